This is an optimization exercise on Yosys and OpenROAD, whose aim is small area, not a production implementation. Only simulation tests tie the RTL to the original design; equivalence was not proved. Order is by start time. A run may have started before the one above it ended, and the first run may already hold edits. Not every run is shown, and edits may drop behaviour that the tests do not exercise. Power figures rest on the tool's default switching activity, not on a simulated workload.

==> flow/design.v <==
module rf_ao22 (input logic a1, a2, b1, b2, output logic y);
    assign y = (a1 & a2) | (b1 & b2);
endmodule
module rf_aoi222 (input logic a1, a2, b1, b2, c1, c2, output logic y);
    assign y = ~((a1 & a2) | (b1 & b2) | (c1 & c2));
endmodule
module rf_and3 (input logic a, b, c, output logic y);
    assign y = a & b & c;
endmodule
module rf_and4 (input logic a, b, c, d, output logic y);
    assign y = a & b & c & d;
endmodule
module rf_or_ao22 (input logic t0, t1, t2, a1, a2, b1, b2, output logic y);
    assign y = ~(t0 & t1 & t2 & ~((a1 & a2) | (b1 & b2)));
endmodule
module rf_nor2 (input logic a, b, output logic y);
    assign y = ~(a | b);
endmodule
module user_project_addr_space_regfile #(
    parameter int unsigned DEPTH        = 16,
    parameter logic [31:0] BASE_ADDR    = 32'h3000_0000,
    parameter int unsigned WAIT_CYCLES  = 0,
    parameter logic [31:0] READ_DEFAULT = 32'h0000_0777
) (
    input  logic        wb_clk_i,
    input  logic        wb_rst_i,
    input  logic        wbs_stb_i,
    input  logic        wbs_cyc_i,
    input  logic        wbs_we_i,
    input  logic [3:0]  wbs_sel_i,
    input  logic [31:0] wbs_dat_i,
    input  logic [31:0] wbs_adr_i,
    output logic        wbs_ack_o,
    output logic [31:0] wbs_dat_o,
    output logic [15:0] access_cnt_o,
    output logic [31:0] last_addr_o
);
    logic             init_q;
    logic [31:0]      mem [16];
    logic [31:0]      mem_n [16];
    logic             acc, hit, wr, rd;
    logic [15:0]      wsel_n, rsel;
    logic [3:0]       sel_n;
    logic [15:0][3:0] lane_we, lane_keep;
    logic [31:0]      rdata;
    logic             hold_dat, miss_n;
    assign acc = wbs_cyc_i & wbs_stb_i & ~wbs_ack_o;
    assign hit = (wbs_adr_i[31:6] == BASE_ADDR[31:6]);
    assign wr  = acc & wbs_we_i & hit;
    assign rd  = acc & ~wbs_we_i;
    assign hold_dat = ~rd;
    assign miss_n   = ~(rd & ~hit);
    assign sel_n    = ~wbs_sel_i;
    for (genvar r = 0; r < 16; r++) begin : g_word
        assign wsel_n[r] = ~(wr & (wbs_adr_i[5:2] == 4'(r)));
        assign rsel[r]   = rd & hit & init_q & (wbs_adr_i[5:2] == 4'(r));
        for (genvar l = 0; l < 4; l++) begin : g_lane
            rf_nor2 u_we   (.a(wsel_n[r]), .b(sel_n[l]), .y(lane_we[r][l]));
            rf_nor2 u_keep (.a(lane_we[r][l]), .b(~init_q), .y(lane_keep[r][l]));
        end
        for (genvar b = 0; b < 32; b++) begin : g_bit
            rf_ao22 u_w (
                .a1(lane_we[r][b/8]), .a2(wbs_dat_i[b]), .b1(lane_keep[r][b/8]), .b2(mem[r][b]),
                .y(mem_n[r][b])
            );
        end
    end
    for (genvar b = 0; b < 32; b++) begin : g_rd
        logic [4:0] t;
        logic       u;
        for (genvar k = 0; k < 5; k++) begin : g_t
            rf_aoi222 u_t (
                .a1(rsel[3*k]),   .a2(mem[3*k][b]),
                .b1(rsel[3*k+1]), .b2(mem[3*k+1][b]),
                .c1(rsel[3*k+2]), .c2(mem[3*k+2][b]),
                .y(t[k])
            );
        end
        if (READ_DEFAULT[b]) begin : g_one
            rf_and4 u_u (.a(t[0]), .b(t[1]), .c(t[2]), .d(miss_n), .y(u));
        end else begin : g_zero
            rf_and3 u_u (.a(t[0]), .b(t[1]), .c(t[2]), .y(u));
        end
        rf_or_ao22 u_or (
            .t0(u), .t1(t[3]), .t2(t[4]),
            .a1(rsel[15]), .a2(mem[15][b]), .b1(hold_dat), .b2(wbs_dat_o[b]),
            .y(rdata[b])
        );
    end
    logic [31:0] last_n;
    for (genvar b = 0; b < 32; b++) begin : g_last
        rf_ao22 u_l (.a1(acc), .a2(wbs_adr_i[b]), .b1(~acc), .b2(last_addr_o[b]), .y(last_n[b]));
    end
    always_ff @(posedge wb_clk_i) begin
        for (int r = 0; r < 16; r++) mem[r] <= mem_n[r];
    end
    always_ff @(posedge wb_clk_i or posedge wb_rst_i) begin
        if (wb_rst_i) begin
            init_q       <= 1'b0;
            wbs_ack_o    <= 1'b0;
            wbs_dat_o    <= '0;
            access_cnt_o <= '0;
            last_addr_o  <= '0;
        end else begin
            init_q    <= 1'b1;
            wbs_ack_o <= acc;
            wbs_dat_o <= rdata;
            last_addr_o <= last_n;
            if (acc && access_cnt_o != 16'hFFFF) access_cnt_o <= access_cnt_o + 16'd1;
        end
    end
endmodule
==> flow/run.sh <==
#!/bin/bash
# synth_recipe.tcl (not shown) runs the flow's synth.tcl, then flattens the netlist and writes it again
# the make line also repeats each setting of config.mk as NAME=value (left out here)
make -C /OpenROAD-flow-scripts/flow DESIGN_CONFIG=/design/flow/config.mk WORK_HOME=/design/flow/orfs CLKGATE_MAP_FILE= SYNTH_SCRIPT=/design/flow/synth_recipe.tcl finish
==> flow/config.mk <==
export PLATFORM = sky130hd
export DESIGN_NAME = user_project_addr_space_regfile
export DESIGN_NICKNAME = user_project_addr_space_regfile
export VERILOG_FILES = /design/flow/design.v
export SDC_FILE = /design/flow/constraint.sdc
export NUM_CORES = 4
export LEC_CHECK = 0
export CAP_MARGIN = 20
export CORE_MARGIN = 2
export CORE_UTILIZATION = 40
export SLEW_MARGIN = 20
export SYNTH_HIERARCHICAL = 1
export SYNTH_MINIMUM_KEEP_SIZE = 0
==> flow/constraint.sdc <==
create_clock -name core_clock -period 10.0 [get_ports {wb_clk_i}]
set_input_delay 2.0000 -clock core_clock [delete_from_list [all_inputs] [get_ports {wb_clk_i}]]
set_output_delay 2.0000 -clock core_clock [all_outputs]
set_load 0.01 [all_outputs]
==> results of run 1 <==
[cells by family after synthesis]
| logic type | synth area share [%] |
|---|---|
| buffers and inverters | 0.339 |
| AND/OR/NAND/NOR | 7.47 |
| other | 0.0181 |
| XOR/XNOR | 0.593 |
| flip-flops | 59.5 |
| AO/OA/AOI/OAI | 32.0 |
| multiplexers | 0.0544 |
| adder cells (fa/ha/maj) | 0.0605 |
[flip-flops by register name (all words and copies together) (netlist names)]
name          cells
wbs_dat_o        32
wbs_ack_o         1
mem             512
init_q            1
last_addr_o      32
access_cnt_o     16
[Yosys stat by module (local to each module, per instance)]
module                           cell area, sq um  flops+latches  cells inside  copies in the design
user_project_addr_space_regfile             13200            594           737                     1
rf_ao22                                      8.76              0             1                   544
rf_nor2                                      3.75              0             1                   128
rf_and4                                      8.76              0             1                     9
rf_aoi222                                    10.0              0             1                   160
rf_or_ao22                                   13.8              0             2                    32
rf_and3                                      6.26              0             1                    23
[cell type report]
type	instances	area [sq um]
multi-input combinational	1055	8360
inverter	10	43.8
clock inverter	22	302
fill	4555	25900
clock buffer	88	1730
tap	680	851
sequential	594	12300
timing repair buffer	173	1680
[layout by cell type, fill, tap and decap left out, drive strengths merged, types with 12 or more instances in the layout]
master	netlist	layout
a22o	544	544
dfxtp	512	512
buf	2	20
nand4	43	43
and3	23	23
nand2	18	18
nor3	14	14
a222oi	160	160
a22oi	32	32
xor2	12	12
dfrtp	82	82
nor2	147	147
clkbuf	4	88
and4	21	21
clkinv	0	13
clkdlybuf4s50	0	153
[layer usage]
metal	GRT usage (%)	vias up
li1	-	7563
met1	34.6	8549
met2	38.8	895
met3	5.57	131
met4	8.37	0
met5	0	-
[report_power, final]
| part | internal [uW] | switching, uW | total (uW) |
|---|---|---|---|
| Combinational | 130 | 176 | 306 |
| Sequential | 2410 | 38.8 | 2450 |
| Clock | 1370 | 946 | 2320 |
| Total | 3910 | 1160 | 5070 |
[final timing paths]
path / start / end / slack, ns / cells after the start
worst max-delay path: wbs_adr_i[7] / mem[9][19] / 4.39 / 8
worst min-delay path: mem[14][5] / mem[14][5] / 0.47 / 1
worst max register to register: wbs_ack_o / mem[9][19] / 6.24 / 7
worst min register to register: mem[14][5] / mem[14][5] / 0.47 / 1
max in group asynchronous: wb_rst_i / wbs_dat_o[24] / 7.42 / 2
min in group asynchronous: wb_rst_i / access_cnt_o[15] / 1.91 / 2
[metrics by stage]
| stage | setup WS (ns) | area (sq um) |
|---|---|---|
| after global placement | 3.89 | 23200 |
| after floorplan | 4.11 | 20700 |
| final | 4.39 | 25300 |
| after global routing | 4.12 | 25300 |
| after detailed placement | 3.86 | 23200 |
| after CTS | 4.50 | 25300 |
==> notes.md, run 1 <==
first-iteration detailed-routing DRC count 2506; dominant synthesized flop cell dfxtp_1; crit-path max FO 16; non-filler instance count after layout 2622; setup_tns 0 ns; relative slew slack 31.9%; drt drc 0; slowest CP cell nor2_1; fin util 49.3%; total die area 53600 sq um; Synth Area per Inst 12.4 sq um; Placer Congestion 0.841; Period minus WS final 5.61 ns; post-detail-place hpwl 44300 um; Gate Count Post-Synth 1665; cts hold-fix bufs 0; CTS tree done; max-cap viol count 0; global-route wire length before repair 104000 um; Area Overhead vs Synth 22.1%; TritonCTS Buffers 59; clk sinks 594; count leader, synth a22o_1; Fin. Hold Viols 0; crit start category input pin; Crit Path Class in2reg; core area 51200 sq um; Yosys top cell area share 49.5%; Buf/Inv on CP 1; num rows 83; crit-path most repeated cell nor2_1; Lkg Pwr 0.00955 uW; worst min path class reg2reg; vias in the first global route 16700; WHS 0.471 ns; Final Net Count 1967; initial antenna violation count 0; post-synthesis sequential element count 594; Post-synth EDFFs 0; Placed Instances 2512; # Post-CTS Setup Buffers 0; Final Total Pwr 5070 uW; Crit. End Element flip-flop; port buffer count 153; Routed WL 68900 um; Vias 17100; # IOs 154; clock-pin slew on the worst setup and hold paths 0.06 ns; setup violators final 0; Via density 6.54; crit-path leading delay family simple AND/OR/NAND/NOR gates; H-tree levels 2; Final ANT Viol Nets 0; All-Layer GR Usage 25.0%; uppermost layer routed met4; critical path, cell by cell clkdlybuf4s50_1, nor4_1, nand4_2, nor4_4, nand2_1, nor2_1, nor2_1, a22o_1; met3 WL post-DR 6090 um; Synth cell types 38; Yosys warning total 10; RSZ-0062 raised after global routing false; Area contributors post-synth dfxtp_1 50%, a22o_1 23%, dfrtp_1 9.9%; fmax 0.178 GHz; Critical Path AT 6.11 ns; met2 WL 31000 um; Max Clock Skew 0.00952 ns; max incr delay on CP 0.87 ns; Metal-1 WL 29700 um; pwr dens 201 nW/um^2; CTS root buffer clkbuf_16; status no timing/DRC/antenna violations; Routed WL per cell 26.3 um; largest area contributor in the netlist dfxtp_1; worst-case clock buffer depth 3; post-synthesis sequential area ratio 59.5%; clock latency on the worst-skew pair 0.61 ns; ANT cells 0; post-synth net total 1739; Initial Util 40.4%; Least-Margin Pin Slew 1.02 ns; most instantiated cells after synthesis 544 x a22o_1, 512 x dfxtp_1, 160 x a222oi_1; die width 231 um; largest net degree at the start of global routing 83; Max Transition Viols Final 0; Pre-Repair DR Iteration Count 10; Final Cycle Share 56.1%; fraction of layout cells with a size suffix above 1 6.80%; worst path required time 10.50 ns; CTS resizes 0; total grt overflow 0; Synth Cell Area 20700 sq um; die height 231 um; Post-synth ARST share 13.8%; Worst VDD drop 138 uV
==> run 2: changes to the inputs <==
--- a/flow/config.mk
+++ b/flow/config.mk
@@ -7,7 +7,7 @@
 export LEC_CHECK = 0
 export CAP_MARGIN = 20
 export CORE_MARGIN = 2
-export CORE_UTILIZATION = 40
+export CORE_UTILIZATION = 60
 export SLEW_MARGIN = 20
 export SYNTH_HIERARCHICAL = 1
 export SYNTH_MINIMUM_KEEP_SIZE = 0
==> notes.md, run 2 <==
uppermost layer routed met4; status no timing/DRC/antenna violations; Initial Util 60.3%; Post-synth EDFFs 0; largest area contributor in the netlist dfxtp_1; post-synth net total 1739; post-synthesis sequential area ratio 59.5%; Gate Count Post-Synth 1665; relative slew slack 33.7%; post-detail-place hpwl 40500 um; dominant synthesized flop cell dfxtp_1; Final ANT Viol Nets 0; Final Cycle Share 56.3%; Routed WL 64600 um; critical path, cell by cell clkdlybuf4s50_1, nor4_1, nand3_1, nor4_4, nand2_1, nor2_1, nor2_1, a22o_1; worst min path class reg2reg; Yosys top cell area share 49.5%; port buffer count 153; final worst slack 4.37 ns; worst-case clock buffer depth 3; H-tree levels 2; slowest CP cell nor4_4; global-route wire length before repair 99000 um; worst path required time 10.50 ns; Placer Congestion 0.878; total die area 36000 sq um; die height 190 um; Lkg Pwr 0.00946 uW; CTS root buffer clkbuf_16; Least-Margin Pin Slew 0.991 ns; All-Layer GR Usage 35.1%; crit start category input pin; die width 190 um; count leader, synth a22o_1; fraction of layout cells with a size suffix above 1 6.55%; Metal-1 WL 27300 um; Place WS 3.97 ns; fin util 72.5%; Critical Path AT 6.13 ns; first-iteration detailed-routing DRC count 2591; largest net degree at the start of global routing 67; crit-path leading delay family simple AND/OR/NAND/NOR gates; # IOs 154; max-cap viol count 0; Synth Cell Area 20700 sq um; Routed WL per cell 27.0 um; Crit. End Element flip-flop; total grt overflow 0; drt drc 0; Final Net Count 1968; setup violators final 0; commonest non-fill, non-tap cell in the layout a22o_1; Buf/Inv on CP 1; Period minus WS final 5.63 ns; ANT cells 0; Area contributors post-synth dfxtp_1 50%, a22o_1 23%, dfrtp_1 9.9%; cts hold-fix bufs 0; post-synthesis sequential element count 594; met2 WL 28200 um; Fin. Hold Viols 0; RSZ-0062 raised after global routing false; most instantiated cells after synthesis 544 x a22o_1, 512 x dfxtp_1, 160 x a222oi_1; max reg flops 512; most frequent cells in the layout 544 x a22o_1, 512 x dfxtp_1, 160 x a222oi_1, 153 x clkdlybuf4s50_1, 146 x nor2_1; core area 34300 sq um; vias in the first global route 16700; fillers 2420; fmax 0.178 GHz; Synth Area per Inst 12.4 sq um; WHS 0.471 ns; # Post-CTS Setup Buffers 0; CTS resizes 0; Pre-Repair DR Iteration Count 8; crit-path max FO 16; Worst VDD drop 210 uV; post-layout instance area 24900 sq um; met3 WL post-DR 7040 um; Post-synth ARST share 13.8%; TritonCTS Buffers 58; clock latency on the worst-skew pair 0.61 ns; Yosys warning total 10; num rows 68; clk sinks 594; Crit Path Class in2reg; pwr dens 198 nW/um^2; cell area after placement 23000 sq um; initial antenna violation count 0; CTS tree done; Top Registers mem: 512 flops, last_addr_o: 32 flops, wbs_dat_o: 32 flops; Via density 7.23; Area Overhead vs Synth 20.1%; crit-path most repeated cell nor2_1; Max Clock Skew 0.0271 ns; Synth cell types 38; max incr delay on CP 0.76 ns; setup_tns 0 ns; Most flops, register mem; Max Transition Viols Final 0; clock-pin slew on the worst setup and hold paths 0.06 ns; Vias 17300
==> run 2: power by group <==
part / total [uW] / switching, uW / leakage, uW / internal (uW)
clock: 2180 / 900 / 0.000929 / 1280
sequential: 2450 / 40.4 / 0.00518 / 2410
combinational: 304 / 173 / 0.00335 / 130
==> run 2: per-module statistics from Yosys, one instance, submodules excluded <==
| module | cell area (sq um) | cells | copies in the design |
|---|---|---|---|
| rf_and3 | 6.26 | 1 | 23 |
| rf_nor2 | 3.75 | 1 | 128 |
| rf_or_ao22 | 13.8 | 2 | 32 |
| rf_aoi222 | 10.0 | 1 | 160 |
| user_project_addr_space_regfile | 13200 | 737 | 1 |
| rf_ao22 | 8.76 | 1 | 544 |
| rf_and4 | 8.76 | 1 | 9 |
==> run 2: per-layer routing <==
metal	track usage [%]	vias to the layer above
met5	0	-
li1	-	7573
met3	7.32	129
met4	12.1	0
met1	51.0	8580
met2	52.3	1038
==> run 2: worst paths after layout <==
check,from,end,slack (ns),cells past startpoint
min reg2reg,mem[10][15],mem[10][15],0.47,1
max,wbs_adr_i[18],mem[15][16],4.37,8
min in group asynchronous,wb_rst_i,wbs_dat_o[21],1.69,2
max in group asynchronous,wb_rst_i,wbs_dat_o[6],7.08,3
max reg2reg,wbs_ack_o,mem[15][16],6.59,7
min,mem[10][15],mem[10][15],0.47,1
==> run 2: cell families (layout without fill, tap and decap cells) <==
| kind of cell | Yosys count | in the layout | synth area share (%) |
|---|---|---|---|
| buffers and inverters | 16 | 291 | 0.339 |
| adders and majority gates | 1 | 1 | 0.0605 |
| other | 1 | 1 | 0.0181 |
| and+or+nand+nor | 299 | 299 | 7.47 |
| muxes | 1 | 1 | 0.0544 |
| DFF | 594 | 594 | 59.5 |
| AOI/OAI and AO/OA | 739 | 739 | 32.0 |
| xor gates and xnor gates | 14 | 14 | 0.593 |
==> run 2: area by class of cell <==
type | count | area [sq um] | share of cell area, %
Sequential cell | 594 | 12300 | 49.5
Multi-Input combinational cell | 1055 | 8340 | 33.6
Clock buffer | 90 | 1710 | 6.89
Inverter | 10 | 40.0 | 0.161
Tap cell | 455 | 569 | 2.29
Clock inverter | 16 | 191 | 0.770
Timing Repair Buffer | 175 | 1700 | 6.83
==> run 2: metrics by stage <==
step	cells	power, uW
2_1_floorplan	1665	2600
3_3_place_gp	2289	2790
3_5_place_dp	2289	2800
4_1_cts	2395	4950
5_1_grt	2395	5060
6_report	2395	4930
==> run 3: changes to the inputs <==
==> flow/flow/run.sh (new file) <==
#!/bin/bash
set -euo pipefail
CTS="-sink_clustering_enable -repair_clock_nets -dont_use_dummy_load -buf_list sky130_fd_sc_hd__clkbuf_4 -root_buf sky130_fd_sc_hd__clkbuf_16"
bash standard.sh \
  "BUFFER_PORTS_ARGS=-buffer_cell sky130_fd_sc_hd__buf_1" \
  "CTS_ARGS=$CTS" \
  finish > flow_make.log 2>&1
==> flow/standard.sh (new file) <==
#!/bin/bash
# synth_recipe.tcl (not shown) runs the flow's synth.tcl, then flattens the netlist and writes it again
# the make line also repeats each setting of config.mk as NAME=value (left out here)
make -C /OpenROAD-flow-scripts/flow DESIGN_CONFIG=/design/flow/config.mk WORK_HOME=/design/flow/orfs CLKGATE_MAP_FILE= SYNTH_SCRIPT=/design/flow/synth_recipe.tcl "${@:-finish}"
--- a/flow/config.mk
+++ b/flow/config.mk
@@ -7,7 +7,7 @@
 export LEC_CHECK = 0
 export CAP_MARGIN = 20
 export CORE_MARGIN = 2
-export CORE_UTILIZATION = 60
+export CORE_UTILIZATION = 40
 export SLEW_MARGIN = 20
 export SYNTH_HIERARCHICAL = 1
 export SYNTH_MINIMUM_KEEP_SIZE = 0
removed: flow/run.sh
==> notes.md, run 3 <==
crit-path most repeated cell nor2_1; H-tree levels 4; dominant synthesized flop cell dfxtp_1; Final Cycle Share 52.7%; Synth Area per Inst 12.4 sq um; non-filler instance count after layout 2670; setup violators final 0; worst-case clock buffer depth 3; Simple-Gate Fraction of Synth Area 7.47%; die height 231 um; Gate Count Post-Synth 1665; final worst slack 4.73 ns; post-synthesis sequential element count 594; Routed WL per cell 25.8 um; Final Net Count 2065; Max Transition Viols Final 0; first-iteration detailed-routing DRC count 2474; crit start category input pin; Place WS 4.18 ns; count leader, synth a22o_1; fraction of layout cells with a size suffix above 1 9.75%; post-synthesis mux area share 0.0544%; post-synthesis xor/xnor area fraction 0.593%; worst path required time 10.52 ns; Worst VDD drop 111 uV; compound-gate portion of the synthesized area 32.0%; HP Start mem[13][31]; Pre-Repair DR Iteration Count 7; max-cap viol count 0; Placed Instances 2513; reg-to-reg endpoint mem[1][7]; R2R depth 8; num rows 83; vias in the first global route 17300; Area Overhead vs Synth 13.4%; max incr delay on CP 0.88 ns; post-synthesis sequential area ratio 59.5%; # IOs 154; fmax 0.190 GHz; drt drc 0; CTS root buffer clkbuf_16; Crit Path Class in2reg; Hold Crit Depth 1; status no timing/DRC/antenna violations; initial antenna violation count 1; Post-synth ARST share 13.8%; most frequent cells in the layout 544 x a22o_1, 512 x dfxtp_1, 160 x a222oi_1, 155 x clkbuf_4, 153 x buf_1; total grt overflow 0; worst r2r src wbs_ack_o; Via density 6.56; CTS tree done; # Post-CTS Setup Buffers 0; Least-Margin Pin Slew 1.14 ns; fillers 4755; adder-cell area share of the yosys netlist 0.0605%; critical path, cell by cell buf_1, nand2_1, nor2_2, buf_4, inv_2, nor4_4, nand3_1, nor2_1, nor2_1, a22o_1; max reg flops 512; Synth cell types 38; Vias 17500; Endpoint, Worst Hold mem[13][31]; Most flops, register mem; RSZ-0062 raised after global routing false; Max Clock Skew 0.0676 ns; worst reg2reg setup slack 5.81 ns; slowest CP cell nor4_4; clock-pin slew on the worst setup and hold paths 0.05 ns; Lkg Pwr 0.00889 uW; Initial Util 40.4%; post-layout instance area 23500 sq um; Routed WL 69000 um; post-detail-place hpwl 44800 um; worst min path class reg2reg; largest area contributor in the netlist dfxtp_1; Period minus WS final 5.27 ns; setup_tns 0 ns; Synth Cell Area 20700 sq um; Top Registers mem: 512 flops, last_addr_o: 32 flops, wbs_dat_o: 32 flops; cts hold-fix bufs 0; WHS 0.466 ns; Placer Congestion 0.839; Final ANT Viol Nets 0; core area 51200 sq um; Post-synth EDFFs 0; pwr dens 182 nW/um^2; Crit. End Element flip-flop; crit-path max FO 45; clk sinks 594; Critical Path AT 5.79 ns; TritonCTS Buffers 156; most instantiated cells after synthesis 544 x a22o_1, 512 x dfxtp_1, 160 x a222oi_1; Area contributors post-synth dfxtp_1 50%, a22o_1 23%, dfrtp_1 9.9%; Yosys warning total 10; relative slew slack 24.2%; largest net degree at the start of global routing 65; Fin. Hold Viols 0; port buffer count 153; post-synth net total 1739; Yosys top cell area share 49.5%; cell area after placement 22300 sq um; largest family of logic cells by synthesized area compound AO/OA/AOI/OAI gates; global-route wire length before repair 106000 um; All-Layer GR Usage 25.6%; die width 231 um; commonest non-fill, non-tap cell in the layout a22o_1; total die area 53600 sq um; clock latency on the worst-skew pair 0.68 ns; CTS resizes 0
-- run 3: cell counts after synthesis --
No cell type changed its count.
-- run 3: cells by family (layout without fill, tap and decap cells) --
group | Yosys count | in the layout
xor gates and xnor gates | 14 | 14
DFF | 594 | 594
adders and majority gates | 1 | 1
muxes | 1 | 1
other | 1 | 2
buffers and inverters | 16 | 340
AOI/OAI and AO/OA | 739 | 739
and+or+nand+nor | 299 | 299
-- run 3: how the worst max path moves through the flow --
stage / start / end / slack [ns]
2_1_floorplan: wbs_cyc_i / wbs_dat_o[0] / 4.11
3_3_place_gp: wbs_cyc_i / wbs_dat_o[0] / 3.99
3_5_place_dp: wbs_cyc_i / mem[12][13] / 4.18
4_1_cts: wbs_cyc_i / mem[12][10] / 4.89
5_1_grt: wbs_cyc_i / mem[12][24] / 4.58
6_report: wbs_cyc_i / mem[1][7] / 4.73
-- run 3: worst max-delay path: cells and delay by family --
family / cells / cell delay (ns)
AND/OR/NAND/NOR: 6 / 2.64
AO/OA/AOI/OAI: 1 / 0.32
buffers and inverters: 3 / 0.79
-- run 3: layout make-up --
class / count / area, sq um / share of cell area [%]
sequential: 594 / 12300 / 52.4
antenna: 1 / 2.50 / 0.0107
clock buffer: 156 / 1190 / 5.06
timing repair buffer: 174 / 732 / 3.12
tap: 680 / 851 / 3.62
inverter: 10 / 40.0 / 0.171
multi-input combinational: 1055 / 8360 / 35.6
-- run 3: per-module statistics from Yosys, one instance, submodules excluded --
module | cells inside | flops+latches | copies in the design | cell area, sq um
rf_and4 | 1 | 0 | 9 | 8.76
rf_aoi222 | 1 | 0 | 160 | 10.0
rf_and3 | 1 | 0 | 23 | 6.26
rf_ao22 | 1 | 0 | 544 | 8.76
user_project_addr_space_regfile | 737 | 594 | 1 | 13200
rf_or_ao22 | 2 | 0 | 32 | 13.8
rf_nor2 | 1 | 0 | 128 | 3.75
-- run 3: report_power, final --
group | total [uW] | switching, uW | internal (uW)
Combinational | 233 | 171 | 61.3
Sequential | 2450 | 40.2 | 2410
Clock | 1590 | 867 | 722
Total | 4270 | 1080 | 3200
-- run 3: through the flow --
step	util, %	total power, uW
after floorplan	-	2600
after CTS	45.8	4320
after global routing	45.8	4460
after global placement	43.5	2730
final	45.8	4270
after detailed placement	43.5	2730
-- run 3: routing by layer --
layer	share of wire, %	track usage [%]	vias up
met5	0	0	-
met4	2.8	9.88	0
met3	8.6	6.48	116
met2	44	37.5	919
met1	45	36.1	8714
li1	-	-	7756
==> run 4: changes to the inputs <==
==> flow/flow/run.sh (replaced) <==
#!/bin/bash
set -euo pipefail
CTS="-sink_clustering_enable -repair_clock_nets -dont_use_dummy_load -buf_list sky130_fd_sc_hd__clkbuf_4 -root_buf sky130_fd_sc_hd__clkbuf_16 -sink_clustering_size 8 -sink_clustering_max_diameter 40"
bash standard.sh \
  "BUFFER_PORTS_ARGS=-buffer_cell sky130_fd_sc_hd__buf_1" \
  "CTS_ARGS=$CTS" \
  finish > flow_make.log 2>&1
--- a/flow/config.mk
+++ b/flow/config.mk
@@ -7,7 +7,7 @@
 export LEC_CHECK = 0
 export CAP_MARGIN = 20
 export CORE_MARGIN = 2
-export CORE_UTILIZATION = 40
+export CORE_UTILIZATION = 60
 export SLEW_MARGIN = 20
 export SYNTH_HIERARCHICAL = 1
 export SYNTH_MINIMUM_KEEP_SIZE = 0
==> notes.md, run 4 <==
CTS root buffer clkbuf_16; total grt overflow 0; Period minus WS final 5.30 ns; Crit. End Element flip-flop; Gate Count Post-Synth 1665; most instantiated cells after synthesis 544 x a22o_1, 512 x dfxtp_1, 160 x a222oi_1; post-layout instance area 22800 sq um; Final Cycle Share 53.0%; cts hold-fix bufs 0; Post-synth ARST share 13.8%; met2 WL 27200 um; ANT cells 0; clock latency on the worst-skew pair 0.56 ns; total die area 36000 sq um; reg-to-reg endpoint mem[10][22]; Crit Path Class in2reg; Metal-1 WL 27700 um; # IOs 154; compound-gate portion of the synthesized area 32.0%; Routed WL per cell 26.2 um; num rows 68; drt drc 0; Endpoint, Worst Hold mem[4][20]; dominant synthesized flop cell dfxtp_1; Placer Congestion 0.889; post-detail-place hpwl 40100 um; worst-case clock buffer depth 3; adder-cell area share of the yosys netlist 0.0605%; Final ANT Viol Nets 0; TritonCTS Buffers 88; clk sinks 594; largest net degree at the start of global routing 61; sequential cell area 12300 sq um; Simple-Gate Fraction of Synth Area 7.47%; worst min path class reg2reg; Area Overhead vs Synth 10.3%; first-iteration detailed-routing DRC count 2278; crit start category input pin; largest family of logic cells by synthesized area compound AO/OA/AOI/OAI gates; commonest non-fill, non-tap cell in the layout a22o_1; RSZ-0062 raised after global routing false; Critical Path AT 5.74 ns; Synth cell types 38; Area contributors post-synth dfxtp_1 50%, a22o_1 23%, dfrtp_1 9.9%; Yosys top cell area share 49.5%; CTS resizes 0; Pre-Repair DR Iteration Count 8; Synth Area per Inst 12.4 sq um; max-cap viol count 0; post-synthesis sequential area ratio 59.5%; setup violators final 0; pwr dens 174 nW/um^2; Final Net Count 1997; global-route wire length before repair 95400 um; count leader, synth a22o_1; Worst VDD drop 132 uV; met3 WL post-DR 6030 um; Routed WL 62300 um; core area 34300 sq um; Hold Crit Depth 1; Lkg Pwr 0.00862 uW; post-synthesis sequential element count 594; Most flops, register mem; die height 190 um; Post-synth EDFFs 0; All-Layer GR Usage 34.0%; port buffer count 153; fillers 2731; # Post-CTS Setup Buffers 0; initial antenna violation count 0; Initial Util 60.3%; Synth Cell Area 20700 sq um; R2R depth 7; HP Start mem[4][20]; fmax 0.189 GHz; worst r2r src wbs_ack_o; status no timing/DRC/antenna violations; die width 190 um; cell area after placement 22000 sq um; Top Registers mem: 512 flops, last_addr_o: 32 flops, wbs_dat_o: 32 flops; worst path required time 10.44 ns; CTS tree done; Least-Margin Pin Slew 1.04 ns; post-synth net total 1739; Multi-input gate area 8360 sq um; Max Transition Viols Final 0; setup_tns 0 ns; relative slew slack 30.6%; largest area contributor in the netlist dfxtp_1; uppermost layer routed met4; crit-path max FO 16; Vias 17000; max reg flops 512; clock-pin slew on the worst setup and hold paths 0.08 ns; Via density 7.14; worst reg2reg setup slack 6.20 ns; fraction of layout cells with a size suffix above 1 6.61%; H-tree levels 3; Fin. Hold Viols 0; Max Clock Skew 0.0489 ns; Yosys warning total 10; post-synthesis mux area share 0.0544%; vias in the first global route 16200; post-synthesis xor/xnor area fraction 0.593%; most frequent cells in the layout 544 x a22o_1, 512 x dfxtp_1, 160 x a222oi_1, 153 x buf_1, 146 x nor2_1
## run 4: cell counts after synthesis
No cell type changed its count.
## run 4: worst max path at each step
stage,start,endpoint,cells after the start
global route,wbs_adr_i[21],mem[9][23],8
floorplan,wbs_cyc_i,wbs_dat_o[0],10
global placement,wbs_adr_i[21],mem[10][16],8
detailed placement,wbs_adr_i[21],mem[10][16],8
CTS,wbs_adr_i[21],mem[10][22],8
finish,wbs_adr_i[21],mem[10][22],8
## run 4: critical path: stages
cell	delay (ns)
buf_1	0.09
nor4_1	0.42
nand3_1	0.48
nor4_4	0.76
nand2_1	0.46
nor2_1	0.82
nor2_1	0.39
a22o_1	0.30
## run 4: area by class of cell
cell class                 count  share of cell area (%)
sequential                   594                    53.9
multi-input combinational   1055                    36.6
clock buffer                  88                    3.59
timing repair buffer         174                    3.21
tap                          455                    2.49
inverter                      10                   0.175
## run 4: metrics by stage
step	hold slack, ns	power [uW]	utilization, %	instances	setup slack, ns
finish	0.470	3970	66.6	2376	4.70
detailed placement	0.452	2720	64.1	2288	4.24
CTS	0.470	4000	66.5	2376	4.84
global placement	0.450	2720	64.1	2288	4.28
floorplan	0.438	2600	-	1665	4.11
global route	0.483	4130	66.6	2376	4.64
## run 4: routing by layer
metal | GRT usage, % | vias to the layer above
li1 | - | 7582
met1 | 49.2 | 8344
met3 | 8.19 | 106
met5 | 0 | -
met4 | 10.6 | 0
met2 | 50.6 | 926
## run 4: per-module statistics from Yosys, one instance, submodules excluded
module / copies in the design / flip-flops and latches
rf_or_ao22: 32 / 0
rf_and4: 9 / 0
rf_ao22: 544 / 0
rf_and3: 23 / 0
rf_aoi222: 160 / 0
user_project_addr_space_regfile: 1 / 594
rf_nor2: 128 / 0
## run 4: cell families after synthesis
| group | after synthesis |
|---|---|
| AO/OA/AOI/OAI | 739 |
| flip-flops | 594 |
| AND/OR/NAND/NOR | 299 |
| buffers and inverters | 16 |
| XOR/XNOR | 14 |
| adder cells (fa/ha/maj) | 1 |
| other | 1 |
| multiplexers | 1 |
## run 4: power by group
group          total (uW)  switching [uW]  leakage, uW  internal, uW
clock                1300             771     0.000474           528
sequential           2450            38.5      0.00518          2410
combinational         229             167      0.00297          61.5
total                3970             977      0.00862          3000
==> run 5: changes to the inputs <==
==> flow/flow/run.sh (replaced) <==
#!/bin/bash
set -euo pipefail
CTS="-sink_clustering_enable -repair_clock_nets -dont_use_dummy_load -buf_list sky130_fd_sc_hd__clkbuf_8 -root_buf sky130_fd_sc_hd__clkbuf_16 -sink_clustering_size 16 -sink_clustering_max_diameter 50"
bash standard.sh \
  "BUFFER_PORTS_ARGS=-buffer_cell sky130_fd_sc_hd__buf_1" \
  "CTS_ARGS=$CTS" \
  finish > flow_make.log 2>&1
==> notes.md, run 5 <==
commonest non-fill, non-tap cell in the layout a22o_1; setup_tns 0 ns; Final ANT Viol Nets 0; R2R depth 7; Routed WL per cell 26.5 um; Post-synth EDFFs 0; # IOs 154; Final Total Pwr 3900 uW; die height 190 um; worst reg2reg setup slack 6.20 ns; Area Overhead vs Synth 9.88%; cts hold-fix bufs 0; pwr dens 172 nW/um^2; Most flops, register mem; H-tree levels 2; global-route wire length before repair 94200 um; Placer Congestion 0.889; Hold Crit Depth 1; crit path launch wbs_adr_i[21]; critical path, cell by cell buf_1, nor4_1, nand3_1, nor4_4, nand2_1, nor2_1, nor2_1, a22o_1; worst-case clock buffer depth 3; slowest CP cell nor2_1; Crit Path Class in2reg; fin util 66.3%; most instantiated cells after synthesis 544 x a22o_1, 512 x dfxtp_1, 160 x a222oi_1; Synth cell types 38; port buffer count 153; Yosys warning total 10; Comb pwr share 5.9%; clk sinks 594; Psw 948 uW; Top Registers mem: 512 flops, last_addr_o: 32 flops, wbs_dat_o: 32 flops; TritonCTS Buffers 49; RSZ-0062 raised after global routing false; Routed WL 62000 um; Initial Util 60.3%; Sequential Power Share 62.7%; Synth Cell Area 20700 sq um; most frequent cells in the layout 544 x a22o_1, 512 x dfxtp_1, 160 x a222oi_1, 153 x buf_1, 146 x nor2_1; Area contributors post-synth dfxtp_1 50%, a22o_1 23%, dfrtp_1 9.9%; Max Transition Viols Final 0; Synth Area per Inst 12.4 sq um; Critical Path AT 5.72 ns; CTS resizes 0; post-synthesis sequential element count 594; Least-Margin Pin Slew 1.02 ns; fmax 0.189 GHz; worst min path class reg2reg; setup violators final 0; crit-path most repeated cell nor2_1; Pre-Repair DR Iteration Count 6; worst path required time 10.45 ns; crit start category input pin; Final Net Count 1958; vias in the first global route 15900; Vias 16800; first-iteration detailed-routing DRC count 2222; Yosys top cell area share 49.5%; fraction of layout cells with a size suffix above 1 4.68%; die width 190 um; crit-path max FO 16; max-cap viol count 0; # Post-CTS Setup Buffers 0; max reg flops 512; post-synthesis sequential area ratio 59.5%; CTS tree done; initial antenna violation count 0; Post-synth ARST share 13.8%; Clk pwr share 31.5%; drt drc 0; max incr delay on CP 0.82 ns; All-Layer GR Usage 33.6%; total grt overflow 0; largest net degree at the start of global routing 61; post-synth net total 1739; relative slew slack 31.8%; clock latency on the worst-skew pair 0.56 ns; Gate Count Post-Synth 1665; Setup crit end mem[10][17]; CTS root buffer clkbuf_16; Crit. End Element flip-flop; status no timing/DRC/antenna violations; Via density 7.19; clock-pin slew on the worst setup and hold paths 0.08 ns; reg-to-reg endpoint mem[10][17]; count leader, synth a22o_1; post-detail-place hpwl 40100 um; Fin. Hold Viols 0; core area 34300 sq um; dominant synthesized flop cell dfxtp_1; largest area contributor in the netlist dfxtp_1; Period minus WS final 5.28 ns; Sw Ratio 24.3%; total die area 36000 sq um; Lkg Pwr 0.00852 uW; worst r2r src wbs_ack_o; Max Clock Skew 0.0451 ns; Final Cycle Share 52.8%; Worst VDD drop 124 uV; num rows 68; P_int 2960 uW
==> run 5: how the worst min path moves through the flow <==
stage | startpoint | end | slack [ns]
after floorplan | mem[0][0] | mem[0][0] | 0.44
after global placement | mem[0][26] | mem[0][26] | 0.45
after detailed placement | mem[2][29] | mem[2][29] | 0.45
after CTS | mem[7][13] | mem[7][13] | 0.47
after global routing | mem[7][13] | mem[7][13] | 0.47
final | mem[7][13] | mem[7][13] | 0.47
==> run 5: stage by stage <==
| step | hold slack (ns) | setup slack (ns) | area [sq um] | instances |
|---|---|---|---|---|
| after CTS | 0.471 | 4.85 | 22700 | 2337 |
| after global placement | 0.450 | 4.28 | 22000 | 2288 |
| after detailed placement | 0.452 | 4.24 | 22000 | 2288 |
| final | 0.472 | 4.72 | 22700 | 2338 |
| after global routing | 0.475 | 4.62 | 22700 | 2337 |
| after floorplan | 0.438 | 4.11 | 20700 | 1665 |
==> run 5: worst max-delay path: cells and delay by family <==
kind | cells | cell delay [ns]
AND/OR/NAND/NOR | 6 | 3.33
AO/OA/AOI/OAI | 1 | 0.30
buffers and inverters | 1 | 0.09
==> run 5: area by class of cell <==
cell class | count | area, sq um
diodes | 1 | 2.50
fillers | 2710 | 11600
multi-input cells | 1055 | 8360
clock buffers | 49 | 731
repair buffers | 174 | 732
flip-flops and latches | 594 | 12300
well taps | 455 | 569
inverters | 10 | 40.0
==> run 5: metal layers <==
metal | vias to the layer above | wire length, um | track usage (%)
li1 | 7480 | - | -
met1 | 8271 | 27500 | 48.8
met2 | 942 | 26900 | 50.5
met3 | 110 | 6060 | 7.86
met4 | 0 | 1570 | 9.06
met5 | - | 0 | 0
==> run 5: cells by family (layout without fill, tap and decap cells) <==
logic type | count (synthesis) | after routing | synth area share, %
simple gates | 299 | 299 | 7.47
fa+ha+maj | 1 | 1 | 0.0605
compound gates | 739 | 739 | 32.0
buf+inv | 16 | 233 | 0.339
mux | 1 | 1 | 0.0544
other cells | 1 | 2 | 0.0181
flops | 594 | 594 | 59.5
xor+xnor | 14 | 14 | 0.593
==> run 5: modules after synthesis, one instance, submodules excluded <==
module                           cell area [sq um]  times used  flip-flops and latches  cells inside
user_project_addr_space_regfile              13200           1                     594           737
rf_and4                                       8.76           9                       0             1
rf_ao22                                       8.76         544                       0             1
rf_or_ao22                                    13.8          32                       0             2
rf_nor2                                       3.75         128                       0             1
rf_and3                                       6.26          23                       0             1
rf_aoi222                                     10.0         160                       0             1
==> run 5: power by group through the flow <==
stage	combinational (uW)	clock, uW	sequential [uW]
after floorplan	89.0	0	2510
after global placement	224	0	2500
after detailed placement	226	0	2500
after CTS	226	1250	2450
after global routing	245	1340	2450
final	229	1230	2450
==> run 6: changes to the inputs <==
--- a/flow/config.mk
+++ b/flow/config.mk
@@ -7,7 +7,7 @@
 export LEC_CHECK = 0
 export CAP_MARGIN = 20
 export CORE_MARGIN = 2
-export CORE_UTILIZATION = 60
+export CORE_UTILIZATION = 75
 export SLEW_MARGIN = 20
 export SYNTH_HIERARCHICAL = 1
 export SYNTH_MINIMUM_KEEP_SIZE = 0
==> notes.md, run 6 <==
Gate Count Post-Synth 1665; Post-synth EDFFs 0; vias in the first global route 17000; Synth cell types 38; max-cap viol count 0; final worst slack 4.78 ns; core area 27000 sq um; Simple-Gate Fraction of Synth Area 7.47%; most frequent cells in the layout 544 x a22o_1, 512 x dfxtp_1, 160 x a222oi_1, 153 x buf_1, 146 x nor2_1; Place WS 4.42 ns; CTS root buffer clkbuf_16; status no timing/DRC/antenna violations; count leader, synth a22o_1; port buffer count 153; initial antenna violation count 0; post-detail-place hpwl 39000 um; max reg flops 512; fillers 1599; Lkg Pwr 0.00846 uW; compound-gate portion of the synthesized area 32.0%; Initial Util 76.6%; Max Clock Skew 0.0280 ns; setup_tns 0 ns; clk sinks 594; Final ANT Viol Nets 0; largest family of logic cells by synthesized area compound AO/OA/AOI/OAI gates; clock-pin slew on the worst setup and hold paths 0.09 ns; Crit. End Element flip-flop; worst-case clock buffer depth 3; cts hold-fix bufs 0; All-Layer GR Usage 42.1%; Routed WL per cell 28.2 um; die width 170 um; RSZ-0062 raised after global routing false; Yosys top cell area share 49.5%; Pre-Repair DR Iteration Count 7; Post-synth ARST share 13.8%; post-synthesis xor/xnor area fraction 0.593%; adder-cell area share of the yosys netlist 0.0605%; CTS tree done; # IOs 154; first-iteration detailed-routing DRC count 3077; slowest CP cell nor4_4; setup violators final 0; ANT cells 0; fraction of layout cells with a size suffix above 1 4.43%; total grt overflow 0; Most flops, register mem; clock latency on the worst-skew pair 0.53 ns; post-layout instance area 22500 sq um; die height 170 um; pwr dens 170 nW/um^2; Vias 17600; Via density 7.96; Area Overhead vs Synth 8.68%; crit-path max FO 16; drt drc 0; relative slew slack 25.3%; cell area after placement 21800 sq um; Final Net Count 1950; Max Transition Viols Final 0; num rows 60; Least-Margin Pin Slew 1.12 ns; Yosys warning total 10; post-synthesis sequential area ratio 59.5%; TritonCTS Buffers 44; Top Registers mem: 512 flops, last_addr_o: 32 flops, wbs_dat_o: 32 flops; Synth Cell Area 20700 sq um; total die area 28900 sq um; Critical Path AT 5.62 ns; post-synthesis mux area share 0.0544%; crit-path most repeated cell nor2_1; most instantiated cells after synthesis 544 x a22o_1, 512 x dfxtp_1, 160 x a222oi_1; commonest non-fill, non-tap cell in the layout a22o_1; largest area contributor in the netlist dfxtp_1; max incr delay on CP 0.77 ns; Final Total Pwr 3830 uW; worst path required time 10.40 ns; Routed WL 62600 um; Fin. Hold Viols 0; Synth Area per Inst 12.4 sq um; Final Cycle Share 52.2%; H-tree levels 2; Worst VDD drop 153 uV; Crit Path Class in2reg; CTS resizes 0; # Post-CTS Setup Buffers 0; Period minus WS final 5.22 ns; dominant synthesized flop cell dfxtp_1; fin util 83.2%; post-synth net total 1739; post-synthesis sequential element count 594; largest net degree at the start of global routing 64; critical path, cell by cell buf_1, nor4_1, nand4_2, nor4_4, nand2_1, nor2_1, nor2_1, a22o_1; worst min path class reg2reg; fmax 0.192 GHz; global-route wire length before repair 95300 um; crit start category input pin; Area contributors post-synth dfxtp_1 50%, a22o_1 23%, dfrtp_1 9.9%; Placer Congestion 0.888
run 6: worst paths after layout:
kind | startpoint | endpoint | slack, ns | depth (start not counted)
max | wbs_adr_i[8] | mem[11][25] | 4.78 | 8
min | mem[13][27] | mem[13][27] | 0.48 | 1
max reg2reg | wbs_ack_o | mem[11][25] | 5.99 | 9
min reg2reg | mem[13][27] | mem[13][27] | 0.48 | 1
max in group asynchronous | wb_rst_i | access_cnt_o[11] | 7.32 | 3
min in group asynchronous | wb_rst_i | last_addr_o[15] | 1.42 | 2
run 6: layer usage:
metal | track usage (%) | vias to the layer above | routed length (um)
met4 | 21.4 | 0 | 3200
met2 | 64.2 | 1412 | 28000
met3 | 8.86 | 258 | 7860
li1 | - | 7477 | -
met5 | 0 | - | 0
met1 | 57.3 | 8482 | 23500
run 6: Yosys stat by module, one instance, submodules excluded:
module	times used	flip-flops and latches	cell area (sq um)
user_project_addr_space_regfile	1	594	13200
rf_or_ao22	32	0	13.8
rf_aoi222	160	0	10.0
rf_and4	9	0	8.76
rf_ao22	544	0	8.76
rf_and3	23	0	6.26
rf_nor2	128	0	3.75
run 6: layout make-up:
cell class | count | area, sq um | share of cell area (%)
clock buffers | 44 | 662 | 2.94
well taps | 341 | 427 | 1.90
flip-flops and latches | 594 | 12300 | 54.7
multi-input cells | 1055 | 8350 | 37.1
repair buffers | 171 | 709 | 3.15
inverters | 10 | 38.8 | 0.172
run 6: cell families after synthesis:
| logic type | Yosys count |
|---|---|
| buffers and inverters | 16 |
| XOR/XNOR | 14 |
| other | 1 |
| multiplexers | 1 |
| AO/OA/AOI/OAI | 739 |
| AND/OR/NAND/NOR | 299 |
| adder cells (fa/ha/maj) | 1 |
| flip-flops | 594 |
run 6: power breakdown:
part	total (uW)	switching [uW]	internal (uW)
registers	2450	37.6	2410
clock network	1160	712	443
logic	230	169	61.6
run 6: worst max-delay path: cells and delay by family:
kind	cells	cell delay [ns]
AND/OR/NAND/NOR	6	3.19
AO/OA/AOI/OAI	1	0.32
buffers and inverters	1	0.10
run 6: through the flow:
step / instances / hold slack, ns
after floorplan: 1665 / 0.438
after global placement: 2171 / 0.450
after detailed placement: 2171 / 0.453
after CTS: 2215 / 0.477
after global routing: 2215 / 0.489
final: 2215 / 0.478
==> run 7: changes to the inputs <==
==> flow/design.v (replaced) <==
module rf_inv   (input logic a, output logic y);                 assign y = ~a;                endmodule
module rf_nand2 (input logic a, b, output logic y);              assign y = ~(a & b);          endmodule
module rf_nand3 (input logic a, b, c, output logic y);           assign y = ~(a & b & c);      endmodule
module rf_nor2  (input logic a, b, output logic y);              assign y = ~(a | b);          endmodule
module rf_and2  (input logic a, b, output logic y);              assign y = a & b;             endmodule
module rf_and3  (input logic a, b, c, output logic y);           assign y = a & b & c;         endmodule
module rf_and4  (input logic a, b, c, d, output logic y);        assign y = a & b & c & d;     endmodule
module rf_or2   (input logic a, b, output logic y);              assign y = a | b;             endmodule
module rf_xor2  (input logic a, b, output logic y);              assign y = a ^ b;             endmodule
module rf_ao22 (input logic a1, a2, b1, b2, output logic y);
    assign y = (a1 & a2) | (b1 & b2);
endmodule
module rf_aoi222 (input logic a1, a2, b1, b2, c1, c2, output logic y);
    assign y = ~((a1 & a2) | (b1 & b2) | (c1 & c2));
endmodule
module rf_or_ao22 (input logic t0, t1, t2, a1, a2, b1, b2, output logic y);
    assign y = ~(t0 & t1 & t2 & ~((a1 & a2) | (b1 & b2)));
endmodule
module rf_hit (input logic [25:0] a, output logic y);
    assign y = (a == 26'h0C0_0000);
endmodule
module rf_notfull (input logic [15:0] c, output logic y);
    assign y = ~&c;
endmodule
module user_project_addr_space_regfile #(
    parameter int unsigned DEPTH        = 16,
    parameter logic [31:0] BASE_ADDR    = 32'h3000_0000,
    parameter int unsigned WAIT_CYCLES  = 0,
    parameter logic [31:0] READ_DEFAULT = 32'h0000_0777
) (
    input  logic        wb_clk_i,
    input  logic        wb_rst_i,
    input  logic        wbs_stb_i,
    input  logic        wbs_cyc_i,
    input  logic        wbs_we_i,
    input  logic [3:0]  wbs_sel_i,
    input  logic [31:0] wbs_dat_i,
    input  logic [31:0] wbs_adr_i,
    output logic        wbs_ack_o,
    output logic [31:0] wbs_dat_o,
    output logic [15:0] access_cnt_o,
    output logic [31:0] last_addr_o
);
    logic             init_q;
    logic [31:0]      mem   [16];
    logic [31:0]      mem_n [16];
    logic cs_n, acc, acc_n, we_n, hit, wr, rdh, hold_dat, miss_n, init_n;
    logic a2n, a3n, a4n, a5n;
    logic [3:0]  lo, lo_n, hiw, hir_n, sel_n;
    logic [15:0] wsel_n, rsel;
    rf_nand2 u_cs   (.a(wbs_cyc_i), .b(wbs_stb_i), .y(cs_n));
    rf_nor2  u_acc  (.a(cs_n), .b(wbs_ack_o), .y(acc));              
    rf_inv   u_accn (.a(acc), .y(acc_n));
    rf_inv   u_wen  (.a(wbs_we_i), .y(we_n));
    rf_hit   u_hit  (.a(wbs_adr_i[31:6]), .y(hit));
    rf_and3  u_wr   (.a(acc), .b(wbs_we_i), .c(hit), .y(wr));          
    rf_and4  u_rdh  (.a(acc), .b(we_n), .c(hit), .d(init_q), .y(rdh));  
    rf_nand2 u_hold (.a(acc), .b(we_n), .y(hold_dat));                 
    rf_or2   u_miss (.a(hit), .b(hold_dat), .y(miss_n));               
    rf_inv   u_initn(.a(init_q), .y(init_n));
    rf_inv   u_a2n (.a(wbs_adr_i[2]), .y(a2n));
    rf_inv   u_a3n (.a(wbs_adr_i[3]), .y(a3n));
    rf_inv   u_a4n (.a(wbs_adr_i[4]), .y(a4n));
    rf_inv   u_a5n (.a(wbs_adr_i[5]), .y(a5n));
    rf_nor2  u_lo0 (.a(wbs_adr_i[2]), .b(wbs_adr_i[3]), .y(lo[0]));
    rf_nor2  u_lo1 (.a(a2n), .b(wbs_adr_i[3]), .y(lo[1]));
    rf_nor2  u_lo2 (.a(wbs_adr_i[2]), .b(a3n), .y(lo[2]));
    rf_nor2  u_lo3 (.a(a2n), .b(a3n), .y(lo[3]));
    rf_or2   u_ln0 (.a(wbs_adr_i[2]), .b(wbs_adr_i[3]), .y(lo_n[0]));
    rf_nand2 u_ln1 (.a(wbs_adr_i[2]), .b(a3n), .y(lo_n[1]));
    rf_nand2 u_ln2 (.a(a2n), .b(wbs_adr_i[3]), .y(lo_n[2]));
    rf_nand2 u_ln3 (.a(wbs_adr_i[2]), .b(wbs_adr_i[3]), .y(lo_n[3]));
    rf_and3  u_hw0 (.a(wr), .b(a4n), .c(a5n), .y(hiw[0]));
    rf_and3  u_hw1 (.a(wr), .b(wbs_adr_i[4]), .c(a5n), .y(hiw[1]));
    rf_and3  u_hw2 (.a(wr), .b(a4n), .c(wbs_adr_i[5]), .y(hiw[2]));
    rf_and3  u_hw3 (.a(wr), .b(wbs_adr_i[4]), .c(wbs_adr_i[5]), .y(hiw[3]));
    rf_nand3 u_hr0 (.a(rdh), .b(a4n), .c(a5n), .y(hir_n[0]));
    rf_nand3 u_hr1 (.a(rdh), .b(wbs_adr_i[4]), .c(a5n), .y(hir_n[1]));
    rf_nand3 u_hr2 (.a(rdh), .b(a4n), .c(wbs_adr_i[5]), .y(hir_n[2]));
    rf_nand3 u_hr3 (.a(rdh), .b(wbs_adr_i[4]), .c(wbs_adr_i[5]), .y(hir_n[3]));
    for (genvar r = 0; r < 16; r++) begin : g_dec
        rf_nand2 u_ws (.a(lo[r % 4]), .b(hiw[r / 4]), .y(wsel_n[r]));
        rf_nor2  u_rs (.a(lo_n[r % 4]), .b(hir_n[r / 4]), .y(rsel[r]));
    end
    for (genvar l = 0; l < 4; l++) begin : g_sel
        rf_inv u_sn (.a(wbs_sel_i[l]), .y(sel_n[l]));
    end
    logic [15:0][3:0] lane_we, lane_keep;
    for (genvar r = 0; r < 16; r++) begin : g_word
        for (genvar l = 0; l < 4; l++) begin : g_lane
            rf_nor2 u_we   (.a(wsel_n[r]), .b(sel_n[l]), .y(lane_we[r][l]));
            rf_nor2 u_keep (.a(lane_we[r][l]), .b(init_n), .y(lane_keep[r][l]));
        end
        for (genvar b = 0; b < 32; b++) begin : g_bit
            rf_ao22 u_w (
                .a1(lane_we[r][b/8]), .a2(wbs_dat_i[b]), .b1(lane_keep[r][b/8]), .b2(mem[r][b]),
                .y(mem_n[r][b])
            );
        end
    end
    logic [31:0] rdata;
    for (genvar b = 0; b < 32; b++) begin : g_rd
        logic [4:0] t;
        logic       u;
        for (genvar k = 0; k < 5; k++) begin : g_t
            rf_aoi222 u_t (
                .a1(rsel[3*k]),   .a2(mem[3*k][b]),
                .b1(rsel[3*k+1]), .b2(mem[3*k+1][b]),
                .c1(rsel[3*k+2]), .c2(mem[3*k+2][b]),
                .y(t[k])
            );
        end
        if (READ_DEFAULT[b]) begin : g_one
            rf_and4 u_u (.a(t[0]), .b(t[1]), .c(t[2]), .d(miss_n), .y(u));
        end else begin : g_zero
            rf_and3 u_u (.a(t[0]), .b(t[1]), .c(t[2]), .y(u));
        end
        rf_or_ao22 u_or (
            .t0(u), .t1(t[3]), .t2(t[4]),
            .a1(rsel[15]), .a2(mem[15][b]), .b1(hold_dat), .b2(wbs_dat_o[b]),
            .y(rdata[b])
        );
    end
    logic [31:0] last_n;
    for (genvar b = 0; b < 32; b++) begin : g_last
        rf_ao22 u_l (.a1(acc), .a2(wbs_adr_i[b]), .b1(acc_n), .b2(last_addr_o[b]), .y(last_n[b]));
    end
    logic        notfull;
    logic [16:0] k;
    logic [15:0] cnt_n;
    rf_notfull u_nf (.c(access_cnt_o), .y(notfull));
    rf_and2    u_k0 (.a(acc), .b(notfull), .y(k[0]));
    for (genvar i = 0; i < 16; i++) begin : g_cnt
        rf_xor2 u_s (.a(access_cnt_o[i]), .b(k[i]), .y(cnt_n[i]));
        if (i < 15) begin : g_c
            rf_and2 u_c (.a(access_cnt_o[i]), .b(k[i]), .y(k[i+1]));
        end
    end
    assign k[16] = 1'b0;
    always_ff @(posedge wb_clk_i) begin
        for (int r = 0; r < 16; r++) mem[r] <= mem_n[r];
    end
    always_ff @(posedge wb_clk_i or posedge wb_rst_i) begin
        if (wb_rst_i) begin
            init_q       <= 1'b0;
            wbs_ack_o    <= 1'b0;
            wbs_dat_o    <= '0;
            access_cnt_o <= '0;
            last_addr_o  <= '0;
        end else begin
            init_q       <= 1'b1;
            wbs_ack_o    <= acc;
            wbs_dat_o    <= rdata;
            access_cnt_o <= cnt_n;
            last_addr_o  <= last_n;
        end
    end
endmodule
--- a/flow/config.mk
+++ b/flow/config.mk
@@ -7,7 +7,7 @@
 export LEC_CHECK = 0
 export CAP_MARGIN = 20
 export CORE_MARGIN = 2
-export CORE_UTILIZATION = 75
+export CORE_UTILIZATION = 60
 export SLEW_MARGIN = 20
 export SYNTH_HIERARCHICAL = 1
 export SYNTH_MINIMUM_KEEP_SIZE = 0
==> notes.md, run 7 <==
status no timing/DRC/antenna violations; Lkg Pwr 0.00853 uW; Yosys warning total 10; dominant synthesized flop cell dfxtp_1; worst min path class reg2reg; clock latency on the worst-skew pair 0.55 ns; R2R depth 19; first-iteration detailed-routing DRC count 2300; worst r2r src access_cnt_o[13]; clock-pin slew on the worst setup and hold paths 0.09 ns; cts hold-fix bufs 0; HP Start mem[15][4]; Final ANT Viol Nets 0; Yosys top cell area share 50.2%; # IOs 154; Crit. End Element flip-flop; relative slew slack 23.9%; Max Clock Skew 0.0470 ns; post-synthesis sequential area ratio 60.2%; total die area 35500 sq um; Area contributors post-synth dfxtp_1 50%, a22o_1 23%, dfrtp_1 10%; Pre-Repair DR Iteration Count 7; Gate Count Post-Synth 1636; post-detail-place hpwl 38300 um; slowest CP cell buf_4; largest net degree at the start of global routing 65; max reg flops 512; total grt overflow 0; global-route wire length before repair 93700 um; pwr dens 171 nW/um^2; crit-path most repeated cell and2_1; worst reg2reg setup slack 6.16 ns; num rows 67; Routed WL per cell 26.5 um; Synth Area per Inst 12.5 sq um; clk sinks 594; most instantiated cells after synthesis 544 x a22o_1, 512 x dfxtp_1, 160 x a222oi_1; Crit Path Class in2reg; Most flops, register mem; Final Net Count 1931; count leader, synth a22o_1; Post-synth ARST share 13.8%; Critical Path AT 5.24 ns; max-cap viol count 0; worst-case clock buffer depth 3; die width 189 um; ANT cells 0; Hold Crit Depth 1; Period minus WS final 4.78 ns; max incr delay on CP 0.35 ns; TritonCTS Buffers 47; # Post-CTS Setup Buffers 0; CTS tree done; port buffer count 153; fraction of layout cells with a size suffix above 1 4.69%; Area Overhead vs Synth 9.95%; Endpoint, Worst Hold mem[15][4]; Via density 7.19; post-synthesis sequential element count 594; commonest non-fill, non-tap cell in the layout a22o_1; CTS resizes 0; RSZ-0062 raised after global routing false; drt drc 0; H-tree levels 2; Least-Margin Pin Slew 1.14 ns; die height 189 um; largest area contributor in the netlist dfxtp_1; Final Cycle Share 47.8%; CTS root buffer clkbuf_16; Initial Util 60.9%; Vias 16600; reg-to-reg endpoint access_cnt_o[15]; worst path required time 10.46 ns; vias in the first global route 16100; Synth Cell Area 20400 sq um; Synth cell types 19; post-synth net total 1709; All-Layer GR Usage 33.5%; most frequent cells in the layout 544 x a22o_1, 512 x dfxtp_1, 160 x a222oi_1, 153 x buf_1, 134 x nor2_1; setup_tns 0 ns; setup violators final 0; fin util 67.0%; Top Registers mem: 512 flops, last_addr_o: 32 flops, wbs_dat_o: 32 flops; crit-path max FO 38; fmax 0.209 GHz; Worst VDD drop 157 uV; Max Transition Viols Final 0; Placer Congestion 0.835; crit start category input pin; Routed WL 61100 um; Fin. Hold Viols 0; core area 33500 sq um; initial antenna violation count 0; Post-synth EDFFs 0; critical path, cell by cell buf_1, nand2_1, nor2_2, buf_4, and2_1, and2_1, and2_1, and2_1, and2_1, and2_1, and2_1, and2_1, and2_1, and2_1, and2_1, and2_1, and2_1, and2_1, and2_1, and2_1, xor2_1
==> run 7: cell types whose count changed in the layout (fill, tap and decap cells not counted), moves of 5 or more <==
cell,previous run,this run
nand2b_1,5,0
and2_1,0,16
nor3_2,7,1
nor2_1,146,134
nor3_1,7,0
and4_1,17,10
and3_1,23,28
nand3_1,9,4
nor2_2,1,17
==> run 7: per-layer routing <==
layer  GRT usage [%]  vias to the layer above  part of all wire (%)
met4            13.5                        0                   3.6
met5               0                        -                     0
met3            5.16                      134                   9.0
li1                -                     7349                     -
met1            46.6                     8217                    42
met2            52.7                      873                    46
==> run 7: worst max-delay path by stage <==
stage	start	end	slack, ns	cells past startpoint
2_1_floorplan	wbs_cyc_i	access_cnt_o[15]	4.16	19
3_3_place_gp	wbs_cyc_i	access_cnt_o[15]	4.80	21
3_5_place_dp	wbs_stb_i	access_cnt_o[15]	4.68	21
4_1_cts	wbs_stb_i	access_cnt_o[15]	5.22	21
5_1_grt	wbs_cyc_i	access_cnt_o[15]	4.97	21
6_report	wbs_cyc_i	access_cnt_o[15]	5.22	21
==> run 7: final cells by class <==
| class | count | area [sq um] |
|---|---|---|
| clock buffers | 47 | 703 |
| fillers | 2650 | 11100 |
| inverters | 12 | 46.3 |
| multi-input cells | 1030 | 8120 |
| flip-flops and latches | 594 | 12300 |
| well taps | 448 | 561 |
| repair buffers | 173 | 724 |
==> run 7: logic make-up (layout without fill, tap and decap cells) <==
group	Yosys count	in the layout	synth area share, %
AO/OA/AOI/OAI	736	736	32.3
flip-flops	594	594	60.2
AND/OR/NAND/NOR	277	277	6.51
XOR/XNOR	16	16	0.686
buffers and inverters	12	232	0.221
other	1	1	0.0184
==> run 7: where the power goes <==
part           internal [uW]  leakage, uW  switching [uW]
combinational           52.9      0.00298             155
sequential              2400      0.00518            28.6
clock                    469     0.000364             723
total                   2930      0.00853             906
==> run 7: per-module statistics from Yosys (local to each module, per instance), a selection <==
| module | area, sq um | cells | flip-flops and latches | copies in the design |
|---|---|---|---|---|
| rf_and2 | 6.26 | 1 | 0 | 16 |
| rf_and3 | 6.26 | 1 | 0 | 28 |
| rf_and4 | 8.76 | 1 | 0 | 10 |
| rf_ao22 | 8.76 | 1 | 0 | 544 |
| rf_aoi222 | 10.0 | 1 | 0 | 160 |
| rf_inv | 3.75 | 1 | 0 | 11 |
| rf_nand2 | 3.75 | 1 | 0 | 21 |
| rf_notfull | 32.5 | 5 | 0 | 1 |
| rf_or2 | 6.26 | 1 | 0 | 2 |
| rf_or_ao22 | 13.8 | 2 | 0 | 32 |
| user_project_addr_space_regfile | 12300 | 596 | 594 | 1 |
==> run 7: per-stage QoR <==
step	instances	setup slack, ns	area, sq um	hold WS (ns)	total power, uW
floorplan	1636	4.16	20400	0.438	2580
global placement	2257	4.80	21800	0.451	2690
detailed placement	2257	4.68	21800	0.453	2690
CTS	2304	5.22	22500	0.474	3860
global route	2304	4.97	22500	0.485	3960
finish	2304	5.22	22500	0.474	3830
==> run 7: critical path, delay by kind of cell <==
kind / cells / cell delay (ns)
XOR/XNOR: 1 / 0.15
AND/OR/NAND/NOR: 18 / 2.68
buffers and inverters: 2 / 0.41
==> run 8: changes to the inputs <==
==> flow/design.v: back to that of run 1 <==
--- a/flow/config.mk
+++ b/flow/config.mk
@@ -5,9 +5,9 @@
 export SDC_FILE = /design/flow/constraint.sdc
 export NUM_CORES = 4
 export LEC_CHECK = 0
-export CAP_MARGIN = 20
+export CAP_MARGIN = 5
 export CORE_MARGIN = 2
-export CORE_UTILIZATION = 60
-export SLEW_MARGIN = 20
+export CORE_UTILIZATION = 75
+export SLEW_MARGIN = 5
 export SYNTH_HIERARCHICAL = 1
 export SYNTH_MINIMUM_KEEP_SIZE = 0
==> notes.md, run 8 <==
status no timing/DRC/antenna violations; H-tree levels 2; worst min path class reg2reg; port buffer count 153; Lkg Pwr 0.00846 uW; worst r2r src wbs_ack_o; Fin. Hold Viols 0; Post-synth ARST share 13.8%; worst-case clock buffer depth 3; num rows 60; Yosys warning total 10; HP Start mem[13][27]; TritonCTS Buffers 44; reg-to-reg endpoint mem[11][27]; largest net degree at the start of global routing 64; core area 27000 sq um; most frequent cells in the layout 544 x a22o_1, 512 x dfxtp_1, 160 x a222oi_1, 153 x buf_1, 146 x nor2_1; initial antenna violation count 0; sequential cell area 12300 sq um; total die area 28900 sq um; crit path launch wbs_adr_i[8]; CTS resizes 0; critical path, cell by cell buf_1, nor4_1, nand4_2, nor4_4, nand2_1, nor2_1, nor2_1, a22o_1; fmax 0.191 GHz; post-layout instance area 22500 sq um; max incr delay on CP 0.78 ns; CTS tree done; Routed WL per cell 28.3 um; Buf/Inv on CP 1; met2 Use GR 64.2%; Area Overhead vs Synth 8.68%; cell area after placement 21800 sq um; RSZ-0062 raised after global routing false; max reg flops 512; Yosys top cell area share 49.5%; Final Net Count 1950; crit-path max FO 16; Synth cell types 38; # Post-CTS Setup Buffers 0; crit-path most repeated cell nor2_1; global-route wire length before repair 95300 um; Placer Congestion 0.888; Final ANT Viol Nets 0; Worst VDD drop 152 uV; Area contributors post-synth dfxtp_1 50%, a22o_1 23%, dfrtp_1 9.9%; Gate Count Post-Synth 1665; die width 170 um; crit start category input pin; Crit Path Class in2reg; post-synthesis sequential element count 594; crit-path leading delay family simple AND/OR/NAND/NOR gates; pwr dens 171 nW/um^2; die height 170 um; global-route layer with the greatest usage met2; setup_tns 0 ns; Via density 7.97; Synth Area per Inst 12.4 sq um; Max Transition Viols Final 0; relative slew slack 14.9%; most instantiated cells after synthesis 544 x a22o_1, 512 x dfxtp_1, 160 x a222oi_1; fraction of layout cells with a size suffix above 1 4.43%; Pre-Repair DR Iteration Count 8; Multi-input gate area 8350 sq um; total grt overflow 0; post-synth net total 1739; setup violators final 0; ANT cells 0; Post-synth EDFFs 0; met3 Usage GRT 8.86%; CTS root buffer clkbuf_16; met1 usage 57.3%; All-Layer GR Usage 42.1%; worst reg2reg setup slack 5.96 ns; vias in the first global route 17000; Routed WL 62700 um; first-iteration detailed-routing DRC count 3076; worst path required time 10.39 ns; clk sinks 594; Period minus WS final 5.24 ns; R2R depth 9; Initial Util 76.6%; Setup crit end mem[11][27]; slowest CP cell nor4_4; clock latency on the worst-skew pair 0.54 ns; post-synthesis sequential area ratio 59.5%; post-detail-place hpwl 39000 um; count leader, synth a22o_1; Max Clock Skew 0.0290 ns; Final Cycle Share 52.4%; Top Registers mem: 512 flops, last_addr_o: 32 flops, wbs_dat_o: 32 flops; clock-pin slew on the worst setup and hold paths 0.07 ns; max-cap viol count 0; cts hold-fix bufs 0; Critical Path AT 5.63 ns; # IOs 154; Synth Cell Area 20700 sq um; dominant synthesized flop cell dfxtp_1; drt drc 0; largest area contributor in the netlist dfxtp_1; cell count along the critical path 8; Most flops, register mem; fillers 1599; Vias 17700; Least-Margin Pin Slew 1.26 ns; commonest non-fill, non-tap cell in the layout a22o_1; Crit. End Element flip-flop
==> run 8: cell types whose count changed after synthesis, sizes merged, moves of 5 or more <==
| cell | previous run | this run |
|---|---|---|
| nand2b | 0 | 5 |
| nand4 | 38 | 43 |
| and3 | 28 | 23 |
| nor4 | 4 | 10 |
| nand3 | 4 | 9 |
| nor3 | 1 | 14 |
| and2 | 16 | 0 |
| and4 | 10 | 21 |
==> run 8: through the flow <==
stage                     setup slack, ns  hold WS [ns]  std cells  util [%]  power (uW)
after floorplan                      4.11         0.438       1665         -        2600
after global placement               4.56         0.450       2171      80.8        2710
after detailed placement             4.43         0.453       2171      80.8        2720
after CTS                            4.94         0.477       2215      83.2        3820
after global routing                 4.73         0.489       2215      83.2        3940
final                                4.76         0.478       2215      83.2        3830
==> run 8: kinds of logic after synthesis <==
logic type      after synthesis  synth area share, %
compound gates              739                 32.0
flops                       594                 59.5
simple gates                299                 7.47
buf+inv                      16                0.339
xor+xnor                     14                0.593
fa+ha+maj                     1               0.0605
other cells                   1               0.0181
mux                           1               0.0544
==> run 8: power breakdown <==
group	internal, uW	switching [uW]	total (uW)
sequential	2410	37.6	2450
clock	443	715	1160
combinational	61.6	169	231
total	2910	922	3830
==> run 8: per-module statistics from Yosys (local to each module, per instance) <==
module,copies in the design,flops+latches,cells inside,area (sq um)
user_project_addr_space_regfile,1,594,737,13200
rf_or_ao22,32,0,2,13.8
rf_aoi222,160,0,1,10.0
rf_and4,9,0,1,8.76
rf_ao22,544,0,1,8.76
rf_and3,23,0,1,6.26
rf_nor2,128,0,1,3.75
==> run 8: cell type report <==
class | count | area share, %
sequential | 594 | 54.7
multi-input combinational | 1055 | 37.1
timing repair buffer | 171 | 3.15
clock buffer | 44 | 2.94
tap | 341 | 1.90
inverter | 10 | 0.172
==> run 8: layer usage <==
layer	routed length [um]	vias up
met4	3070	0
met3	7920	243
met5	0	-
met1	23600	8519
li1	-	7474
met2	28100	1415
==> run 8: how the worst min path moves through the flow <==
stage	endpoint	slack, ns	cells after the start
2_1_floorplan	mem[0][0]	0.44	1
3_3_place_gp	mem[3][10]	0.45	1
3_5_place_dp	mem[9][28]	0.45	1
4_1_cts	mem[6][2]	0.48	1
5_1_grt	mem[3][17]	0.49	1
6_report	mem[13][27]	0.48	1
==> run 9: changes to the inputs <==
==> flow/design.v: back to that of run 7 <==
--- a/flow/config.mk
+++ b/flow/config.mk
@@ -5,9 +5,9 @@
 export SDC_FILE = /design/flow/constraint.sdc
 export NUM_CORES = 4
 export LEC_CHECK = 0
-export CAP_MARGIN = 5
+export CAP_MARGIN = 20
 export CORE_MARGIN = 2
 export CORE_UTILIZATION = 75
-export SLEW_MARGIN = 5
+export SLEW_MARGIN = 20
 export SYNTH_HIERARCHICAL = 1
 export SYNTH_MINIMUM_KEEP_SIZE = 0
==> notes.md, run 9 <==
Least-Margin Pin Slew 1.06 ns; RSZ-0062 raised after global routing false; setup_tns 0 ns; crit-path max FO 38; clock latency on the worst-skew pair 0.53 ns; crit start category input pin; Area Overhead vs Synth 9.15%; pwr dens 171 nW/um^2; worst min path class reg2reg; largest net degree at the start of global routing 65; Synth Cell Area 20400 sq um; Fin. Hold Viols 0; commonest non-fill, non-tap cell in the layout a22o_1; Routed WL 60800 um; Post-synth EDFFs 0; Yosys top cell area share 50.2%; die height 169 um; Crit Path Class in2reg; largest area contributor in the netlist dfxtp_1; core area 26900 sq um; first-iteration detailed-routing DRC count 3036; WHS 0.479 ns; ANT cells 0; P_int 2910 uW; R2R depth 19; Lkg Pwr 0.00851 uW; dominant synthesized flop cell dfxtp_1; non-filler instance count after layout 2194; post-detail-place hpwl 38500 um; TritonCTS Buffers 45; vias in the first global route 16800; CTS root buffer clkbuf_16; Via density 7.95; Area contributors post-synth dfxtp_1 50%, a22o_1 23%, dfrtp_1 10%; port buffer count 153; All-Layer GR Usage 41.5%; total die area 28600 sq um; Gate Count Post-Synth 1636; Synth Area per Inst 12.5 sq um; Final ANT Viol Nets 0; # Post-CTS Setup Buffers 0; cts hold-fix bufs 0; worst path required time 10.44 ns; most instantiated cells after synthesis 544 x a22o_1, 512 x dfxtp_1, 160 x a222oi_1; Endpoint, Worst Hold mem[0][18]; global-route wire length before repair 93900 um; H-tree levels 2; Placed Instances 2149; worst reg2reg setup slack 6.11 ns; Post-synth ARST share 13.8%; post-synth net total 1709; max reg flops 512; setup violators final 0; Comb pwr share 5.5%; post-synthesis sequential element count 594; Sequential Power Share 63.9%; relative slew slack 29.3%; most frequent cells in the layout 544 x a22o_1, 512 x dfxtp_1, 160 x a222oi_1, 153 x buf_1, 134 x nor2_1; HP Start mem[0][18]; fin util 83.0%; initial antenna violation count 1; Hold Crit Depth 1; Worst VDD drop 123 uV; Clk pwr share 30.6%; Placer Congestion 0.897; Vias 17400; CTS tree done; die width 169 um; Final Cycle Share 48.0%; clock-pin slew on the worst setup and hold paths 0.09 ns; clk sinks 594; Sw Ratio 23.6%; worst r2r src access_cnt_o[2]; reg-to-reg endpoint access_cnt_o[15]; count leader, synth a22o_1; drt drc 0; Final Net Count 1928; status no timing/DRC/antenna violations; Crit. End Element flip-flop; Max Transition Viols Final 0; Yosys warning total 10; Max Clock Skew 0.0379 ns; Psw 899 uW; num rows 60; fmax 0.208 GHz; Final Total Pwr 3810 uW; Synth cell types 19; post-synthesis sequential area ratio 60.2%; Most flops, register mem; # IOs 154; worst-case clock buffer depth 3; Routed WL per cell 27.7 um; fraction of layout cells with a size suffix above 1 4.53%; max-cap viol count 0; Top Registers mem: 512 flops, last_addr_o: 32 flops, wbs_dat_o: 32 flops; Pre-Repair DR Iteration Count 10; CTS resizes 0; Period minus WS final 4.80 ns; total grt overflow 0; Initial Util 76.0%; Critical Path AT 5.23 ns
## run 9: area by class of cell
cell class	count	area, sq um
clock buffers	45	676
fillers	1588	4580
inverters	12	46.3
multi-input cells	1030	8130
flip-flops and latches	594	12300
well taps	341	427
repair buffers	172	717
## run 9: power groups by stage
stage / Sequential, uW / Clock [uW] / Combinational [uW]
3_3_place_gp: 2490 / 0 / 198
2_1_floorplan: 2500 / 0 / 76.6
6_report: 2430 / 1160 / 210
4_1_cts: 2430 / 1170 / 205
5_1_grt: 2440 / 1240 / 223
3_5_place_dp: 2490 / 0 / 204
## run 9: worst max-delay path: stages
cell and delay [ns]:
buf_1 0.06, nand2_1 0.06, nor2_2 0.07, buf_4 0.35, and2_1 0.22, and2_1 0.17, and2_1 0.15, and2_1 0.15
and2_1 0.15, and2_1 0.15, and2_1 0.16, and2_1 0.16, and2_1 0.16, and2_1 0.15, and2_1 0.15, and2_1 0.16
and2_1 0.16, and2_1 0.16, and2_1 0.16, and2_1 0.14, xor2_1 0.15
## run 9: how the worst max path moves through the flow
| stage | start | to | slack [ns] | cells past startpoint |
|---|---|---|---|---|
| floorplan | wbs_cyc_i | access_cnt_o[15] | 4.16 | 19 |
| global placement | wbs_cyc_i | access_cnt_o[15] | 4.84 | 21 |
| detailed placement | wbs_cyc_i | access_cnt_o[15] | 4.69 | 21 |
| CTS | wbs_cyc_i | access_cnt_o[15] | 5.20 | 21 |
| global route | wbs_stb_i | access_cnt_o[15] | 4.84 | 21 |
| finish | wbs_cyc_i | access_cnt_o[15] | 5.20 | 21 |
## run 9: cell families after synthesis
logic type / count (synthesis) / synth area share (%)
XOR/XNOR: 16 / 0.686
AO/OA/AOI/OAI: 736 / 32.3
buffers and inverters: 12 / 0.221
other: 1 / 0.0184
flip-flops: 594 / 60.2
AND/OR/NAND/NOR: 277 / 6.51
## run 9: routing by layer
metal	global-route usage, %	wire length, um	up-vias	part of all wire, %
met5	0	0	-	0
met4	18.7	2870	0	4.7
met3	8.09	7410	248	12
met2	64.7	27600	1391	45
met1	56.7	22900	8467	38
li1	-	-	7326	-
## run 9: through the flow
step	worst slack, ns	cell area, sq um
6_report	5.20	22300
5_1_grt	4.84	22300
2_1_floorplan	4.16	20400
3_3_place_gp	4.84	21600
3_5_place_dp	4.69	21600
4_1_cts	5.20	22300
## run 9: Yosys stat by module, one instance, submodules excluded
module | cells | cell area (sq um) | times used
rf_nor2 | 1 | 3.75 | 149
rf_or_ao22 | 2 | 13.8 | 32
rf_nand3 | 1 | 5.00 | 4
rf_and4 | 1 | 8.76 | 10
rf_or2 | 1 | 6.26 | 2
rf_aoi222 | 1 | 10.0 | 160
rf_xor2 | 1 | 8.76 | 16
rf_notfull | 5 | 32.5 | 1
rf_hit | 10 | 62.6 | 1
rf_ao22 | 1 | 8.76 | 544
rf_inv | 1 | 3.75 | 11
rf_and3 | 1 | 6.26 | 28
rf_and2 | 1 | 6.26 | 16
user_project_addr_space_regfile | 596 | 12300 | 1
rf_nand2 | 1 | 3.75 | 21
==> run 10: changes to the inputs <==
==> flow/flow/run.sh (replaced) <==
#!/bin/bash
set -euo pipefail
CTS="-sink_clustering_enable -repair_clock_nets -dont_use_dummy_load -root_buf sky130_fd_sc_hd__clkbuf_8 -buf_list sky130_fd_sc_hd__clkbuf_8 -sink_clustering_size 16 -sink_clustering_max_diameter 60"
bash standard.sh \
  "BUFFER_PORTS_ARGS=-buffer_cell sky130_fd_sc_hd__buf_1" \
  "CTS_ARGS=$CTS" \
  finish > flow_make.log 2>&1
==> notes.md, run 10 <==
post-synthesis sequential area ratio 60.2%; post-detail-place hpwl 38500 um; Synth Cell Area 20400 sq um; worst min path class reg2reg; count leader, synth a22o_1; # IOs 154; Max Transition Viols Final 0; RSZ-0062 raised after global routing false; Placer Congestion 0.897; Max Clock Skew 0.0533 ns; Area contributors post-synth dfxtp_1 50%, a22o_1 23%, dfrtp_1 10%; Post-synth EDFFs 0; Synth cell types 19; Critical Path AT 5.26 ns; max-cap viol count 0; status no timing/DRC/antenna violations; die width 169 um; fmax 0.210 GHz; num rows 60; most instantiated cells after synthesis 544 x a22o_1, 512 x dfxtp_1, 160 x a222oi_1; global-route wire length before repair 93700 um; Most flops, register mem; CTS root buffer clkbuf_8; largest net degree at the start of global routing 65; port buffer count 153; Pre-Repair DR Iteration Count 10; CTS resizes 0; core area 26900 sq um; post-synth net total 1709; pwr dens 169 nW/um^2; Via density 7.97; Final ANT Viol Nets 0; most frequent cells in the layout 544 x a22o_1, 512 x dfxtp_1, 160 x a222oi_1, 153 x buf_1, 134 x nor2_1; initial antenna violation count 1; Post-synth ARST share 13.8%; Initial Util 76.0%; Crit. End Element flip-flop; Fin. Hold Viols 0; # Post-CTS Setup Buffers 0; worst-case clock buffer depth 3; largest area contributor in the netlist dfxtp_1; Synth Area per Inst 12.5 sq um; Area Overhead vs Synth 8.75%; crit-path max FO 38; setup violators final 0; Final Cycle Share 47.5%; total grt overflow 0; clock latency on the worst-skew pair 0.61 ns; fillers 1591; Least-Margin Pin Slew 1.08 ns; Routed WL 60700 um; total die area 28600 sq um; Vias 17500; final worst slack 5.25 ns; Place WS 4.69 ns; Top Registers mem: 512 flops, last_addr_o: 32 flops, wbs_dat_o: 32 flops; commonest non-fill, non-tap cell in the layout a22o_1; worst path required time 10.51 ns; vias in the first global route 16800; Period minus WS final 4.75 ns; CTS tree done; Routed WL per cell 27.7 um; crit start category input pin; relative slew slack 28.1%; setup_tns 0 ns; clock-pin slew on the worst setup and hold paths 0.09 ns; max reg flops 512; post-synthesis sequential element count 594; first-iteration detailed-routing DRC count 3240; TritonCTS Buffers 43; Gate Count Post-Synth 1636; Final Net Count 1926; All-Layer GR Usage 41.3%; Yosys warning total 10; Worst VDD drop 137 uV; drt drc 0; dominant synthesized flop cell dfxtp_1; Yosys top cell area share 50.2%; H-tree levels 2; Crit Path Class in2reg; clk sinks 594; fraction of layout cells with a size suffix above 1 4.43%; Lkg Pwr 0.00847 uW; die height 169 um; cts hold-fix bufs 0
[run 10: logic make-up after synthesis]
| group | share of synthesized area, % |
|---|---|
| AO/OA/AOI/OAI | 32.3 |
| flip-flops | 60.2 |
| XOR/XNOR | 0.686 |
| other | 0.0184 |
| buffers and inverters | 0.221 |
| AND/OR/NAND/NOR | 6.51 |
[run 10: area by class of cell]
type	count	area (sq um)	share of cell area, %
Multi-Input combinational cell	1030	8130	36.6
Inverter	12	46.3	0.208
Timing Repair Buffer	172	717	3.23
Antenna cell	1	2.50	0.0113
Tap cell	341	427	1.92
Sequential cell	594	12300	55.4
Clock buffer	43	592	2.66
[run 10: layer usage]
layer / global-route usage [%] / wire [um] / part of all wire (%) / vias to the layer above
li1: - / - / - / 7316
met1: 56.5 / 22700 / 37 / 8430
met2: 64.6 / 27400 / 45 / 1443
met3: 8.23 / 7620 / 13 / 279
met4: 18.3 / 2990 / 4.9 / 0
met5: 0 / 0 / 0 / -
[run 10: worst max-delay path, cell delays in order]
cell     delay [ns]
buf_1          0.06
nand2_1        0.06
nor2_2         0.07
buf_4          0.35
and2_1         0.21
and2_1         0.17
and2_1         0.16
and2_1         0.15
and2_1         0.15
and2_1         0.16
and2_1         0.16
and2_1         0.16
and2_1         0.16
and2_1         0.15
and2_1         0.15
and2_1         0.15
and2_1         0.17
and2_1         0.17
and2_1         0.16
and2_1         0.14
xor2_1         0.15
[run 10: worst paths after layout]
check                                     start                to  slack (ns)  cells after the start
worst max-delay path                  wbs_cyc_i  access_cnt_o[15]        5.25                     21
worst max register to register  access_cnt_o[2]  access_cnt_o[15]        6.10                     19
min in group asynchronous              wb_rst_i     wbs_dat_o[18]        1.38                      2
worst min-delay path                mem[13][14]       mem[13][14]        0.46                      1
worst min register to register      mem[13][14]       mem[13][14]        0.46                      1
max in group asynchronous              wb_rst_i     wbs_dat_o[29]        7.44                      3
[run 10: power breakdown]
part	switching [uW]	total [uW]	internal, uW
clock	714	1100	387
combinational	157	210	52.9
sequential	29.0	2430	2410
[run 10: modules after synthesis (local to each module, per instance), excerpt]
module / cells / flip-flops and latches / cell area [sq um] / times used
user_project_addr_space_regfile: 596 / 594 / 12300 / 1
rf_hit: 10 / 0 / 62.6 / 1
rf_and4: 1 / 0 / 8.76 / 10
rf_aoi222: 1 / 0 / 10.0 / 160
rf_or_ao22: 2 / 0 / 13.8 / 32
rf_xor2: 1 / 0 / 8.76 / 16
rf_nand3: 1 / 0 / 5.00 / 4
rf_and3: 1 / 0 / 6.26 / 28
rf_inv: 1 / 0 / 3.75 / 11
rf_nand2: 1 / 0 / 3.75 / 21
rf_nor2: 1 / 0 / 3.75 / 149
rf_ao22: 1 / 0 / 8.76 / 544
rf_notfull: 5 / 0 / 32.5 / 1
[run 10: through the flow]
stage / instances / power, uW / area [sq um] / hold WS [ns] / util (%)
finish: 2193 / 3750 / 22200 / 0.464 / 82.6
global route: 2192 / 3830 / 22200 / 0.475 / 82.6
CTS: 2192 / 3740 / 22200 / 0.467 / 82.6
detailed placement: 2149 / 2690 / 21600 / 0.452 / 80.4
global placement: 2149 / 2680 / 21600 / 0.451 / 80.4
floorplan: 1636 / 2580 / 20400 / 0.438 / -
==> run 11: changes to the inputs <==
--- a/flow/config.mk
+++ b/flow/config.mk
@@ -7,7 +7,7 @@
 export LEC_CHECK = 0
 export CAP_MARGIN = 20
 export CORE_MARGIN = 2
-export CORE_UTILIZATION = 75
+export CORE_UTILIZATION = 85
 export SLEW_MARGIN = 20
 export SYNTH_HIERARCHICAL = 1
 export SYNTH_MINIMUM_KEEP_SIZE = 0
==> notes.md, run 11 <==
status stopped before the end; Halt Stage global placement; Log Error [ERROR GPL-0301] Utilization 100.606 % exceeds 100%.; die width 159 um; Post-synth EDFFs 0; Yosys warning total 10; count leader, synth a22o_1; post-synthesis xor/xnor area fraction 0.686%; dominant synthesized flop cell dfxtp_1; Synth Area per Inst 12.5 sq um; num rows 56; post-synthesis sequential area ratio 60.2%; most instantiated cells after synthesis 544 x a22o_1, 512 x dfxtp_1, 160 x a222oi_1; largest area contributor in the netlist dfxtp_1; Simple-Gate Fraction of Synth Area 6.51%; post-synthesis sequential element count 594; Initial Util 86.8%; post-synth net total 1709; Synth cell types 19; Post-synth ARST share 13.8%; post-synthesis mux area share 0%; adder-cell area share of the yosys netlist 0%; Synth Cell Area 20400 sq um; largest family of logic cells by synthesized area compound AO/OA/AOI/OAI gates; port buffer count 153; Yosys top cell area share 50.2%; die height 159 um; Area contributors post-synth dfxtp_1 50%, a22o_1 23%, dfrtp_1 10%; # IOs 154; Gate Count Post-Synth 1636; compound-gate portion of the synthesized area 32.3%
## run 11: per-module statistics from Yosys (local to each module, per instance)
module,cells,times used,cell area (sq um),flops+latches
rf_nand3,1,4,5.00,0
rf_nand2,1,21,3.75,0
rf_xor2,1,16,8.76,0
rf_notfull,5,1,32.5,0
rf_ao22,1,544,8.76,0
rf_and4,1,10,8.76,0
rf_nor2,1,149,3.75,0
rf_and2,1,16,6.26,0
rf_hit,10,1,62.6,0
rf_and3,1,28,6.26,0
rf_or_ao22,2,32,13.8,0
rf_aoi222,1,160,10.0,0
rf_inv,1,11,3.75,0
rf_or2,1,2,6.26,0
user_project_addr_space_regfile,596,1,12300,594
## run 11: logic make-up after synthesis
family,count (synthesis)
buffers and inverters,12
AO/OA/AOI/OAI,736
AND/OR/NAND/NOR,277
XOR/XNOR,16
other,1
flip-flops,594
==> run 12: changes to the inputs <==
--- a/flow/config.mk
+++ b/flow/config.mk
@@ -7,7 +7,8 @@
 export LEC_CHECK = 0
 export CAP_MARGIN = 20
 export CORE_MARGIN = 2
-export CORE_UTILIZATION = 85
+export CORE_UTILIZATION = 75
+export GPL_TIMING_DRIVEN = 0
 export SLEW_MARGIN = 20
 export SYNTH_HIERARCHICAL = 1
 export SYNTH_MINIMUM_KEEP_SIZE = 0
==> notes.md, run 12 <==
status no timing/DRC/antenna violations; CTS root buffer clkbuf_8; worst r2r src wbs_ack_o; RSZ-0062 raised after global routing false; Synth Area per Inst 12.5 sq um; fmax 0.196 GHz; num rows 60; Top Registers mem: 512 flops, last_addr_o: 32 flops, wbs_dat_o: 32 flops; Least-Margin Pin Slew 1.06 ns; crit start category input pin; largest net degree at the start of global routing 65; clk sinks 594; Initial Util 76.0%; fillers 1493; Multi-input gate area 8210 sq um; count leader, synth a22o_1; crit-path max FO 38; pwr dens 166 nW/um^2; Critical Path AT 5.62 ns; Pre-Repair DR Iteration Count 8; Most flops, register mem; Hold Crit Depth 1; largest area contributor in the netlist dfxtp_1; Placer Congestion 0.849; compound-gate portion of the synthesized area 32.3%; max-cap viol count 0; post-synthesis sequential area ratio 60.2%; total grt overflow 0; die width 169 um; dominant synthesized flop cell dfxtp_1; post-synthesis sequential element count 594; Routed WL per cell 28.6 um; Yosys warning total 10; cts hold-fix bufs 0; Lkg Pwr 0.00857 uW; die height 169 um; largest family of logic cells by synthesized area compound AO/OA/AOI/OAI gates; total die area 28600 sq um; Synth cell types 19; worst reg2reg setup slack 6.02 ns; CTS resizes 0; initial antenna violation count 0; core area 26900 sq um; port buffer count 153; TritonCTS Buffers 43; Area contributors post-synth dfxtp_1 50%, a22o_1 23%, dfrtp_1 10%; Final Net Count 1925; relative slew slack 29.6%; adder-cell area share of the yosys netlist 0%; worst-case clock buffer depth 3; Synth Cell Area 20400 sq um; most instantiated cells after synthesis 544 x a22o_1, 512 x dfxtp_1, 160 x a222oi_1; Final Cycle Share 51.1%; Crit Path Class in2reg; Final ANT Viol Nets 0; non-filler instance count after layout 2191; commonest non-fill, non-tap cell in the layout a22o_1; H-tree levels 2; All-Layer GR Usage 42.6%; Fin. Hold Viols 0; Placed Instances 2148; ANT cells 0; most frequent cells in the layout 544 x a22o_1, 512 x dfxtp_1, 160 x a222oi_1, 153 x buf_1, 134 x nor2_1; Gate Count Post-Synth 1636; final worst slack 4.89 ns; post-detail-place hpwl 39400 um; Routed WL 62600 um; Place WS 4.37 ns; HP Start mem[13][13]; post-synthesis mux area share 0%; clock-pin slew on the worst setup and hold paths 0.10 ns; Period minus WS final 5.11 ns; worst path required time 10.51 ns; worst min path class reg2reg; Worst VDD drop 169 uV; Via density 7.93; Max Transition Viols Final 0; global-route wire length before repair 95900 um; Area Overhead vs Synth 10.8%; fraction of layout cells with a size suffix above 1 4.43%; drt drc 0; R2R depth 18; Vias 17400; setup violators final 0; sequential cell area 12300 sq um; Yosys top cell area share 50.2%; max reg flops 512; vias in the first global route 16900; Crit. End Element flip-flop; WHS 0.472 ns; CTS tree done; Final Total Pwr 3750 uW; reg-to-reg endpoint access_cnt_o[15]; # Post-CTS Setup Buffers 0; first-iteration detailed-routing DRC count 3042; post-synthesis xor/xnor area fraction 0.686%; setup_tns 0 ns; # IOs 154; Post-synth ARST share 13.8%; Simple-Gate Fraction of Synth Area 6.51%; post-synth net total 1709; Post-synth EDFFs 0; clock latency on the worst-skew pair 0.59 ns; Endpoint, Worst Hold mem[13][13]; Max Clock Skew 0.0389 ns
[run 12: cell counts after synthesis]
Identical to the previous run, type by type.
[run 12: worst max path at each step]
stage / from / end / slack (ns) / depth (start not counted)
after floorplan: wbs_cyc_i / access_cnt_o[15] / 4.16 / 19
after global placement: wbs_cyc_i / wbs_dat_o[28] / 2.55 / 8
after detailed placement: wbs_cyc_i / access_cnt_o[15] / 4.37 / 20
after CTS: wbs_cyc_i / access_cnt_o[15] / 4.89 / 20
after global routing: wbs_cyc_i / access_cnt_o[15] / 4.60 / 20
final: wbs_cyc_i / access_cnt_o[15] / 4.89 / 20
[run 12: metal layers]
metal / part of all wire [%] / vias up / track usage (%) / wire length, um
met4: 5.9 / 0 / 22.6 / 3700
met2: 45 / 1357 / 65.9 / 28000
met1: 37 / 8393 / 57.4 / 23400
li1: - / 7334 / - / -
met5: 0 / - / 0 / 0
met3: 12 / 284 / 8.28 / 7520
[run 12: where the power goes]
part / internal, uW / switching (uW) / leakage (uW) / total [uW]
registers: 2400 / 27.1 / 0.00518 / 2430
logic: 54.2 / 162 / 0.00308 / 216
clock network: 387 / 711 / 0.000309 / 1100
total: 2850 / 900 / 0.00857 / 3750
[run 12: kinds of logic (layout without fill, tap and decap cells)]
| logic type | Yosys count | after routing |
|---|---|---|
| DFF | 594 | 594 |
| other | 1 | 1 |
| buffers and inverters | 12 | 226 |
| xor gates and xnor gates | 16 | 16 |
| and+or+nand+nor | 277 | 277 |
| AOI/OAI and AO/OA | 736 | 736 |
[run 12: layout make-up]
class,instances,share of cell area [%]
timing repair buffer,171,4.62
tap,341,1.89
clock buffer,43,2.62
sequential,594,54.4
inverter,12,0.221
multi-input combinational,1030,36.3
[run 12: metrics by stage]
stage | cell area [sq um] | utilization, %
after floorplan | 20400 | -
after global placement | 21400 | 79.7
after detailed placement | 22000 | 82.0
after CTS | 22600 | 84.2
after global routing | 22600 | 84.2
final | 22600 | 84.2
[run 12: modules after synthesis (local to each module, per instance), excerpt]
module | cell area [sq um] | flops+latches | copies in the design | cells
rf_and3 | 6.26 | 0 | 28 | 1
rf_xor2 | 8.76 | 0 | 16 | 1
rf_aoi222 | 10.0 | 0 | 160 | 1
rf_nand2 | 3.75 | 0 | 21 | 1
rf_notfull | 32.5 | 0 | 1 | 5
rf_nor2 | 3.75 | 0 | 149 | 1
rf_and2 | 6.26 | 0 | 16 | 1
rf_inv | 3.75 | 0 | 11 | 1
[run 12: critical path, cell delays in order]
cell and delay, ns:
buf_1 0.06, nand2_1 0.08, nor2_4 0.67, and2_1 0.26, and2_1 0.15, and2_1 0.15, and2_1 0.15, and2_1 0.18
and2_1 0.17, and2_1 0.18, and2_1 0.17, and2_1 0.15, and2_1 0.15, and2_1 0.16, and2_1 0.16, and2_1 0.15
and2_1 0.17, and2_1 0.16, and2_1 0.14, xor2_1 0.14
==> run 13: changes to the inputs <==
--- a/flow/config.mk
+++ b/flow/config.mk
@@ -7,8 +7,7 @@
 export LEC_CHECK = 0
 export CAP_MARGIN = 20
 export CORE_MARGIN = 2
-export CORE_UTILIZATION = 75
-export GPL_TIMING_DRIVEN = 0
+export CORE_UTILIZATION = 80
 export SLEW_MARGIN = 20
 export SYNTH_HIERARCHICAL = 1
 export SYNTH_MINIMUM_KEEP_SIZE = 0
==> notes.md, run 13 <==
total grt overflow 0; # IOs 154; crit-path most repeated cell and2_1; crit-path max FO 38; Buf/Inv on CP 2; crit path launch wbs_cyc_i; Max Clock Skew 0.0312 ns; Post-synth EDFFs 0; Max Transition Viols Final 0; Synth cell types 19; largest net degree at the start of global routing 60; most instantiated cells after synthesis 544 x a22o_1, 512 x dfxtp_1, 160 x a222oi_1; status no timing/DRC/antenna violations; Lkg Pwr 0.00847 uW; All-Layer GR Usage 45.2%; drt drc 0; Gate Count Post-Synth 1636; slowest CP cell buf_4; Yosys warning total 10; Pre-Repair DR Iteration Count 8; post-layout instance area 22200 sq um; worst r2r src access_cnt_o[3]; port buffer count 153; first-iteration detailed-routing DRC count 3425; total die area 26800 sq um; post-synthesis sequential element count 594; critical path, cell by cell buf_1, nand2_1, nor2_2, buf_4, and2_1, and2_1, and2_1, and2_1, and2_1, and2_1, and2_1, and2_1, and2_1, and2_1, and2_1, and2_1, and2_1, and2_1, and2_1, and2_1, xor2_1; post-synth net total 1709; worst min path class reg2reg; clk sinks 594; Least-Margin Pin Slew 1.05 ns; Placer Congestion 0.917; commonest non-fill, non-tap cell in the layout a22o_1; CTS root buffer clkbuf_8; clock-pin slew on the worst setup and hold paths 0.09 ns; non-filler instance count after layout 2182; Placed Instances 2138; crit start category input pin; Vias 17600; fin util 88.4%; Routed WL 62100 um; Crit. End Element flip-flop; vias in the first global route 17000; pwr dens 169 nW/um^2; most frequent cells in the layout 544 x a22o_1, 512 x dfxtp_1, 160 x a222oi_1, 153 x buf_1, 134 x nor2_1; Synth Cell Area 20400 sq um; count leader, synth a22o_1; global-route wire length before repair 94900 um; Final Net Count 1926; CTS tree done; fraction of layout cells with a size suffix above 1 4.43%; worst-case clock buffer depth 3; # Post-CTS Setup Buffers 0; crit-path leading delay family simple AND/OR/NAND/NOR gates; Final Cycle Share 49.5%; max reg flops 512; max incr delay on CP 0.38 ns; dominant synthesized flop cell dfxtp_1; Worst VDD drop 158 uV; relative slew slack 29.8%; Routed WL per cell 28.5 um; setup_tns 0 ns; Crit Path Class in2reg; Via density 8.05; CTS resizes 0; Fin. Hold Viols 0; post-detail-place hpwl 39600 um; setup violators final 0; initial antenna violation count 1; cts hold-fix bufs 0; max-cap viol count 0; Initial Util 81.3%; Yosys top cell area share 50.2%; Period minus WS final 4.95 ns; Area contributors post-synth dfxtp_1 50%, a22o_1 23%, dfrtp_1 10%; HP Start mem[5][19]; clock latency on the worst-skew pair 0.60 ns; H-tree levels 2; Synth Area per Inst 12.5 sq um; die height 164 um; TritonCTS Buffers 43; Top Registers mem: 512 flops, last_addr_o: 32 flops, wbs_dat_o: 32 flops; core area 25100 sq um; Area Overhead vs Synth 8.68%; RSZ-0062 raised after global routing false; Most flops, register mem; Critical Path AT 5.46 ns; worst path required time 10.51 ns; Final ANT Viol Nets 0; post-synthesis sequential area ratio 60.2%; cell area after placement 21600 sq um; largest area contributor in the netlist dfxtp_1; die width 164 um; fmax 0.202 GHz; Post-synth ARST share 13.8%; num rows 58
## run 13: metrics by stage
step                worst slack [ns]  total power, uW  hold slack [ns]
finish                          5.05             3740            0.478
global route                    4.75             3840            0.486
floorplan                       4.16             2580            0.438
global placement                4.82             2680            0.450
detailed placement              4.46             2690            0.453
CTS                             5.07             3720            0.477
## run 13: modules after synthesis, one instance, submodules excluded
module,cells inside,flops+latches,copies in the design,area (sq um)
rf_ao22,1,0,544,8.76
rf_aoi222,1,0,160,10.0
rf_nand3,1,0,4,5.00
rf_or_ao22,2,0,32,13.8
rf_nor2,1,0,149,3.75
rf_and3,1,0,28,6.26
rf_and2,1,0,16,6.26
rf_and4,1,0,10,8.76
rf_hit,10,0,1,62.6
rf_notfull,5,0,1,32.5
rf_xor2,1,0,16,8.76
rf_or2,1,0,2,6.26
user_project_addr_space_regfile,596,594,1,12300
rf_nand2,1,0,21,3.75
rf_inv,1,0,11,3.75
## run 13: routing by layer
layer  vias to the layer above  GRT usage, %  wire (um)
met4                         0          23.8       3430
met5                         -             0          0
met2                      1521          70.0      27800
met1                      8414          59.3      23000
met3                       297          11.2       7980
li1                       7328             -          -
## run 13: area by class of cell
cell class              instances  area [sq um]
inverters                      12          46.3
flip-flops and latches        594         12300
diodes                          1          2.50
well taps                     330           413
repair buffers                172           717
clock buffers                  43           592
fillers                      1198          2910
multi-input cells            1030          8130
## run 13: cell families (layout without fill, tap and decap cells)
kind of cell              Yosys count  count (layout)  share of synthesized area (%)
DFF                               594             594                           60.2
and+or+nand+nor                   277             277                           6.51
buffers and inverters              12             227                          0.221
xor gates and xnor gates           16              16                          0.686
other                               1               2                         0.0184
AOI/OAI and AO/OA                 736             736                           32.3
## run 13: final timing paths
kind                       depth (start not counted)  slack [ns]                to
max                                               21        5.05  access_cnt_o[15]
min                                                1        0.48        mem[5][19]
min in group asynchronous                          2        1.42      wbs_dat_o[9]
max in group asynchronous                          3        7.41     wbs_dat_o[27]
min reg2reg                                        1        0.48        mem[5][19]
max reg2reg                                       19        6.06  access_cnt_o[15]
## run 13: where the power goes
| group | switching (uW) | total, uW | internal (uW) | leakage [uW] |
|---|---|---|---|---|
| clock network | 704 | 1090 | 387 | 0.000309 |
| registers | 31.1 | 2440 | 2400 | 0.00518 |
| logic | 162 | 215 | 52.8 | 0.00297 |
| total | 897 | 3740 | 2850 | 0.00847 |

[afterwards: timing with drivers on the ports]
The results above use ideal ports. As a check the final layouts listed here were re-extracted and re-timed, cells and wires unchanged.
Step 1: set_driving_cell puts a clkbuf_16 on wb_clk_i and a buf_2 on each other input, an assumption about the parent block.
Step 2 times the ports against the registers' clock, not the clock port: input delays grow and output delays shrink by t, the midpoint of the rising clock arrivals with the driver on.
a / b / c = no drivers / after step 1 / after step 2; a / b = the first two.
run | t, ns | slack for setup (ns) | worst hold slack (ns) | slew at the worst register clock pin (ns)
run 1 | 0.669 | 4.390 / 4.427 / 3.758 | 0.471 / 0.471 / 0.471 | 0.06 / 0.06
run 2 | 0.651 | 4.368 / 4.393 / 3.742 | 0.471 / 0.471 / 0.471 | 0.06 / 0.06
run 3 | 0.696 | 4.725 / 4.757 / 4.061 | 0.466 / 0.466 / 0.466 | 0.07 / 0.07
run 4 | 0.594 | 4.700 / 4.737 / 4.143 | 0.470 / 0.470 / 0.470 | 0.09 / 0.09
run 5 | 0.601 | 4.723 / 4.761 / 4.160 | 0.472 / 0.472 / 0.472 | 0.10 / 0.10
run 6 | 0.566 | 4.785 / 4.812 / 4.246 | 0.478 / 0.478 / 0.478 | 0.10 / 0.10
run 7 | 0.578 | 5.216 / 5.245 / 4.667 | 0.474 / 0.474 / 0.474 | 0.10 / 0.10
run 8 | 0.566 | 4.756 / 4.783 / 4.218 | 0.478 / 0.478 / 0.478 | 0.10 / 0.10
run 9 | 0.565 | 5.202 / 5.230 / 4.665 | 0.479 / 0.479 / 0.479 | 0.10 / 0.10
run 10 | 0.633 | 5.245 / 5.272 / 4.639 | 0.464 / 0.464 / 0.464 | 0.10 / 0.10
run 12 | 0.623 | 4.894 / 4.917 / 4.293 | 0.472 / 0.472 / 0.472 | 0.10 / 0.10
run 13 | 0.637 | 5.047 / 5.067 / 4.430 | 0.478 / 0.478 / 0.478 | 0.10 / 0.10
After both steps setup and hold are still met in every run listed. The setup slack of run 3, which loses most, moves by +0.032 ns with the drivers and by -0.664 ns with both steps.
